From an optimization exercise on the open Yosys and OpenROAD flow, aimed at small area; shortcuts taken in it are not production practice. The RTL was checked by simulation tests, not by an equivalence proof against the original design. Order is by start time. A run may have started before the one above it ended, and the first run may already hold edits. Some runs may be left out. An edit can pass the tests and still lose a function that they never use. Power is estimated from default activity; no workload was simulated.

===== design/flow/design.v =====
package safe_pkg;
  localparam int unsigned NHARTS = 3;
  localparam int unsigned HART_IDX_W = $clog2(NHARTS);
  localparam int unsigned ADDR_WIDTH = 32;
  localparam int unsigned DATA_WIDTH = 32;
  localparam int unsigned BE_WIDTH = 4;
  localparam logic [DATA_WIDTH-1:0] WFI_INSTR = 32'h10500073;
  typedef logic [NHARTS-1:0] hart_mask_t;
  typedef logic [HART_IDX_W-1:0] hart_idx_t;
  typedef struct packed {
    logic                  req;
    logic                  we;
    logic [BE_WIDTH-1:0]   be;
    logic [ADDR_WIDTH-1:0] addr;
    logic [DATA_WIDTH-1:0] wdata;
  } obi_req_t;
  typedef struct packed {
    logic                  gnt;
    logic                  rvalid;
    logic [DATA_WIDTH-1:0] rdata;
  } obi_rsp_t;
  localparam int unsigned REQ_WIDTH = 2 + BE_WIDTH + ADDR_WIDTH + DATA_WIDTH;
  localparam int unsigned RSP_WIDTH = 2 + DATA_WIDTH;
  typedef enum logic [1:0] {
    MODE_INDEP = 2'd0,
    MODE_TMR   = 2'd1,
    MODE_DMR   = 2'd2
  } safe_mode_e;
endpackage
module tmr_voter (
  input  logic                                       enable_i,
  input  logic [safe_pkg::NHARTS-1:0][safe_pkg::REQ_WIDTH-1:0] instr_req_i,
  input  logic [safe_pkg::NHARTS-1:0][safe_pkg::REQ_WIDTH-1:0] data_req_i,
  output safe_pkg::obi_req_t                        voted_instr_req_o,
  output safe_pkg::obi_req_t                        voted_data_req_o,
  output logic                                       error_o,
  output safe_pkg::hart_mask_t                       error_id_o
);
  safe_pkg::obi_req_t   maj_instr;
  safe_pkg::obi_req_t   maj_data;
  safe_pkg::hart_mask_t dissent;
  function automatic safe_pkg::obi_req_t majority(input safe_pkg::obi_req_t a,
                                                  input safe_pkg::obi_req_t b,
                                                  input safe_pkg::obi_req_t c);
    majority = (a & b) | (a & c) | (b & c);
  endfunction
  assign maj_instr = majority(instr_req_i[0], instr_req_i[1], instr_req_i[2]);
  assign maj_data  = majority(data_req_i[0], data_req_i[1], data_req_i[2]);
  for (genvar i = 0; i < safe_pkg::NHARTS; i++) begin : g_dissent
    assign dissent[i] = (instr_req_i[i] != maj_instr) || (data_req_i[i] != maj_data);
  end
  always_comb begin
    if (enable_i) begin
      voted_instr_req_o = maj_instr;
      voted_data_req_o  = maj_data;
      error_id_o        = dissent;
      error_o           = |dissent;
    end else begin
      voted_instr_req_o = '0;
      voted_data_req_o  = '0;
      error_id_o        = '0;
      error_o           = 1'b0;
    end
  end
endmodule
module dmr_comparator (
  input  logic               enable_i,
  input  safe_pkg::obi_req_t master_instr_req_i,
  input  safe_pkg::obi_req_t partner_instr_req_i,
  input  safe_pkg::obi_req_t master_data_req_i,
  input  safe_pkg::obi_req_t partner_data_req_i,
  output logic               error_o
);
  logic instr_mismatch;
  logic data_mismatch;
  assign instr_mismatch = (master_instr_req_i != partner_instr_req_i);
  assign data_mismatch  = (master_data_req_i != partner_data_req_i);
  assign error_o = enable_i && (instr_mismatch || data_mismatch);
endmodule
module wfi_isolator (
  input  logic               clk_i,
  input  logic               rst_ni,
  input  logic               hold_i,
  input  safe_pkg::obi_req_t instr_req_i,
  input  safe_pkg::obi_req_t data_req_i,
  input  safe_pkg::obi_rsp_t instr_rsp_i,
  input  safe_pkg::obi_rsp_t data_rsp_i,
  output safe_pkg::obi_rsp_t iso_instr_rsp_o,
  output safe_pkg::obi_rsp_t iso_data_rsp_o
);
  logic [1:0]                           bus_req;
  logic [1:0]                           bus_gnt;
  logic [1:0]                           bus_rvalid;
  logic [1:0][safe_pkg::DATA_WIDTH-1:0] iso_rdata;
  logic [1:0]                           valid_q;
  logic [1:0]                           pending_q;
  assign bus_req    = {data_req_i.req, instr_req_i.req};
  assign bus_gnt    = {data_rsp_i.gnt, instr_rsp_i.gnt};
  assign bus_rvalid = {data_rsp_i.rvalid, instr_rsp_i.rvalid};
  assign iso_rdata  = {{safe_pkg::DATA_WIDTH{1'b0}}, safe_pkg::WFI_INSTR};
  for (genvar b = 0; b < 2; b++) begin : g_bus
    always_ff @(posedge clk_i or negedge rst_ni) begin
      if (!rst_ni) begin
        valid_q[b]   <= 1'b0;
        pending_q[b] <= 1'b0;
      end else if (hold_i) begin
        valid_q[b]   <= bus_req[b];
        pending_q[b] <= 1'b0;
      end else begin
        valid_q[b]   <= 1'b0;
        pending_q[b] <= (bus_req[b] & bus_gnt[b]) |
                        (pending_q[b] & ~bus_rvalid[b]);
      end
    end
  end
  assign iso_instr_rsp_o.gnt    = bus_req[0];
  assign iso_instr_rsp_o.rvalid = valid_q[0] | pending_q[0];
  assign iso_instr_rsp_o.rdata  = iso_rdata[0];
  assign iso_data_rsp_o.gnt     = bus_req[1];
  assign iso_data_rsp_o.rvalid  = valid_q[1] | pending_q[1];
  assign iso_data_rsp_o.rdata   = iso_rdata[1];
endmodule
module redundancy_router (
  input  logic                                       clk_i,
  input  logic                                       rst_ni,
  input  safe_pkg::safe_mode_e                       mode_i,
  input  safe_pkg::hart_mask_t                       master_i,
  input  safe_pkg::hart_mask_t                       dmr_pair_i,
  input  safe_pkg::hart_mask_t                       wfi_hold_i,
  input  safe_pkg::hart_mask_t                       sleep_i,
  input  logic [safe_pkg::NHARTS-1:0][safe_pkg::REQ_WIDTH-1:0] core_instr_req_i,
  input  logic [safe_pkg::NHARTS-1:0][safe_pkg::REQ_WIDTH-1:0] core_data_req_i,
  input  logic [safe_pkg::NHARTS-1:0][safe_pkg::RSP_WIDTH-1:0] mem_instr_rsp_i,
  input  logic [safe_pkg::NHARTS-1:0][safe_pkg::RSP_WIDTH-1:0] mem_data_rsp_i,
  input  safe_pkg::obi_req_t                        voted_instr_req_i,
  input  safe_pkg::obi_req_t                        voted_data_req_i,
  input  logic [safe_pkg::NHARTS-1:0][safe_pkg::RSP_WIDTH-1:0] iso_instr_rsp_i,
  input  logic [safe_pkg::NHARTS-1:0][safe_pkg::RSP_WIDTH-1:0] iso_data_rsp_i,
  output safe_pkg::hart_mask_t                       sleep_o,
  output logic [safe_pkg::NHARTS-1:0][safe_pkg::REQ_WIDTH-1:0] mem_instr_req_o,
  output logic [safe_pkg::NHARTS-1:0][safe_pkg::REQ_WIDTH-1:0] mem_data_req_o,
  output logic [safe_pkg::NHARTS-1:0][safe_pkg::RSP_WIDTH-1:0] core_instr_rsp_o,
  output logic [safe_pkg::NHARTS-1:0][safe_pkg::RSP_WIDTH-1:0] core_data_rsp_o,
  output logic                                       vote_en_o,
  output logic                                       cmp_en_o,
  output safe_pkg::obi_req_t                        partner_instr_req_o,
  output safe_pkg::obi_req_t                        partner_data_req_o,
  output safe_pkg::obi_req_t                        master_instr_req_o,
  output safe_pkg::obi_req_t                        master_data_req_o
);
  safe_pkg::hart_mask_t master_q;
  safe_pkg::hart_mask_t sleep_q;
  safe_pkg::hart_idx_t  master_idx;
  safe_pkg::hart_idx_t  partner_idx;
  logic                 tmr_mode;
  logic                 dmr_mode;
  always_ff @(posedge clk_i or negedge rst_ni) begin
    if (!rst_ni) begin
      master_q <= safe_pkg::hart_mask_t'(1);
    end else if (&sleep_i) begin
      master_q <= master_i;
    end
  end
  always_ff @(posedge clk_i or negedge rst_ni) begin
    if (!rst_ni) begin
      sleep_q <= '0;
    end else begin
      sleep_q <= sleep_i;
    end
  end
  assign sleep_o = sleep_q;
  always_comb begin
    master_idx  = '0;
    partner_idx = '0;
    for (int i = safe_pkg::NHARTS - 1; i >= 0; i--) begin
      if (master_q[i]) begin
        master_idx = safe_pkg::hart_idx_t'(i);
      end
      if (dmr_pair_i[i] && !master_q[i]) begin
        partner_idx = safe_pkg::hart_idx_t'(i);
      end
    end
  end
  assign tmr_mode  = (mode_i == safe_pkg::MODE_TMR);
  assign dmr_mode  = (mode_i == safe_pkg::MODE_DMR);
  assign vote_en_o = tmr_mode;
  assign cmp_en_o  = dmr_mode;
  assign master_instr_req_o  = core_instr_req_i[master_idx];
  assign master_data_req_o   = core_data_req_i[master_idx];
  assign partner_instr_req_o = core_instr_req_i[partner_idx];
  assign partner_data_req_o  = core_data_req_i[partner_idx];
  for (genvar i = 0; i < safe_pkg::NHARTS; i++) begin : g_port
    always_comb begin
      if (tmr_mode) begin
        mem_instr_req_o[i] = master_q[i] ? voted_instr_req_i : '0;
        mem_data_req_o[i]  = master_q[i] ? voted_data_req_i : '0;
      end else if (dmr_mode) begin
        mem_instr_req_o[i] = master_q[i] ? core_instr_req_i[i] : '0;
        mem_data_req_o[i]  = master_q[i] ? core_data_req_i[i] : '0;
      end else begin
        mem_instr_req_o[i] = core_instr_req_i[i];
        mem_data_req_o[i]  = core_data_req_i[i];
      end
    end
    always_comb begin
      if (wfi_hold_i[i]) begin
        core_instr_rsp_o[i] = iso_instr_rsp_i[i];
        core_data_rsp_o[i]  = iso_data_rsp_i[i];
      end else if (tmr_mode || (dmr_mode && dmr_pair_i[i])) begin
        core_instr_rsp_o[i] = mem_instr_rsp_i[master_idx];
        core_data_rsp_o[i]  = mem_data_rsp_i[master_idx];
      end else begin
        core_instr_rsp_o[i] = mem_instr_rsp_i[i];
        core_data_rsp_o[i]  = mem_data_rsp_i[i];
      end
    end
  end
endmodule
module safe_cpu_wrapper (
  input  logic                                       clk_i,
  input  logic                                       rst_ni,
  input  safe_pkg::safe_mode_e                       mode_i,
  input  safe_pkg::hart_mask_t                       master_i,
  input  safe_pkg::hart_mask_t                       dmr_pair_i,
  input  safe_pkg::hart_mask_t                       wfi_hold_i,
  input  safe_pkg::hart_mask_t                       sleep_i,
  input  logic [safe_pkg::NHARTS-1:0][safe_pkg::REQ_WIDTH-1:0] core_instr_req_i,
  input  logic [safe_pkg::NHARTS-1:0][safe_pkg::REQ_WIDTH-1:0] core_data_req_i,
  input  logic [safe_pkg::NHARTS-1:0][safe_pkg::RSP_WIDTH-1:0] mem_instr_rsp_i,
  input  logic [safe_pkg::NHARTS-1:0][safe_pkg::RSP_WIDTH-1:0] mem_data_rsp_i,
  output safe_pkg::hart_mask_t                       sleep_o,
  output logic [safe_pkg::NHARTS-1:0][safe_pkg::RSP_WIDTH-1:0] core_instr_rsp_o,
  output logic [safe_pkg::NHARTS-1:0][safe_pkg::RSP_WIDTH-1:0] core_data_rsp_o,
  output logic [safe_pkg::NHARTS-1:0][safe_pkg::REQ_WIDTH-1:0] mem_instr_req_o,
  output logic [safe_pkg::NHARTS-1:0][safe_pkg::REQ_WIDTH-1:0] mem_data_req_o,
  output logic                                       tmr_error_o,
  output logic                                       dmr_error_o,
  output safe_pkg::hart_mask_t                       tmr_error_id_o
);
  localparam int unsigned NH = safe_pkg::NHARTS;
  localparam int unsigned RW = safe_pkg::REQ_WIDTH;
  localparam int unsigned SW = safe_pkg::RSP_WIDTH;
  localparam int unsigned DW = safe_pkg::DATA_WIDTH;
  safe_pkg::hart_mask_t master_q;
  safe_pkg::hart_mask_t sleep_q;
  always_ff @(posedge clk_i or negedge rst_ni) begin
    if (!rst_ni) begin
      master_q <= safe_pkg::hart_mask_t'(1);
    end else if (&sleep_i) begin
      master_q <= master_i;
    end
  end
  always_ff @(posedge clk_i or negedge rst_ni) begin
    if (!rst_ni) begin
      sleep_q <= '0;
    end else begin
      sleep_q <= sleep_i;
    end
  end
  assign sleep_o = sleep_q;
  logic tmr_mode, dmr_mode;
  assign tmr_mode = (mode_i == safe_pkg::MODE_TMR);
  assign dmr_mode = (mode_i == safe_pkg::MODE_DMR);
  safe_pkg::hart_mask_t m_oh, p_oh, pcand;
  assign m_oh[0] = master_q[0] | ~master_q[1] & ~master_q[2];
  assign m_oh[1] = ~master_q[0] & master_q[1];
  assign m_oh[2] = ~master_q[0] & ~master_q[1] & master_q[2];
  assign pcand   = dmr_pair_i & ~master_q;
  assign p_oh[0] = pcand[0] | ~pcand[1] & ~pcand[2];
  assign p_oh[1] = ~pcand[0] & pcand[1];
  assign p_oh[2] = ~pcand[0] & ~pcand[1] & pcand[2];
  logic [RW-1:0] maj_i, maj_d;
  logic [NH-1:0][RW-1:0] dis_i, dis_d;
  safe_pkg::hart_mask_t dissent;
  safe_pkg::hart_mask_t sel_vote, sel_own;
  assign maj_i = (core_instr_req_i[0] & core_instr_req_i[1]) |
                 (core_instr_req_i[0] & core_instr_req_i[2]) |
                 (core_instr_req_i[1] & core_instr_req_i[2]);
  assign maj_d = (core_data_req_i[0] & core_data_req_i[1]) |
                 (core_data_req_i[0] & core_data_req_i[2]) |
                 (core_data_req_i[1] & core_data_req_i[2]);
  for (genvar h = 0; h < NH; h++) begin : g_req
    assign dis_i[h]   = core_instr_req_i[h] ^ maj_i;
    assign dis_d[h]   = core_data_req_i[h] ^ maj_d;
    assign dissent[h] = (|dis_i[h]) | (|dis_d[h]);
    assign sel_vote[h] = tmr_mode & master_q[h];
    assign sel_own[h]  = ~tmr_mode & (~dmr_mode | master_q[h]);
    assign mem_instr_req_o[h] = ({RW{sel_vote[h]}} & maj_i) |
                                ({RW{sel_own[h]}} & core_instr_req_i[h]);
    assign mem_data_req_o[h]  = ({RW{sel_vote[h]}} & maj_d) |
                                ({RW{sel_own[h]}} & core_data_req_i[h]);
  end
  assign tmr_error_id_o = tmr_mode ? dissent : '0;
  assign tmr_error_o    = tmr_mode & (|dissent);
  assign dmr_error_o    = dmr_mode & (m_oh != p_oh) & (|((m_oh | p_oh) & dissent));
  logic [NH-1:0] iso_valid_i, iso_valid_d;   
  logic [NH-1:0] held_q;                     
  for (genvar h = 0; h < NH; h++) begin : g_rsp
    logic          to_m;
    logic [NH-1:0] sel;
    logic [SW-1:0] rt_i, rt_d;
    logic          pend_i, pend_d;
    assign to_m = tmr_mode | (dmr_mode & dmr_pair_i[h]);
    assign sel  = to_m ? m_oh : safe_pkg::hart_mask_t'(1 << h);
    assign rt_i = ({SW{sel[0]}} & mem_instr_rsp_i[0]) |
                  ({SW{sel[1]}} & mem_instr_rsp_i[1]) |
                  ({SW{sel[2]}} & mem_instr_rsp_i[2]);
    assign rt_d = ({SW{sel[0]}} & mem_data_rsp_i[0]) |
                  ({SW{sel[1]}} & mem_data_rsp_i[1]) |
                  ({SW{sel[2]}} & mem_data_rsp_i[2]);
    assign core_instr_rsp_o[h] = wfi_hold_i[h] ?
        {core_instr_req_i[h][RW-1], iso_valid_i[h], safe_pkg::WFI_INSTR} : rt_i;
    assign core_data_rsp_o[h]  = wfi_hold_i[h] ?
        {core_data_req_i[h][RW-1], iso_valid_d[h], {DW{1'b0}}} : rt_d;
    assign pend_i = iso_valid_i[h] & ~held_q[h];
    assign pend_d = iso_valid_d[h] & ~held_q[h];
    always_ff @(posedge clk_i or negedge rst_ni) begin
      if (!rst_ni) begin
        iso_valid_i[h] <= 1'b0;
        iso_valid_d[h] <= 1'b0;
        held_q[h]      <= 1'b0;
      end else begin
        held_q[h] <= wfi_hold_i[h];
        if (wfi_hold_i[h]) begin
          iso_valid_i[h] <= core_instr_req_i[h][RW-1];
          iso_valid_d[h] <= core_data_req_i[h][RW-1];
        end else begin
          iso_valid_i[h] <= (core_instr_req_i[h][RW-1] & rt_i[SW-1]) | (pend_i & ~rt_i[SW-2]);
          iso_valid_d[h] <= (core_data_req_i[h][RW-1] & rt_d[SW-1]) | (pend_d & ~rt_d[SW-2]);
        end
      end
    end
  end
endmodule

===== design/flow/run.sh =====
#!/bin/bash
# synth_recipe.tcl (not shown) runs the flow's synth.tcl, then flattens the netlist and writes it again
# the make line also repeats each setting of config.mk as NAME=value (left out here)
make -C /OpenROAD-flow-scripts/flow DESIGN_CONFIG=/design/flow/config.mk WORK_HOME=/design/flow/orfs CLKGATE_MAP_FILE= SYNTH_SCRIPT=/design/flow/synth_recipe.tcl finish

===== design/flow/config.mk =====
export PLATFORM = sky130hd
export DESIGN_NAME = safe_cpu_wrapper
export DESIGN_NICKNAME = safe_cpu_wrapper
export VERILOG_FILES = /design/flow/design.v
export SDC_FILE = /design/flow/constraint.sdc
export NUM_CORES = 4
export LEC_CHECK = 0
export CAP_MARGIN = 20
export CORE_AREA = 3 3 597 77
export DIE_AREA = 0 0 600 80
export SLEW_MARGIN = 20

===== design/flow/constraint.sdc =====
create_clock -name core_clock -period 10.0 [get_ports {clk_i}]
set_input_delay 2.0000 -clock core_clock [delete_from_list [all_inputs] [get_ports {clk_i}]]
set_output_delay 2.0000 -clock core_clock [all_outputs]
set_load 0.01 [all_outputs]

==> qor.txt, run 1 <==
Vias in the first global route -> 33.9k
IO Port Bufs -> 1271
Rows -> 26
EDFF count, synth -> 0
Top post-synthesis cells by count -> 470 x nand2_1, 450 x o21ai_0, 341 x a21oi_1
CTS Hold Bufs -> 0
Cell with the most instances after synthesis -> nand2_1
First-pass GRT wire length -> 255 mm
Status -> did not finish
Synthesis Warnings -> 1
Gr usage total -> 74.5%
Clock Path Buffers -> 2
Die Width -> 600 um
I/O pins -> 1272
Pin count of the biggest net entering global routing -> 127
Placer congestion estimate -> 1.48
Share of flip-flops with an asynchronous set or reset -> 100%
Cell accounting for the most synthesized area -> o21ai_0
Postcts setup bufs -> 0
TritonCTS Buffers -> 3
Exit stage -> 5_1_grt
Register area share after synthesis -> 2.23%
Cell variety after synth -> 53
Ys flop type -> dfrtp_1
Initial Util -> 40.2%
CTS root buf -> clkbuf_16
Top cell type's share of synthesized area -> 13.4%
Post-Syn Area per Cell -> 5.89 um2
Mapped Nets -> 3506
Tool error -> [ERROR GRT-0116] Global routing finished with congestion. Check the congestion regions in the DRC Viewer.
Die H -> 80 um
# resized after CTS -> 0
Seq cells post-synth -> 15
Total grt overflow -> 148
Synthesized area -> 16900 um2
Synth area leaders -> o21ai_0 13%, nand2_1 10%, a21oi_1 10%
H-tree depth -> 1
# clock sinks -> 15
Cells after Synth -> 2863
Placed Instances -> 4588
Hpwl dp -> 149 mm
==> cells by family after synthesis <==
logic type,Yosys count,synth area share (%)
flip-flops,15,2.23
AND/OR/NAND/NOR,1321,44.1
multiplexers,6,0.378
adder cells (fa/ha/maj),3,0.223
AO/OA/AOI/OAI,1279,47.8
buffers and inverters,239,5.33
==> per-layer routing <==
layer	track usage [%]	GRT overflow
met5	68.2	7
met3	72.8	76
met2	84.3	1
met4	40.9	0
met1	79.8	64
==> per-stage QoR <==
| stage | hold slack (ns) | utilization (%) | instance area [um2] | total power (uW) | setup WS (ns) |
|---|---|---|---|---|---|
| global placement | 0.502 | 71.9 | 30200 | 2240 | 0.947 |
| CTS | 0.531 | 72.2 | 30300 | 2400 | 1.34 |
| floorplan | 0.493 | - | 16900 | 866 | 4.19 |
| detailed placement | 0.515 | 72.0 | 30200 | 2260 | 1.35 |
==> worst max-delay path by stage <==
stage	startpoint	endpoint	cells past startpoint	slack (ns)
4_1_cts	core_data_req_i[164]	dmr_error_o	9	1.34
3_5_place_dp	core_data_req_i[164]	dmr_error_o	9	1.35
3_3_place_gp	core_data_req_i[164]	dmr_error_o	9	0.95
2_1_floorplan	core_data_req_i[139]	dmr_error_o	8	4.19
==> power groups by stage <==
stage	Clock [uW]	Combinational [uW]	Sequential (uW)
CTS	123	2200	73.4
detailed placement	0	2190	74.6
global placement	0	2170	74.3
floorplan	0	794	71.9
==> inputs of run 2 (changes only) <==
--- a/design/flow/config.mk
+++ b/design/flow/config.mk
@@ -8,4 +8,4 @@
 export CAP_MARGIN = 20
-export CORE_AREA = 3 3 597 77
-export DIE_AREA = 0 0 600 80
+export CORE_AREA = 10 10 440 440
+export DIE_AREA = 0 0 450 450
 export SLEW_MARGIN = 20
==> run 2 against run 1 <==
Net effect:
- the run now finishes clean
- synthesized cell count stayed put
- area after synthesis stayed put
==> qor.txt, run 2 <==
Worst EP arrival -> 6.58 ns
Post-Syn Area per Cell -> 5.89 um2 (unchanged)
Commonest non-fill, non-tap cells in the layout -> 1268 x clkdlybuf4s50_1, 466 x nand2_1, 446 x o21ai_0
WL/cell -> 46.3 um
CTS Hold Bufs -> 0 (unchanged)
Max-slew violations -> 0
Max_slew headroom -> 15.8%
Crit path from -> core_data_req_i[139]
Rows -> 157 (+500%)
Later-pin clock latency in the skew report -> 0.29 ns
Synth area leaders -> o21ai_0 13%, nand2_1 10%, a21oi_1 10%
Hpwl dp -> 261 mm (+75%)
Die H -> 450 um (+460%)
Final Hold Viols -> 0
Worst-case reg-to-reg path depth -> 6
Family with the most delay on the worst path -> simple AND/OR/NAND/NOR gates
Status -> finished clean
Met1 GRT Util -> 29.3%
Critical path class -> input pin to primary output
FF-to-FF End -> iso_valid_i[0]
Cell variety after synth -> 53 (unchanged)
CP Depth -> 10
DRC -> 0
Vias -> 33.1k
Mapped Nets -> 3506 (unchanged)
Cell with the most instances after synthesis -> nand2_1
Synthesized area -> 16900 um2 (unchanged)
Clk slew on worst S/H paths -> 0.06 ns
# nets final -> 4665
Least-Margin Pin Slew -> 1.26 ns
Area Overhead vs Synth -> 96.9%
Initial drt markers -> 5339
Seq cells post-synth -> 15 (unchanged)
Pin count of the biggest net entering global routing -> 141
Register area share after synthesis -> 2.23% (unchanged)
H-tree depth -> 1 (unchanged)
Worst min path class -> register to register
Max FO, Critical Path -> 9
Die ar. -> 203000 um2
Drt first pass iters -> 12
Share of cells above drive strength 1 -> 5.87%
Clock Path Buffers -> 2 (unchanged)
# resized after CTS -> 0 (unchanged)
Gr usage total -> 28.0%
Top cell type's share of synthesized area -> 13.4% (unchanged)
Ys flop type -> dfrtp_1
Cells after Synth -> 2863 (unchanged)
Min Tclk post-route -> 8.58 ns
TritonCTS Buffers -> 3 (unchanged)
Commonest non-fill, non-tap cell in the layout -> clkdlybuf4s50_1
Postcts setup bufs -> 0 (unchanged)
IO Port Bufs -> 1271 (unchanged)
Total grt overflow -> 0
Worst R2R Start -> master_q[1]
CTS tree -> done
CTS root buf -> clkbuf_16
Slowest stage delay, CP -> 0.93 ns
Final setup viols -> 0
EDFF count, synth -> 0 (unchanged)
CP endpoint kind -> primary output
Critical path capture point -> dmr_error_o
PD cells -> 85.1 nW/um2
Share of flip-flops with an asynchronous set or reset -> 100% (unchanged)
Crit share post-route -> 85.8%
Final WL -> 304 mm
RSZ-0062 raised after global routing -> no
Antenna violations before repair -> 189
Final core occ -> 18.1%
CP bufs+invs -> 3
Placer congestion estimate -> 1.06 (-29%)
# clock sinks -> 15 (unchanged)
Setup TNS -> 0 ns
Routed vias/inst -> 5.03
Fmax -> 117 MHz
I/O pins -> 1272 (unchanged)
Critical path startpoint category -> input pin
Max cap viols -> 0
Initial Util -> 9.19% (-31 points)
Leakage Power -> 0.0113 uW
Antenna Nets Post-Route -> 0
CP cell instances -> clkdlybuf4s50_1 -> and3b_1 -> nor4_1 -> buf_4 -> nand4_1 -> nor4_1 -> nand4_1 -> or4_4 -> a211o_1 -> clkdlybuf4s50_1
Cell accounting for the most synthesized area -> o21ai_0
Worst reg-to-reg setup slack -> 7.11 ns
GR Util met3 -> 7.33%
Top Usage Layer GRT -> met2
First-pass GRT wire length -> 371 mm
VDD IR max -> 67.6 uV
Met2 Resource Use GR -> 50.7%
Total core area -> 183000 um2
Power Total -> 2830 uW
Hold path start -> iso_valid_i[2]
Crit path required time -> 8.00 ns
Clock Skew -> 0.0148 ns
Synthesis Warnings -> 1 (unchanged)
Die Width -> 450 um (-25%)
Worst path slowest cell -> clkdlybuf4s50_1
Hold WS -> 0.527 ns
Vias in the first global route -> 30.3k
Top post-synthesis cells by count -> 470 x nand2_1, 450 x o21ai_0, 341 x a21oi_1
## run 2: cell counts after synthesis
Identical to the previous run, type by type.
## run 2: cell type report
class,instances,area [um2]
fillers,21100,150000
multi-input cells,2609,15900
repair buffers,1340,13400
well taps,2464,3080
flip-flops and latches,15,377
diodes,82,205
inverters,53,199
clock buffers,3,75.1
clock inverters,1,5.00
## run 2: metrics by stage
step	worst slack [ns]	instances	instance area [um2]
2_1_floorplan	4.19	2863	16900
3_3_place_gp	0.146	6474	32800
3_5_place_dp	1.29	6480	32900
4_1_cts	1.28	6484	33000
5_1_grt	1.35	6555	33200
6_report	1.42	6567	33200
## run 2: worst reg2reg max path, delay by kind of cell (launching register included)
family | cells | cell delay [ns]
DFF | 1 | 0.48
and+or+nand+nor | 1 | 0.53
AOI/OAI and AO/OA | 3 | 1.14
buffers and inverters | 2 | 0.65
## run 2: how the worst min path moves through the flow
stage | depth (start not counted) | slack, ns | to
after floorplan | 1 | 0.49 | iso_valid_d[0]
after CTS | 1 | 0.53 | iso_valid_i[2]
after detailed placement | 1 | 0.51 | iso_valid_i[2]
after global placement | 1 | 0.50 | iso_valid_i[0]
after global routing | 1 | 0.55 | iso_valid_i[2]
final | 1 | 0.53 | iso_valid_i[2]
## run 2: per-layer routing
| metal | part of all wire (%) | up-vias |
|---|---|---|
| met2 | 50 | 2547 |
| met4 | 6.6 | 16 |
| met1 | 34 | 16300 |
| li1 | - | 13600 |
| met5 | 0.031 | - |
| met3 | 9.0 | 554 |
## run 2: cells by family (layout without fill, tap and decap cells)
family          after synthesis  in the layout  share of synthesized area, %
flops                        15             15                          2.23
compound gates             1279           1279                          47.8
simple gates               1321           1321                          44.1
other cells                   0             82                             0
buf+inv                     239           1397                          5.33
mux                           6              6                         0.378
fa+ha+maj                     3              3                         0.223
## run 2: power by group
group	switching, uW	internal, uW	total [uW]	leakage (uW)
clock network	43.5	54.2	97.8	0.0000414
registers	6.98	67.3	74.3	0.000177
logic	1670	984	2650	0.0111
total	1720	1110	2830	0.0113
==> inputs of run 3 (changes only) <==
==> design/flow/flow/run.sh (new file) <==
#!/bin/bash
# Layout flow: the standard ORFS flow (standard.sh) with two changes.
#  - Synthesis runs flow/synth.tcl: synth_recipe.tcl unchanged except that ABC
#    maps with an area-oriented script (flow/abc_area_nf.script).
#  - The port buffers that buffer_ports inserts on every input and output are
#    sky130_fd_sc_hd__buf_1 cells.
# Each step's full output is in orfs/logs/; make's own output in flow_make.log.
set -euo pipefail
here=$(pwd)
bash standard.sh \
  "SYNTH_SCRIPT=$here/flow/synth.tcl" \
  "BUFFER_PORTS_ARGS=-buffer_cell sky130_fd_sc_hd__buf_1" \
  finish > "$here/flow_make.log" 2>&1
==> design/flow/flow/abc_area_nf.script (new file) <==
strash; &get -n; &st; &dch -f; &nf -a -R 1000; &put; topo
==> design/flow/flow/synth.tcl (new file) <==
# The standard synthesis (synth_recipe.tcl), with ORFS's ABC mapping script
# replaced by an area-oriented one (abc_area_nf.script beside this file).
set my_abc [file join [file dirname [file normalize [info script]]] abc_area_nf.script]
proc use_my_abc {args} {
  set i [lsearch -exact $::abc_args -script]
  if { $i >= 0 && [lindex $::abc_args [expr {$i + 1}]] ne $::my_abc } {
    lset ::abc_args [expr {$i + 1}] $::my_abc
  }
}
trace add variable ::abc_args write use_my_abc
proc synth {args} { yosys synth -nofsm -noshare {*}$args }
source $::env(SCRIPTS_DIR)/synth.tcl
# left out here: clear keep_hierarchy, flatten, clean up, hide names made inside functions, write 1_2_yosys.v
==> design/flow/standard.sh (new file) <==
#!/bin/bash
# synth_recipe.tcl (not shown) runs the flow's synth.tcl, then flattens the netlist and writes it again
# the make line also repeats each setting of config.mk as NAME=value (left out here)
make -C /OpenROAD-flow-scripts/flow DESIGN_CONFIG=/design/flow/config.mk WORK_HOME=/design/flow/orfs CLKGATE_MAP_FILE= SYNTH_SCRIPT=/design/flow/synth_recipe.tcl "${@:-finish}"
removed: design/flow/run.sh
==> run 3 against run 2 <==
Net effect:
- area after synthesis decreased by 21%
- synthesized cell count decreased by 42%
- design area decreased by 33%
- hold slack about the same
- critical path depth increased by 1
- core utilization decreased by 6.1 points
- critical path type unchanged
- clock power decreased by 1%
- still clean on timing, DRC and antenna
==> qor.txt, run 3 <==
Status -> finished clean
Worst-case reg-to-reg path depth -> 6 (unchanged)
RSZ-0062 raised after global routing -> no
Worst path slowest cell -> nor4_1
Antenna Nets Post-Route -> 0 (unchanged)
Die ar. -> 203000 um2 (unchanged)
Pin count of the biggest net entering global routing -> 141 (unchanged)
CTS root buf -> clkbuf_16
Max FO, Critical Path -> 6 (-3)
Gr usage total -> 22.1% (-6.0 points)
Seq cells post-synth -> 15 (unchanged)
Family with the most delay on the worst path -> simple AND/OR/NAND/NOR gates
Setup TNS -> 0 ns (unchanged)
Ys flop type -> dfrtp_1
Int Power -> 683 uW (-38%)
Post-Syn Area per Cell -> 8.06 um2 (+37%)
Final Hold Viols -> 0 (unchanged)
Clk slew on worst S/H paths -> 0.07 ns (about the same)
Fmax -> 120 MHz (+2.6%)
Least-Margin Pin Slew -> 1.20 ns (-0.0618 ns)
Max-slew violations -> 0 (unchanged)
TritonCTS Buffers -> 3 (unchanged)
Clock power share -> 4.5% (+1.0 points)
Register area share after synthesis -> 2.81% (+0.58 points)
Synth area leaders -> a22o_1 27%, xnor2_1 19%, a222oi_1 13%
Drt first pass iters -> 13 (+1)
Mapped Nets -> 2306 (-34%)
Final WL -> 240 mm (-21%)
CTS tree -> done
FF-to-FF End -> iso_valid_i[1]
Cells after Synth -> 1663 (-42%)
Antenna violations before repair -> 150 (-21%)
Die Width -> 450 um (unchanged)
# nets final -> 3632 (-22%)
Min Tclk post-route -> 8.36 ns (-0.216 ns)
Commonest non-fill, non-tap cell in the layout -> buf_1
Min-Delay Path Depth -> 1 (unchanged)
Net Sw Power -> 1470 uW (-14%)
# clock sinks -> 15 (unchanged)
Area Overhead vs Synth -> 64.8%
CP endpoint kind -> primary output
H-tree depth -> 1 (unchanged)
Commonest non-fill, non-tap cells in the layout -> 1267 x buf_1, 420 x a22o_1, 288 x xnor2_1
Top post-synthesis cells by count -> 420 x a22o_1, 291 x xnor2_1, 169 x a222oi_1
DRC -> 0 (unchanged)
Initial Util -> 7.30% (-1.9 points)
Crit path required time -> 8.00 ns (about the same)
Share of cells above drive strength 1 -> 2.78% (-3.1 points)
Worst EP arrival -> 6.36 ns (-0.22 ns)
Leakage Power -> 0.00620 uW (-45%)
Synthesis Warnings -> 1 (unchanged)
Vias -> 24.8k (-25%)
Final setup viols -> 0 (unchanged)
# resized after CTS -> 0 (unchanged)
Worst min path class -> register to register
Critical path class -> input pin to primary output
Initial drt markers -> 5452 (+2.1%)
I/O pins -> 1272 (unchanged)
Routed vias/inst -> 4.51 (-10%)
WL/cell -> 43.7 um (-5.5%)
Sequential group share of total power -> 3.4% (+0.8 points)
Max cap viols -> 0 (unchanged)
Hold WS -> 0.527 ns (-0.000227 ns)
Max_slew headroom -> 19.2% (+3.4 points)
Hpwl dp -> 214 mm (-18%)
PD cells -> 97.6 nW/um2 (+15%)
Rows -> 157 (unchanged)
CTS Hold Bufs -> 0 (unchanged)
Cell variety after synth -> 31 (-42%)
Share of flip-flops with an asynchronous set or reset -> 100% (unchanged)
Total grt overflow -> 0 (unchanged)
Hold path start -> iso_valid_d[1]
Vias in the first global route -> 22.9k (-24%)
Cell accounting for the most synthesized area -> a22o_1
Crit path from -> core_data_req_i[135]
Crit share post-route -> 83.6% (-2.2 points)
Final core occ -> 12.0% (-6.1 points)
VDD IR max -> 54.4 uV (-20%)
Switch share -> 68.3% (+7.5 points)
Critical path startpoint category -> input pin
EDFF count, synth -> 0 (unchanged)
Postcts setup bufs -> 0 (unchanged)
Placer congestion estimate -> 1.09 (+3.6%)
First-pass GRT wire length -> 292 mm (-21%)
Worst reg-to-reg setup slack -> 7.00 ns (-0.11 ns)
Clock Path Buffers -> 2 (unchanged)
Top cell type's share of synthesized area -> 27.4% (+14 points)
Clock Skew -> 0.00502 ns (-0.00978 ns)
Comb pwr share -> 92.1% (-1.8 points)
Worst Hold End -> iso_valid_d[1]
Later-pin clock latency in the skew report -> 0.28 ns (about the same)
Synthesized area -> 13400 um2 (-21%)
CP bufs+invs -> 2 (-1)
Total core area -> 183000 um2 (unchanged)
Die H -> 450 um (unchanged)
Slowest stage delay, CP -> 0.67 ns (-0.26 ns)
Worst R2R Start -> master_q[0]
CP cell instances -> buf_1 -> maj3_1 -> xnor2_1 -> nand4_1 -> nor4_1 -> nand4_1 -> nor3_1 -> nand3_1 -> and2_0 -> or3_1 -> buf_1
IO Port Bufs -> 1271 (unchanged)
Cell with the most instances after synthesis -> a22o_1
run 3: logic make-up (layout without fill, tap and decap cells):
kind of cell               count (synthesis)  in the layout  synth area share (%)
AOI/OAI and AO/OA                        694            694                  45.1
xor gates and xnor gates                 419            419                  27.4
adders and majority gates                142            142                  10.7
buffers and inverters                      8           1333                 0.224
DFF                                       15             15                  2.81
muxes                                      2              2                 0.168
other                                      0             45                     0
and+or+nand+nor                          383            383                  13.6
run 3: final cells by class:
class / instances / area (um2)
diodes: 45 / 113
clock buffers: 3 / 75.1
clock inverters: 1 / 5.00
fillers: 21900 / 161000
inverters: 8 / 30.0
multi-input cells: 1640 / 13200
flip-flops and latches: 15 / 377
well taps: 2464 / 3080
repair buffers: 1321 / 5250
run 3: how the worst max path moves through the flow:
stage,to,slack [ns],cells after the start
5_1_grt,tmr_error_o,1.28,11
2_1_floorplan,mem_data_req_o[0],0.06,3
3_5_place_dp,tmr_error_o,1.17,11
6_report,tmr_error_o,1.64,11
4_1_cts,tmr_error_o,1.17,11
3_3_place_gp,dmr_error_o,1.19,11
run 3: through the flow:
stage / cell area [um2] / total power (uW) / std cells / setup slack [ns]
2_1_floorplan: 13400 / 937 / 1663 / 0.0574
3_3_place_gp: 21900 / 2050 / 5448 / 1.19
3_5_place_dp: 21900 / 2040 / 5448 / 1.17
4_1_cts: 22000 / 2150 / 5452 / 1.17
5_1_grt: 22100 / 2250 / 5486 / 1.28
6_report: 22100 / 2150 / 5497 / 1.64
run 3: metal layers:
layer	track usage (%)	up-vias	part of all wire, %
li1	-	9837	-
met2	36.8	2233	47
met3	11.6	478	14
met5	0	-	0.16
met1	22.4	12200	33
met4	11.1	56	6.1
run 3: power by group through the flow:
stage	sequential, uW	clock [uW]	combinational (uW)
after global routing	75.8	102	2070
after CTS	74.3	100	1980
after floorplan	72.1	0	865
final	74.2	96.4	1980
after detailed placement	75.3	0	1960
after global placement	75.2	0	1980
==> inputs of run 4 (changes only) <==
--- a/design/flow/design.v
+++ b/design/flow/design.v
@@ -297,19 +297,25 @@
   logic [NH-1:0] held_q;                     
+  logic [SW-1:0] rm_i, rm_d;
+  assign rm_i = ({SW{m_oh[0]}} & mem_instr_rsp_i[0]) |
+                ({SW{m_oh[1]}} & mem_instr_rsp_i[1]) |
+                ({SW{m_oh[2]}} & mem_instr_rsp_i[2]);
+  assign rm_d = ({SW{m_oh[0]}} & mem_data_rsp_i[0]) |
+                ({SW{m_oh[1]}} & mem_data_rsp_i[1]) |
+                ({SW{m_oh[2]}} & mem_data_rsp_i[2]);
   for (genvar h = 0; h < NH; h++) begin : g_rsp
-    logic          to_m;
-    logic [NH-1:0] sel;
+    logic          to_m, use_m, use_own;
     logic [SW-1:0] rt_i, rt_d;
+    logic [SW-1:0] iso_i, iso_d;
     logic          pend_i, pend_d;
-    assign to_m = tmr_mode | (dmr_mode & dmr_pair_i[h]);
-    assign sel  = to_m ? m_oh : safe_pkg::hart_mask_t'(1 << h);
-    assign rt_i = ({SW{sel[0]}} & mem_instr_rsp_i[0]) |
-                  ({SW{sel[1]}} & mem_instr_rsp_i[1]) |
-                  ({SW{sel[2]}} & mem_instr_rsp_i[2]);
-    assign rt_d = ({SW{sel[0]}} & mem_data_rsp_i[0]) |
-                  ({SW{sel[1]}} & mem_data_rsp_i[1]) |
-                  ({SW{sel[2]}} & mem_data_rsp_i[2]);
-    assign core_instr_rsp_o[h] = wfi_hold_i[h] ?
-        {core_instr_req_i[h][RW-1], iso_valid_i[h], safe_pkg::WFI_INSTR} : rt_i;
-    assign core_data_rsp_o[h]  = wfi_hold_i[h] ?
-        {core_data_req_i[h][RW-1], iso_valid_d[h], {DW{1'b0}}} : rt_d;
+    assign to_m    = tmr_mode | (dmr_mode & dmr_pair_i[h]);
+    assign use_m   = ~wfi_hold_i[h] & to_m;
+    assign use_own = ~wfi_hold_i[h] & ~to_m;
+    assign rt_i = to_m ? rm_i : mem_instr_rsp_i[h];
+    assign rt_d = to_m ? rm_d : mem_data_rsp_i[h];
+    assign iso_i = {core_instr_req_i[h][RW-1], iso_valid_i[h], safe_pkg::WFI_INSTR};
+    assign iso_d = {core_data_req_i[h][RW-1], iso_valid_d[h], {DW{1'b0}}};
+    assign core_instr_rsp_o[h] = ({SW{use_m}} & rm_i) | ({SW{use_own}} & mem_instr_rsp_i[h]) |
+                                 ({SW{wfi_hold_i[h]}} & iso_i);
+    assign core_data_rsp_o[h]  = ({SW{use_m}} & rm_d) | ({SW{use_own}} & mem_data_rsp_i[h]) |
+                                 ({SW{wfi_hold_i[h]}} & iso_d);
     assign pend_i = iso_valid_i[h] & ~held_q[h];
==> run 4 against run 3 <==
Net effect:
- sequential share of layout area about the same
- design area down 2.2%
- sequential cell count unchanged
- maximum frequency down 6.9%
- core utilization down 0.27 points
- area after synthesis down 2.5%
- worst setup slack worse by 0.62 ns
- largest cell class unchanged
==> qor.txt, run 4 <==
Routed vias/inst -> 4.27 (-5.4%)
Crit share post-route -> 89.8% (+6.2 points)
Worst R2R Start -> master_q[1]
Worst reg-to-reg setup slack -> 7.84 ns (+0.84 ns)
Commonest non-fill, non-tap cell in the layout -> buf_1
DRC -> 0 (unchanged)
Crit path required time -> 8.00 ns (about the same)
Worst EP arrival -> 6.98 ns (+0.62 ns)
Total core area -> 183000 um2 (unchanged)
First-pass GRT wire length -> 282 mm (-3.5%)
EDFF count, synth -> 0 (unchanged)
# resized after CTS -> 0 (unchanged)
Clock Path Buffers -> 2 (unchanged)
Top cell type's share of synthesized area -> 28.8% (+1.4 points)
Initial Util -> 7.12% (-0.19 points)
Power Total -> 2170 uW (+0.53%)
Critical path startpoint category -> input pin
Register area share after synthesis -> 2.88% (+0.073 points)
Share of cells above drive strength 1 -> 2.31% (-0.47 points)
Later-pin clock latency in the skew report -> 0.29 ns (about the same)
Initial drt markers -> 3334 (-39%)
Seq cells post-synth -> 15 (unchanged)
TritonCTS Buffers -> 3 (unchanged)
Die ar. -> 203000 um2 (unchanged)
Placed Area -> 21400 um2 (-2.3%)
I/O pins -> 1272 (unchanged)
RSZ-0062 raised after global routing -> no
Hold path start -> iso_valid_i[1]
Final Hold Viols -> 0 (unchanged)
Setup TNS -> 0 ns (unchanged)
H-tree depth -> 1 (unchanged)
Wire length on met1 -> 70.7 mm (-10%)
Hpwl dp -> 211 mm (-1.4%)
Vias -> 23.6k (-4.7%)
Cell variety after synth -> 33 (+6.5%)
Clock Skew -> 0.0117 ns (+0.00671 ns)
Mapped Nets -> 2357 (+2.2%)
Met3 wire length -> 26.6 mm (-21%)
CTS tree -> done
# clock sinks -> 15 (unchanged)
Clk slew on worst S/H paths -> 0.06 ns (about the same)
Leakage Power -> 0.00602 uW (-2.8%)
Fmax -> 111 MHz (-6.9%)
Max FO, Critical Path -> 6 (unchanged)
Max cap viols -> 0 (unchanged)
Synthesis Warnings -> 1 (unchanged)
PD cells -> 100 nW/um2 (+2.8%)
Synthesized area -> 13100 um2 (-2.5%)
Antenna violations before repair -> 167 (+11%)
Antenna Nets Post-Route -> 0 (unchanged)
Total grt overflow -> 0 (unchanged)
Setup WS post-layout -> 1.02 ns (-0.621 ns)
IO Port Bufs -> 1271 (unchanged)
Die H -> 450 um (unchanged)
Cells after Synth -> 1714 (+3.1%)
Rows -> 157 (unchanged)
Least-Margin Pin Slew -> 1.04 ns (-0.162 ns)
Pin count of the biggest net entering global routing -> 69 (-51%)
Placer congestion estimate -> 1.05 (-4.3%)
Hold WS -> 0.530 ns (+0.00304 ns)
Area Overhead vs Synth -> 65.3%
Crit path from -> core_data_req_i[205]
CTS Hold Bufs -> 0 (unchanged)
Die Width -> 450 um (unchanged)
Postcts setup bufs -> 0 (unchanged)
CTS root buf -> clkbuf_16
Max-slew violations -> 0 (unchanged)
Fillers -> 21.8k (-0.25%)
Post-Syn Area per Cell -> 7.62 um2 (-5.4%)
Max_slew headroom -> 30.6% (+11 points)
# nets final -> 3674 (+1.2%)
Post-route cell area -> 21600 um2 (-2.2%)
Critical path class -> input pin to primary output
Final WL -> 232 mm (-3.5%)
Final setup viols -> 0 (unchanged)
Drt first pass iters -> 9 (-4)
Metal2 WL -> 120 mm (+6.3%)
Top layer in use -> met5
Share of flip-flops with an asynchronous set or reset -> 100% (unchanged)
Placement Setup Slack -> 0.782 ns (-0.387 ns)
Cell with the most instances after synthesis -> a22o_1
Min Tclk post-route -> 8.98 ns (+0.621 ns)
Status -> finished clean
Cell accounting for the most synthesized area -> a22o_1
Gr usage total -> 21.4% (-0.64 points)
Synth area leaders -> a22o_1 29%, xnor2_1 19%, maj3_1 11%
CP endpoint kind -> primary output
Ys flop type -> dfrtp_1
Commonest non-fill, non-tap cells in the layout -> 1271 x buf_1, 430 x a22o_1, 284 x xnor2_1
Vias in the first global route -> 22.2k (-3.0%)
WL/cell -> 41.9 um (-4.1%)
Worst min path class -> register to register
VDD IR max -> 49.6 uV (-8.9%)
Top post-synthesis cells by count -> 430 x a22o_1, 285 x xnor2_1, 173 x nand2_1
==> run 4: cell families after synthesis <==
group           share of synthesized area (%)
fa+ha+maj                                10.8
simple gates                             14.3
mux                                     0.259
compound gates                           43.2
flops                                    2.88
buf+inv                                 0.517
xor+xnor                                 28.1
==> run 4: path summary, 6_finish.rpt <==
path                                   to  depth (start not counted)
setup reg to reg           iso_valid_d[0]                          5
min in group asynchronous      sleep_q[1]                          2
setup / recovery              tmr_error_o                         11
hold reg to reg            iso_valid_i[1]                          1
max in group asynchronous     master_q[0]                          2
hold / removal             iso_valid_i[1]                          1
==> run 4: routing by layer <==
layer | vias up | GRT usage, %
met4 | 38 | 10.2
met1 | 11600 | 20.1
li1 | 9657 | -
met3 | 460 | 8.69
met5 | - | 0
met2 | 1922 | 40.1
==> run 4: worst max-delay path, cell delays in order <==
cell and delay (ns):
buf_1 0.13, maj3_1 0.49, xnor2_1 0.56, nand4_1 0.41
nor4_2 0.73, nand4_1 0.57, nor3_1 0.65, nand3_1 0.30
and2_0 0.29, or3_1 0.60, buf_1 0.22
==> run 4: final cells by class <==
class	instances	area [um2]	share of cell area, %
Clock buffer	3	75.1	0.348
Inverter	18	67.6	0.313
Clock inverter	1	5.00	0.0232
Sequential cell	15	377	1.74
Multi-Input combinational cell	1681	12800	59.2
Timing Repair Buffer	1312	5110	23.7
Antenna cell	39	97.6	0.452
Tap cell	2464	3080	14.3
==> run 4: report_power, final <==
| part | switching, uW | internal (uW) | total [uW] | leakage (uW) |
|---|---|---|---|---|
| Clock | 45.5 | 54.3 | 99.8 | 0.0000411 |
| Sequential | 7.32 | 67.4 | 74.7 | 0.000177 |
| Combinational | 1440 | 554 | 1990 | 0.00580 |
==> run 4: per-stage QoR <==
| step | utilization [%] | cells |
|---|---|---|
| final | 11.8 | 5533 |
| after global routing | 11.8 | 5524 |
| after CTS | 11.7 | 5493 |
| after detailed placement | 11.7 | 5489 |
| after global placement | 11.6 | 5489 |
| after floorplan | - | 1714 |
==> inputs of run 5 (changes only) <==
--- a/design/flow/config.mk
+++ b/design/flow/config.mk
@@ -7,5 +7,5 @@
 export LEC_CHECK = 0
-export CAP_MARGIN = 20
+export CAP_MARGIN = 0
 export CORE_AREA = 10 10 440 440
 export DIE_AREA = 0 0 450 450
-export SLEW_MARGIN = 20
+export SLEW_MARGIN = 0
==> run 5 against run 4 <==
Net effect:
- critical path depth is 1 higher
- non-clock buffer count is 1 lower
- die area stayed put
- register-to-register slack worse by 0.06 ns
- worst setup slack better by 0.22 ns
- sequential cell count stayed put
- total power hardly changed
- area after synthesis stayed put
- clock skew is 0.0027 ns lower
- clock power hardly changed
- synthesized cell count stayed put
- largest power group unchanged
- highest routed layer unchanged
==> qor.txt, run 5 <==
Max cap viols -> 0 (unchanged)
CP endpoint kind -> primary output
Top cell type's share of synthesized area -> 28.8% (unchanged)
Area Overhead vs Synth -> 65.3% (about the same)
Mapped Nets -> 2357 (unchanged)
Clock Path Buffers -> 2 (unchanged)
Share of flip-flops with an asynchronous set or reset -> 100% (unchanged)
Mux cell area share after synthesis -> 0.259% (unchanged)
Area taken by multi-input logic gates -> 12800 um2 (-0.14%)
IO Port Bufs -> 1271 (unchanged)
Clk slew on worst S/H paths -> 0.06 ns (about the same)
Antenna violations before repair -> 175 (+4.8%)
Cell variety after synth -> 33 (unchanged)
I/O pins -> 1272 (unchanged)
Final WL -> 232 mm (about the same)
# resized after CTS -> 0 (unchanged)
Worst reg-to-reg setup slack -> 7.78 ns (-0.06 ns)
Pin count of the biggest net entering global routing -> 69 (unchanged)
Cells after Synth -> 1714 (unchanged)
Share of cells above drive strength 1 -> 2.28% (-0.032 points)
Seq cells post-synth -> 15 (unchanged)
Crit path required time -> 8.00 ns (about the same)
Placed Area -> 21400 um2 (about the same)
First-pass GRT wire length -> 281 mm (-0.33%)
Vias -> 23.7k (+0.18%)
Die Width -> 450 um (unchanged)
Critical path class -> input pin to primary output
Initial Util -> 7.12% (unchanged)
Critical path startpoint category -> input pin
Gr usage total -> 21.4% (about the same)
Family with the most delay on the worst path -> simple AND/OR/NAND/NOR gates
Synthesized area -> 13100 um2 (unchanged)
Total core area -> 183000 um2 (unchanged)
Initial drt markers -> 3309 (-0.75%)
Synthesis Warnings -> 1 (unchanged)
Worst EP arrival -> 6.76 ns (-0.22 ns)
Met1 GRT Util -> 19.5% (-0.63 points)
H-tree depth -> 1 (unchanged)
Die ar. -> 203000 um2 (unchanged)
Top post-synthesis cells by count -> 430 x a22o_1, 285 x xnor2_1, 173 x nand2_1
# nets final -> 3673 (-0.027%)
Compound-Gate Fraction of Synth Area -> 43.2% (unchanged)
Max-slew violations -> 0 (unchanged)
EDFF count, synth -> 0 (unchanged)
Final Hold Viols -> 0 (unchanged)
Cell with the most instances after synthesis -> a22o_1
Sequential standard cell area -> 377 um2 (unchanged)
Cell accounting for the most synthesized area -> a22o_1
CTS Hold Bufs -> 0 (unchanged)
Least-Margin Pin Slew -> 1.20 ns (+0.159 ns)
DRC -> 0 (unchanged)
PD cells -> 100 nW/um2 (about the same)
Placer congestion estimate -> 1.05 (unchanged)
Drt first pass iters -> 12 (+3)
Vias in the first global route -> 22.3k (+0.45%)
WL/cell -> 41.8 um (-0.24%)
RSZ-0062 raised after global routing -> no
Die H -> 450 um (unchanged)
Commonest non-fill, non-tap cell in the layout -> buf_1
Min Tclk post-route -> 8.76 ns (-0.220 ns)
Clock Skew -> 0.00901 ns (-0.00272 ns)
Simple-Gate Fraction of Synth Area -> 14.3% (unchanged)
Later-pin clock latency in the skew report -> 0.29 ns (about the same)
CTS root buf -> clkbuf_16
Post-synthesis xor/xnor area fraction -> 28.1% (unchanged)
Postcts setup bufs -> 0 (unchanged)
CTS tree -> done
CP bufs+invs -> 3 (+1)
Commonest non-fill, non-tap cells in the layout -> 1271 x buf_1, 430 x a22o_1, 284 x xnor2_1
Max_slew headroom -> 20.0% (-11 points)
Largest family of logic cells by synthesized area -> compound AO/OA/AOI/OAI gates
Synth area leaders -> a22o_1 29%, xnor2_1 19%, maj3_1 11%
Adder-cell area share of the yosys netlist -> 10.8% (unchanged)
CP cell instances -> buf_1 -> clkinv_1 -> o21ai_0 -> xnor2_2 -> nand4_1 -> nor3_1 -> nand3_1 -> nor4_1 -> nand3_1 -> and2_0 -> or3_1 -> buf_1
Worst path slowest cell -> o21ai_0
Ys flop type -> dfrtp_1
Final setup viols -> 0 (unchanged)
# clock sinks -> 15 (unchanged)
Slowest stage delay, CP -> 0.77 ns (+0.04 ns)
Fmax -> 114 MHz (+2.5%)
Antenna Nets Post-Route -> 0 (unchanged)
TritonCTS Buffers -> 3 (unchanged)
Post-route cell area -> 21600 um2 (about the same)
Routed vias/inst -> 4.27 (-0.11%)
Rows -> 157 (unchanged)
Crit share post-route -> 87.6% (-2.2 points)
Setup TNS -> 0 ns (unchanged)
VDD IR max -> 47.6 uV (-3.9%)
Status -> finished clean
Met2 Resource Use GR -> 39.8% (-0.26 points)
Post-Syn Area per Cell -> 7.62 um2 (unchanged)
Leakage Power -> 0.00598 uW (-0.63%)
Hpwl dp -> 211 mm (about the same)
Max FO, Critical Path -> 6 (unchanged)
Top Usage Layer GRT -> met2
Fillers -> 21.9k (+0.31%)
Worst min path class -> register to register
Register area share after synthesis -> 2.88% (unchanged)
GR Util met3 -> 9.52% (+0.83 points)
Total grt overflow -> 0 (unchanged)
[run 5: cell counts after synthesis]
Identical to the previous run, type by type.
[run 5: cell families after synthesis]
family / after synthesis
simple gates: 386
buf+inv: 18
compound gates: 733
mux: 3
xor+xnor: 419
flops: 15
fa+ha+maj: 140
[run 5: final timing paths]
kind                       depth (start not counted)                 start              to
max in group asynchronous                          2                rst_ni     master_q[0]
max reg2reg                                        5           master_q[1]  iso_valid_d[0]
min in group asynchronous                          2                rst_ni      sleep_q[1]
min                                                1        iso_valid_i[1]  iso_valid_i[1]
min reg2reg                                        1        iso_valid_i[1]  iso_valid_i[1]
max                                               12  core_data_req_i[209]     tmr_error_o
[run 5: where the power goes]
part           internal, uW  total, uW  switching (uW)
clock                  54.3       99.8            45.5
combinational           553       1990            1440
sequential             67.4       74.8            7.36
total                   675       2170            1490
[run 5: area by class of cell]
type                       instances  share of cell area (%)
clock inverter                     1                  0.0232
inverter                          18                   0.313
timing repair buffer            1311                    23.5
tap                             2464                    14.3
clock buffer                       3                   0.348
multi-input combinational       1681                    59.1
sequential                        15                    1.74
antenna                           56                   0.649
[run 5: metal layers]
| layer | share of wire (%) | routed length, um |
|---|---|---|
| met3 | 12 | 27600 |
| met4 | 6.1 | 14100 |
| met2 | 52 | 121000 |
| met5 | 0.11 | 253 |
| met1 | 30 | 69700 |
[run 5: through the flow]
step,power (uW),utilization [%],setup slack (ns),cells,hold slack (ns)
after floorplan,973,-,0.793,1714,0.501
after global placement,2070,11.6,0.657,5489,0.512
after detailed placement,2060,11.6,0.705,5489,0.518
after CTS,2180,11.7,0.677,5493,0.533
after global routing,2270,11.7,0.897,5532,0.553
final,2170,11.8,1.24,5549,0.531
==> inputs of run 6 (changes only) <==
--- a/design/flow/config.mk
+++ b/design/flow/config.mk
@@ -10,2 +10,3 @@
 export DIE_AREA = 0 0 450 450
+export GPL_TIMING_DRIVEN = 0
 export SLEW_MARGIN = 0
==> run 6 against run 5 <==
Net effect:
- synthesized cell count stayed put
- die area stayed put
- critical path depth is 1 lower
- clock power is 7% higher
- non-clock buffer count is 1 higher
- clock-buffer cell count stayed put
- total power is 0.77% higher
- global-route usage is 0.31 points lower
- clock skew is 0.014 ns higher
- area after synthesis stayed put
- critical path type unchanged
==> qor.txt, run 6 <==
Top post-synthesis cells by count -> 430 x a22o_1, 285 x xnor2_1, 173 x nand2_1
Min Tclk post-route -> 9.07 ns (+0.313 ns)
Final Hold Viols -> 0 (unchanged)
Final non-filler cell total -> 5544 (-0.090%)
Rows -> 157 (unchanged)
# resized after CTS -> 0 (unchanged)
Top cell type's share of synthesized area -> 28.8% (unchanged)
Worst EP arrival -> 7.07 ns (+0.31 ns)
Power Total -> 2180 uW (+0.77%)
Critical path class -> input pin to primary output
Later-pin clock latency in the skew report -> 0.31 ns (+0.02 ns)
Max_slew headroom -> 11.6% (-8.4 points)
Sequential standard cell area -> 377 um2 (unchanged)
Initial Util -> 7.12% (unchanged)
Clock power share -> 4.9% (+0.3 points)
Synthesized area -> 13100 um2 (unchanged)
Fmax -> 110 MHz (-3.5%)
Worst R2R Start -> master_q[2]
Seq cells post-synth -> 15 (unchanged)
Register area share after synthesis -> 2.88% (unchanged)
Gr usage total -> 21.1% (-0.31 points)
Commonest non-fill, non-tap cell in the layout -> buf_1
Drt first pass iters -> 8 (-4)
H-tree depth -> 1 (unchanged)
CP endpoint kind -> primary output
Cells after Synth -> 1714 (unchanged)
EDFF count, synth -> 0 (unchanged)
Total core area -> 183000 um2 (unchanged)
Share of flip-flops with an asynchronous set or reset -> 100% (unchanged)
Cell variety after synth -> 33 (unchanged)
Placer congestion estimate -> 1.03 (-1.6%)
Switch share -> 67.2% (-1.6 points)
CTS Hold Bufs -> 0 (unchanged)
Worst reg-to-reg setup slack -> 7.67 ns (-0.11 ns)
Clk slew on worst S/H paths -> 0.07 ns (about the same)
PD cells -> 99.2 nW/um2 (-1.1%)
Area Overhead vs Synth -> 68.5%
Synthesis Warnings -> 1 (unchanged)
Hpwl dp -> 209 mm (-0.73%)
Placed Instances -> 5490 (+0.018%)
CTS root buf -> clkbuf_16
Antenna Nets Post-Route -> 0 (unchanged)
Vias -> 23.9k (+0.78%)
Antenna violations before repair -> 171 (-2.3%)
Max FO, Critical Path -> 6 (unchanged)
Critical path startpoint category -> input pin
# clock sinks -> 15 (unchanged)
Status -> finished clean
Least-Margin Pin Slew -> 1.32 ns (+0.126 ns)
Crit path required time -> 8.00 ns (about the same)
Die Width -> 450 um (unchanged)
Area taken by multi-input logic gates -> 12700 um2 (-0.12%)
Commonest non-fill, non-tap cells in the layout -> 1270 x buf_1, 430 x a22o_1, 285 x xnor2_1
TritonCTS Buffers -> 3 (unchanged)
Postcts setup bufs -> 0 (unchanged)
# nets final -> 3674 (+0.027%)
RSZ-0062 raised after global routing -> no
I/O pins -> 1272 (unchanged)
Max-slew violations -> 0 (unchanged)
Max cap viols -> 0 (unchanged)
Share of cells above drive strength 1 -> 2.24% (-0.034 points)
Mapped Nets -> 2357 (unchanged)
Vias in the first global route -> 21.9k (-1.5%)
WL/cell -> 41.3 um (-1.3%)
Fillers -> 21.8k (-0.61%)
Die ar. -> 203000 um2 (unchanged)
Crit path from -> core_instr_req_i[29]
Total grt overflow -> 0 (unchanged)
Clock Skew -> 0.0226 ns (+0.0136 ns)
Worst-case reg-to-reg path depth -> 7 (+2)
IO Port Bufs -> 1271 (unchanged)
Final setup viols -> 0 (unchanged)
Cell with the most instances after synthesis -> a22o_1
Int Power -> 716 uW (+6.1%)
Routed vias/inst -> 4.30 (+0.87%)
FF-to-FF End -> iso_valid_d[0]
Setup WS post-layout -> 0.926 ns (-0.313 ns)
CTS tree -> done
First-pass GRT wire length -> 277 mm (-1.2%)
Critical path capture point -> tmr_error_o
Worst min path class -> register to register
Ys flop type -> dfrtp_1
VDD IR max -> 47.2 uV (-0.90%)
Placement Setup Slack -> 0.449 ns (-0.257 ns)
DRC -> 0 (unchanged)
Post-Syn Area per Cell -> 7.62 um2 (unchanged)
Pin count of the biggest net entering global routing -> 68 (-1.4%)
Die H -> 450 um (unchanged)
Sequential group share of total power -> 3.4% (about the same)
Clock Path Buffers -> 2 (unchanged)
Initial drt markers -> 3504 (+5.9%)
Net Sw Power -> 1470 uW (-1.6%)
Leakage Power -> 0.00615 uW (+2.7%)
Crit share post-route -> 90.7% (+3.1 points)
Synth area leaders -> a22o_1 29%, xnor2_1 19%, maj3_1 11%
Comb pwr share -> 91.7% (-0.2 points)
Final WL -> 229 mm (-1.4%)
Cell accounting for the most synthesized area -> a22o_1
run 6: cells by family (layout without fill, tap and decap cells):
family                     count (synthesis)  in the layout  share of synthesized area (%)
AOI/OAI and AO/OA                        733            733                           43.2
xor gates and xnor gates                 419            419                           28.1
adders and majority gates                140            140                           10.8
buffers and inverters                     18           1334                          0.517
DFF                                       15             15                           2.88
muxes                                      3              3                          0.259
other                                      0             50                              0
and+or+nand+nor                          386            386                           14.3
run 6: metrics by stage:
step	utilization (%)	hold slack [ns]	area [um2]	TNS [ns]
floorplan	-	0.501	13100	0
global placement	11.4	0.511	20900	-2682.42
detailed placement	11.9	0.520	21800	0
CTS	11.9	0.535	21900	0
global route	12.0	0.559	22000	0
finish	12.0	0.537	22000	0
run 6: power groups by stage:
stage | combinational (uW) | sequential (uW) | clock [uW]
2_1_floorplan | 900 | 72.9 | 0
3_3_place_gp | 2010 | 73.6 | 0
3_5_place_dp | 1990 | 76.0 | 0
4_1_cts | 2000 | 74.8 | 120
5_1_grt | 2100 | 75.7 | 114
6_report | 2000 | 75.1 | 107
run 6: worst min path at each step:
stage               slack [ns]  depth (start not counted)            from             end
global placement          0.51                          1  iso_valid_d[2]  iso_valid_d[2]
global route              0.56                          1  iso_valid_i[0]  iso_valid_i[0]
CTS                       0.53                          1  iso_valid_i[1]  iso_valid_i[1]
detailed placement        0.52                          1  iso_valid_i[1]  iso_valid_i[1]
finish                    0.54                          1  iso_valid_i[0]  iso_valid_i[0]
floorplan                 0.50                          1  iso_valid_d[0]  iso_valid_d[0]
run 6: per-layer routing:
| metal | part of all wire, % | global-route usage [%] | wire, um |
|---|---|---|---|
| met3 | 11 | 8.70 | 25900 |
| met5 | 0.10 | 0 | 235 |
| met1 | 31 | 19.8 | 70300 |
| met2 | 52 | 39.4 | 120000 |
| met4 | 5.5 | 9.92 | 12600 |
run 6: final cells by class:
cell class              instances  area share (%)
multi-input cells            1681            57.9
repair buffers               1312            25.1
well taps                    2464            14.0
flip-flops and latches         15            1.71
diodes                         50           0.569
clock buffers                   3           0.341
inverters                      18           0.307
clock inverters                 1          0.0227
run 6: worst max-delay path, cell delays in order:
cell	delay, ns
buf_1	0.41
maj3_1	0.54
xnor2_1	0.21
nand4_1	0.27
nor4_1	1.10
nand4_1	0.43
nor3_1	0.54
nand3_1	0.33
and2_0	0.57
or3_1	0.50
buf_1	0.14
==> inputs of run 7 (changes only) <==
--- a/design/flow/config.mk
+++ b/design/flow/config.mk
@@ -9,4 +9,5 @@
 export CORE_AREA = 10 10 440 440
+export CTS_BUF_LIST = sky130_fd_sc_hd__clkbuf_4 sky130_fd_sc_hd__clkbuf_8
 export DIE_AREA = 0 0 450 450
-export GPL_TIMING_DRIVEN = 0
+export PLACE_DENSITY = 0.9
 export SLEW_MARGIN = 0
==> run 7 against run 6 <==
Net effect:
- highest routed layer unchanged
- total power is 1.8% higher
- clock skew is 0.016 ns lower
- register-to-register slack worse by 0.72 ns
- largest power group unchanged
- core utilization is 0.20 points lower
==> qor.txt, run 7 <==
Status -> finished clean
Die H -> 450 um (unchanged)
Postcts setup bufs -> 0 (unchanged)
Seq cells post-synth -> 15 (unchanged)
Sequential standard cell area -> 377 um2 (unchanged)
Pin count of the biggest net entering global routing -> 141 (+110%)
Later-pin clock latency in the skew report -> 0.33 ns (+0.02 ns)
TritonCTS Buffers -> 3 (unchanged)
Least-Margin Pin Slew -> 1.22 ns (-0.0993 ns)
DRC -> 0 (unchanged)
Critical path startpoint category -> input pin
Top post-synthesis cells by count -> 430 x a22o_1, 285 x xnor2_1, 173 x nand2_1
Leakage Power -> 0.00602 uW (-2.0%)
Share of flip-flops with an asynchronous set or reset -> 100% (unchanged)
IO Port Bufs -> 1271 (unchanged)
Min Tclk post-route -> 8.29 ns (-0.781 ns)
CP endpoint kind -> primary output
Final non-filler cell total -> 5552 (+0.14%)
Vias in the first global route -> 22.5k (+2.5%)
Synthesized area -> 13100 um2 (unchanged)
Worst R2R Start -> master_q[1]
Net Sw Power -> 1570 uW (+6.8%)
Setup WS post-layout -> 1.71 ns (+0.781 ns)
Die Width -> 450 um (unchanged)
First-pass GRT wire length -> 298 mm (+7.4%)
CTS tree -> done
Max cap viols -> 0 (unchanged)
Sequential group share of total power -> 3.4% (about the same)
# nets final -> 3677 (+0.082%)
Gr usage total -> 22.8% (+1.8 points)
Clock power share -> 3.2% (-1.7 points)
Clock Skew -> 0.00684 ns (-0.0158 ns)
CTS Hold Bufs -> 0 (unchanged)
Int Power -> 656 uW (-8.3%)
Hold path start -> iso_valid_i[1]
EDFF count, synth -> 0 (unchanged)
Max_slew headroom -> 18.7% (+7.1 points)
Placement Setup Slack -> 1.45 ns (+1.00 ns)
Vias -> 24.5k (+2.6%)
Switch share -> 70.5% (+3.3 points)
Worst path slowest cell -> nor4_1
Placer congestion estimate -> 1.07 (+4.2%)
Crit share post-route -> 82.9% (-7.8 points)
Die ar. -> 203000 um2 (unchanged)
Placed Instances -> 5493 (+0.055%)
Cell accounting for the most synthesized area -> a22o_1
Hpwl dp -> 225 mm (+7.8%)
Cell variety after synth -> 33 (unchanged)
Synthesis Warnings -> 1 (unchanged)
CP bufs+invs -> 3 (+1)
Initial drt markers -> 4023 (+15%)
Critical path class -> input pin to primary output
Final WL -> 248 mm (+8.3%)
PD cells -> 103 nW/um2 (+3.5%)
Drt first pass iters -> 9 (+1)
Share of cells above drive strength 1 -> 2.64% (+0.39 points)
Commonest non-fill, non-tap cell in the layout -> buf_1
Worst min path class -> register to register
VDD IR max -> 47.3 uV (+0.20%)
Crit path from -> core_instr_req_i[168]
# resized after CTS -> 0 (unchanged)
Slowest stage delay, CP -> 0.57 ns (-0.53 ns)
Worst EP arrival -> 6.29 ns (-0.78 ns)
WL/cell -> 44.7 um (+8.2%)
H-tree depth -> 1 (unchanged)
Rows -> 157 (unchanged)
Commonest non-fill, non-tap cells in the layout -> 1265 x buf_1, 430 x a22o_1, 284 x xnor2_1
RSZ-0062 raised after global routing -> no
Final Hold Viols -> 0 (unchanged)
Crit path required time -> 8.00 ns (about the same)
Total grt overflow -> 0 (unchanged)
Routed vias/inst -> 4.41 (+2.5%)
Register area share after synthesis -> 2.88% (unchanged)
Family with the most delay on the worst path -> simple AND/OR/NAND/NOR gates
Max FO, Critical Path -> 6 (unchanged)
Area taken by multi-input logic gates -> 12800 um2 (+0.21%)
Fillers -> 21.7k (-0.29%)
Total core area -> 183000 um2 (unchanged)
Area Overhead vs Synth -> 65.7%
Comb pwr share -> 93.3% (+1.6 points)
Top cell type's share of synthesized area -> 28.8% (unchanged)
Clk slew on worst S/H paths -> 0.09 ns (+0.02 ns)
Initial Util -> 7.12% (unchanged)
Fmax -> 121 MHz (+9.4%)
Clock Path Buffers -> 2 (unchanged)
Final core occ -> 11.8% (-0.20 points)
Ys flop type -> dfrtp_1
I/O pins -> 1272 (unchanged)
Max-slew violations -> 0 (unchanged)
Antenna Nets Post-Route -> 0 (unchanged)
Synth area leaders -> a22o_1 29%, xnor2_1 19%, maj3_1 11%
CTS root buf -> clkbuf_8
Cells after Synth -> 1714 (unchanged)
CP cell instances -> buf_1 -> maj3_1 -> xnor2_1 -> nand4_1 -> nor4_1 -> nand4_1 -> nor4_2 -> buf_4 -> nand3_1 -> nand2b_1 -> a31oi_1 -> buf_1
Final setup viols -> 0 (unchanged)
Antenna violations before repair -> 165 (-3.5%)
Cell with the most instances after synthesis -> a22o_1
Mapped Nets -> 2357 (unchanged)
Post-Syn Area per Cell -> 7.62 um2 (unchanged)
# clock sinks -> 15 (unchanged)
Setup TNS -> 0 ns (unchanged)
Hold WS -> 0.549 ns (+0.0120 ns)
## run 7: final timing paths
path | to | slack (ns) | cells after the start
max | dmr_error_o | 1.71 | 12
min | iso_valid_i[1] | 0.55 | 1
max reg2reg | iso_valid_i[1] | 6.95 | 6
min reg2reg | iso_valid_i[1] | 0.55 | 1
max in group asynchronous | master_q[0] | 8.04 | 2
min in group asynchronous | sleep_q[0] | 1.64 | 2
## run 7: stage by stage
| stage | total power (uW) | instance area (um2) |
|---|---|---|
| 2_1_floorplan | 973 | 13100 |
| 3_3_place_gp | 2130 | 21400 |
| 3_5_place_dp | 2140 | 21500 |
| 4_1_cts | 2220 | 21500 |
| 5_1_grt | 2310 | 21600 |
| 6_report | 2220 | 21600 |
## run 7: worst register-to-register path: stages (launching register included)
cell and delay [ns]:
dfrtp_1 0.56, nor2b_4 0.76, buf_4 0.65, a22o_1 0.30, a21oi_1 0.06, a21oi_1 0.46, a32o_1 0.19
## run 7: cell families (layout without fill, tap and decap cells)
logic type	Yosys count	after routing	share of synthesized area [%]
flops	15	15	2.88
other cells	0	55	0
mux	3	3	0.259
simple gates	386	386	14.3
buf+inv	18	1337	0.517
fa+ha+maj	140	140	10.8
compound gates	733	733	43.2
xor+xnor	419	419	28.1
## run 7: cell type report
cell class / instances / area share, %
Antenna cell: 55 / 0.636
Clock buffer: 3 / 0.191
Clock inverter: 1 / 0.0231
Inverter: 18 / 0.312
Multi-Input combinational cell: 1681 / 59.0
Sequential cell: 15 / 1.74
Tap cell: 2464 / 14.2
Timing Repair Buffer: 1315 / 23.9
## run 7: per-layer routing
metal	vias to the layer above	GRT usage, %	wire (um)
met2	2361	42.1	127000
met4	38	10.1	13300
met5	-	0.639	437
met1	11900	21.2	75300
met3	524	11.0	31800
li1	9664	-	-
## run 7: power by group through the flow
stage | logic [uW] | clock network [uW] | registers (uW)
after CTS | 2070 | 76.3 | 76.8
after detailed placement | 2060 | 0 | 78.0
after floorplan | 900 | 0 | 72.9
after global placement | 2050 | 0 | 77.7
final | 2070 | 71.9 | 76.5
after global routing | 2160 | 72.7 | 77.9
==> inputs of run 8 (changes only) <==
--- a/design/flow/config.mk
+++ b/design/flow/config.mk
@@ -11,3 +11,3 @@
 export DIE_AREA = 0 0 450 450
-export PLACE_DENSITY = 0.9
+export PLACE_DENSITY = 0.35
 export SLEW_MARGIN = 0
==> run 8 against run 7 <==
Net effect:
- still clean on timing, DRC and antenna
- via count shrank 7.4%
- worst setup slack got worse by 0.45 ns
- cell count down 0.72%
- critical path depth shrank 1
- sequential power fell by 1%
- first-iteration DRC count down 44%
- maximum frequency is 5.2% lower
- critical path type unchanged
- highest routed layer unchanged
==> qor.txt, run 8 <==
Worst min path class -> register to register
Vias -> 22.7k (-7.4%)
Seq cells post-synth -> 15 (unchanged)
Die Width -> 450 um (unchanged)
Clock Path Buffers -> 2 (unchanged)
Area taken by multi-input logic gates -> 12800 um2 (+0.53%)
Compound-Gate Fraction of Synth Area -> 43.2% (unchanged)
Worst reg-to-reg setup slack -> 7.49 ns (+0.54 ns)
Final core occ -> 11.8% (-0.027 points)
Cell accounting for the most synthesized area -> a22o_1
Max_slew headroom -> 19.3% (+0.56 points)
Worst Hold End -> iso_valid_i[1]
DRC -> 0 (unchanged)
Later-pin clock latency in the skew report -> 0.30 ns (-0.03 ns)
Drt first pass iters -> 7 (-2)
Simple-Gate Fraction of Synth Area -> 14.3% (unchanged)
# resized after CTS -> 0 (unchanged)
Die H -> 450 um (unchanged)
Gr usage total -> 18.5% (-4.3 points)
Postcts setup bufs -> 0 (unchanged)
Largest family of logic cells by synthesized area -> compound AO/OA/AOI/OAI gates
IO Port Bufs -> 1271 (unchanged)
Post-Syn Area per Cell -> 7.62 um2 (unchanged)
Clk slew on worst S/H paths -> 0.08 ns (about the same)
Final setup viols -> 0 (unchanged)
Share of flip-flops with an asynchronous set or reset -> 100% (unchanged)
Crit path required time -> 8.00 ns (about the same)
Setup WS post-layout -> 1.26 ns (-0.452 ns)
Synthesis Warnings -> 1 (unchanged)
EDFF count, synth -> 0 (unchanged)
Final non-filler cell total -> 5512 (-0.72%)
Critical path class -> input pin to primary output
I/O pins -> 1272 (unchanged)
FF-to-FF End -> iso_valid_i[1]
PD cells -> 93.2 nW/um2 (-9.2%)
Synth area leaders -> a22o_1 29%, xnor2_1 19%, maj3_1 11%
Post-route cell area -> 21600 um2 (-0.23%)
Area Overhead vs Synth -> 65.3%
CP cell instances -> buf_1 -> maj3_1 -> xnor2_1 -> nand4_1 -> nor4_4 -> nand4_1 -> nor3_1 -> nand3_1 -> and2_0 -> or3_1 -> buf_1
Adder-cell area share of the yosys netlist -> 10.8% (unchanged)
RSZ-0062 raised after global routing -> no
TritonCTS Buffers -> 3 (unchanged)
Wire length on met1 -> 68.4 mm (-9.1%)
Hold path start -> iso_valid_i[1]
Post-synthesis xor/xnor area fraction -> 28.1% (unchanged)
Slowest stage delay, CP -> 0.83 ns (+0.26 ns)
Critical path startpoint category -> input pin
Met3 wire length -> 13.4 mm (-58%)
Placer congestion estimate -> 0.977 (-9.0%)
Commonest non-fill, non-tap cells in the layout -> 1270 x buf_1, 430 x a22o_1, 280 x xnor2_1
Max FO, Critical Path -> 6 (unchanged)
CTS root buf -> clkbuf_8
Top post-synthesis cells by count -> 430 x a22o_1, 285 x xnor2_1, 173 x nand2_1
WL/cell -> 36.7 um (-18%)
Min-Delay Path Depth -> 1 (unchanged)
Placed Area -> 21500 um2 (+0.14%)
Max cap viols -> 0 (unchanged)
Metal2 WL -> 115 mm (-9.1%)
Top layer in use -> met5
Placement Setup Slack -> 0.341 ns (-1.11 ns)
Total core area -> 183000 um2 (unchanged)
Status -> finished clean
Die ar. -> 203000 um2 (unchanged)
Power Total -> 2010 uW (-9.4%)
Placed Instances -> 5485 (-0.15%)
Ys flop type -> dfrtp_1
First-pass GRT wire length -> 252 mm (-15%)
Fmax -> 114 MHz (-5.2%)
Antenna violations before repair -> 88 (-47%)
Register area share after synthesis -> 2.88% (unchanged)
Antenna Nets Post-Route -> 0 (unchanged)
Cells after Synth -> 1714 (unchanged)
Sequential standard cell area -> 377 um2 (unchanged)
Initial drt markers -> 2259 (-44%)
Vias in the first global route -> 22.0k (-2.2%)
VDD IR max -> 32.6 uV (-31%)
Mapped Nets -> 2357 (unchanged)
Fillers -> 21.9k (+0.87%)
Worst-case reg-to-reg path depth -> 6 (unchanged)
Worst path slowest cell -> nor4_4
# nets final -> 3669 (-0.22%)
Share of cells above drive strength 1 -> 2.41% (-0.22 points)
Crit share post-route -> 87.4% (+4.5 points)
Routed vias/inst -> 4.12 (-6.7%)
CP endpoint kind -> primary output
Leakage Power -> 0.00604 uW (+0.31%)
Synthesized area -> 13100 um2 (unchanged)
Clock Skew -> 0.00471 ns (-0.00213 ns)
CTS tree -> done
Cell variety after synth -> 33 (unchanged)
Mux cell area share after synthesis -> 0.259% (unchanged)
Worst R2R Start -> master_q[1]
Family with the most delay on the worst path -> simple AND/OR/NAND/NOR gates
Commonest non-fill, non-tap cell in the layout -> buf_1
Worst EP arrival -> 6.74 ns (+0.45 ns)
# clock sinks -> 15 (unchanged)
H-tree depth -> 1 (unchanged)
Pin count of the biggest net entering global routing -> 113 (-20%)
Least-Margin Pin Slew -> 1.20 ns (-0.0244 ns)
Initial Util -> 7.12% (unchanged)
Final Hold Viols -> 0 (unchanged)
Cell with the most instances after synthesis -> a22o_1
Total grt overflow -> 0 (unchanged)
CP bufs+invs -> 2 (-1)
Final WL -> 202 mm (-18%)
Top cell type's share of synthesized area -> 28.8% (unchanged)
Hpwl dp -> 178 mm (-21%)
Min Tclk post-route -> 8.74 ns (+0.452 ns)
Rows -> 157 (unchanged)
CTS Hold Bufs -> 0 (unchanged)
Max-slew violations -> 0 (unchanged)
-- run 8: cell count changes in the layout (fill, tap and decap cells not counted), sizes merged --
cell / before / now
buf: 1315 / 1307
diode: 55 / 23
-- run 8: cell families after synthesis --
logic type / Yosys count
AOI/OAI and AO/OA: 733
adders and majority gates: 140
muxes: 3
xor gates and xnor gates: 419
buffers and inverters: 18
DFF: 15
and+or+nand+nor: 386
-- run 8: stage by stage --
stage	hold slack, ns	TNS [ns]
after floorplan	0.501	0
after global placement	0.512	-0.372
after detailed placement	0.520	0
after CTS	0.540	0
after global routing	0.553	0
final	0.535	0
-- run 8: worst max-delay path by stage --
stage / startpoint / endpoint / depth (start not counted)
6_report: core_instr_req_i[64] / tmr_error_o / 11
5_1_grt: core_data_req_i[205] / tmr_error_o / 11
4_1_cts: core_data_req_i[205] / tmr_error_o / 11
3_5_place_dp: core_data_req_i[205] / tmr_error_o / 11
3_3_place_gp: core_data_req_i[205] / tmr_error_o / 11
2_1_floorplan: mode_i[0] / mem_data_req_o[0] / 3
-- run 8: final cells by class --
type | instances | share of cell area (%)
antenna | 23 | 0.267
clock buffer | 3 | 0.191
clock inverter | 1 | 0.0232
inverter | 18 | 0.313
multi-input combinational | 1681 | 59.4
sequential | 15 | 1.74
tap | 2464 | 14.3
timing repair buffer | 1307 | 23.7
-- run 8: per-layer routing --
metal  vias up  GRT usage (%)
met2      1344           38.2
met5         -              0
met1     11500           18.6
li1       9615              -
met3       213           4.00
met4        10           3.84
-- run 8: where the power goes --
part	leakage, uW	total (uW)	internal (uW)	switching (uW)
clock network	0.0000256	61.7	28.0	33.7
registers	0.000177	75.7	67.4	8.31
logic	0.00584	1880	559	1320
total	0.00604	2010	655	1360
-- run 8: worst register-to-register path: stages (launching register included) --
cell and delay (ns):
dfrtp_1 0.51, nor3b_2 0.67, buf_4 0.46, a22oi_1 0.17, nand2_1 0.15, o22ai_1 0.12
a32o_1 0.33
==> inputs of run 9 (changes only) <==
--- a/design/flow/config.mk
+++ b/design/flow/config.mk
@@ -11,3 +11,2 @@
 export DIE_AREA = 0 0 450 450
-export PLACE_DENSITY = 0.35
 export SLEW_MARGIN = 0
==> run 9 against run 8 <==
Net effect:
- clock-buffer cell count is the same
- register-to-register slack improved by 0.25 ns
- total power grew 6.2%
- maximum frequency shrank 1.1%
- sequential cell count is the same
- worst setup slack lost 0.096 ns
- clock power up 15%
- routed wire length up 15%
- hold slack worse by 0.00062 ns
- die area unchanged
- clock skew grew 0.017 ns
- critical endpoint unchanged
==> qor.txt, run 9 <==
Cell with the most instances after synthesis -> a22o_1
Initial drt markers -> 3111 (+38%)
Share of cells above drive strength 1 -> 2.28% (-0.14 points)
Commonest non-fill, non-tap cell in the layout -> buf_1
Commonest non-fill, non-tap cells in the layout -> 1271 x buf_1, 430 x a22o_1, 284 x xnor2_1
CTS Hold Bufs -> 0 (unchanged)
RSZ-0062 raised after global routing -> no
Clock Skew -> 0.0218 ns (+0.0170 ns)
PD cells -> 99.1 nW/um2 (+6.3%)
Worst reg-to-reg setup slack -> 7.74 ns (+0.25 ns)
Placer congestion estimate -> 1.05 (+7.1%)
Die H -> 450 um (unchanged)
CTS tree -> done
Min Tclk post-route -> 8.84 ns (+0.0959 ns)
I/O pins -> 1272 (unchanged)
Antenna Nets Post-Route -> 0 (unchanged)
Status -> finished clean
Worst EP arrival -> 6.84 ns (+0.10 ns)
Synthesis Warnings -> 1 (unchanged)
Pin count of the biggest net entering global routing -> 69 (-39%)
Die Width -> 450 um (unchanged)
Vias in the first global route -> 22.3k (+1.3%)
Share of flip-flops with an asynchronous set or reset -> 100% (unchanged)
Met1 GRT Util -> 19.5% (+0.86 points)
H-tree depth -> 1 (unchanged)
Final WL -> 232 mm (+15%)
Seq cells post-synth -> 15 (unchanged)
Area Overhead vs Synth -> 65.1%
VDD IR max -> 38.5 uV (+18%)
Fmax -> 113 MHz (-1.1%)
Critical path class -> input pin to primary output
Least-Margin Pin Slew -> 1.18 ns (-0.0217 ns)
Routed vias/inst -> 4.27 (+3.6%)
Postcts setup bufs -> 0 (unchanged)
Top cell type's share of synthesized area -> 28.8% (unchanged)
Initial Util -> 7.12% (unchanged)
# nets final -> 3673 (+0.11%)
Crit share post-route -> 88.4% (+0.96 points)
Top post-synthesis cells by count -> 430 x a22o_1, 285 x xnor2_1, 173 x nand2_1
Max-slew violations -> 0 (unchanged)
Later-pin clock latency in the skew report -> 0.33 ns (+0.03 ns)
Cell accounting for the most synthesized area -> a22o_1
Setup TNS -> 0 ns (unchanged)
Max_slew headroom -> 21.3% (+2.0 points)
Power Total -> 2140 uW (+6.2%)
Top Usage Layer GRT -> met2
# resized after CTS -> 0 (unchanged)
DRC -> 0 (unchanged)
Leakage Power -> 0.00597 uW (-1.2%)
Synth area leaders -> a22o_1 29%, xnor2_1 19%, maj3_1 11%
EDFF count, synth -> 0 (unchanged)
CTS root buf -> clkbuf_8
Total core area -> 183000 um2 (unchanged)
Register area share after synthesis -> 2.88% (unchanged)
Mapped Nets -> 2357 (unchanged)
Cell variety after synth -> 33 (unchanged)
Drt first pass iters -> 7 (unchanged)
Vias -> 23.7k (+4.4%)
Crit path required time -> 8.00 ns (about the same)
Max cap viols -> 0 (unchanged)
Clk slew on worst S/H paths -> 0.08 ns (about the same)
Cells after Synth -> 1714 (unchanged)
TritonCTS Buffers -> 3 (unchanged)
GR Util met3 -> 9.55% (+5.5 points)
Met2 Resource Use GR -> 39.8% (+1.6 points)
Final setup viols -> 0 (unchanged)
WL/cell -> 41.8 um (+14%)
Synthesized area -> 13100 um2 (unchanged)
Total grt overflow -> 0 (unchanged)
Ys flop type -> dfrtp_1
Worst min path class -> register to register
CP endpoint kind -> primary output
Clock Path Buffers -> 2 (unchanged)
First-pass GRT wire length -> 281 mm (+11%)
# clock sinks -> 15 (unchanged)
IO Port Bufs -> 1271 (unchanged)
Die ar. -> 203000 um2 (unchanged)
Antenna violations before repair -> 175 (+99%)
Hpwl dp -> 211 mm (+18%)
Final Hold Viols -> 0 (unchanged)
Rows -> 157 (unchanged)
Critical path startpoint category -> input pin
Max FO, Critical Path -> 6 (unchanged)
Gr usage total -> 21.4% (+2.8 points)
Post-Syn Area per Cell -> 7.62 um2 (unchanged)
[run 9: cell counts after synthesis]
No cell type changed its count.
[run 9: stage by stage]
| stage | cell area [um2] | utilization (%) | cells | worst slack (ns) | hold WS [ns] |
|---|---|---|---|---|---|
| finish | 21600 | 11.8 | 5554 | 1.16 | 0.534 |
| global route | 21500 | 11.7 | 5533 | 0.897 | 0.558 |
| CTS | 21400 | 11.7 | 5493 | 0.677 | 0.539 |
| detailed placement | 21400 | 11.6 | 5489 | 0.705 | 0.518 |
| global placement | 21400 | 11.6 | 5489 | 0.657 | 0.512 |
| floorplan | 13100 | - | 1714 | 0.793 | 0.501 |
[run 9: power breakdown]
group | switching [uW] | internal, uW
Combinational | 1440 | 553
Clock | 42.8 | 28.2
Sequential | 7.32 | 67.4
Total | 1490 | 649
[run 9: path summary, 6_finish.rpt]
| kind | start | end | cells past startpoint |
|---|---|---|---|
| worst max-delay path | core_data_req_i[205] | tmr_error_o | 11 |
| worst min-delay path | iso_valid_i[1] | iso_valid_i[1] | 1 |
| worst max register to register | master_q[1] | iso_valid_d[0] | 5 |
| worst min register to register | iso_valid_i[1] | iso_valid_i[1] | 1 |
| max in group asynchronous | rst_ni | iso_valid_d[1] | 2 |
| min in group asynchronous | rst_ni | sleep_q[2] | 2 |
[run 9: worst max-delay path: stages]
cell     delay, ns
buf_1         0.13
maj3_1        0.48
xnor2_1       0.58
nand4_1       0.39
nor4_2        0.76
nand4_1       0.49
nor3_1        0.55
nand3_1       0.30
and2_0        0.33
or3_1         0.57
buf_1         0.21
[run 9: logic make-up after synthesis]
family | synth area share, %
AOI/OAI and AO/OA | 43.2
xor gates and xnor gates | 28.1
and+or+nand+nor | 14.3
adders and majority gates | 10.8
buffers and inverters | 0.517
DFF | 2.88
muxes | 0.259
[run 9: layout make-up]
cell class                      count  area, um2
Tap cell                         2464       3080
Sequential cell                    15        377
Clock buffer                        3       41.3
Inverter                           18       67.6
Antenna cell                       61        153
Clock inverter                      1       5.00
Timing Repair Buffer             1311       5080
Fill cell                       21900     162000
Multi-Input combinational cell   1681      12800
[run 9: routing by layer]
metal	part of all wire (%)	wire (um)	vias up
met5	0.091	212	-
li1	-	-	9673
met2	52	121000	1944
met3	12	27600	457
met4	6.1	14100	32
met1	30	69700	11600
==> inputs of run 10 (changes only) <==
==> design/flow/flow/abc_area_nf.script (replaced) <==
strash; &get -n; &st; &dch -f; &nf -a -R 1000 -E 100; &put; topo
--- a/design/flow/config.mk
+++ b/design/flow/config.mk
@@ -9,3 +9,2 @@
 export CORE_AREA = 10 10 440 440
-export CTS_BUF_LIST = sky130_fd_sc_hd__clkbuf_4 sky130_fd_sc_hd__clkbuf_8
 export DIE_AREA = 0 0 450 450
==> run 10 against run 9 <==
Net effect:
- clock-buffer cell count unchanged
- largest cell class unchanged
- via count is 0.87% lower
- critical endpoint unchanged
- clock skew is 0.0077 ns higher
- design area decreased by 0.55%
- register-to-register slack got worse by 0.83 ns
==> qor.txt, run 10 <==
Crit share post-route -> 85.2% (-3.2 points)
FF-to-FF End -> iso_valid_i[1]
Cells after Synth -> 1703 (-0.64%)
Max FO, Critical Path -> 6 (unchanged)
Later-pin clock latency in the skew report -> 0.31 ns (-0.02 ns)
Critical path class -> input pin to primary output
Worst-case reg-to-reg path depth -> 5 (unchanged)
Net Sw Power -> 1390 uW (-6.7%)
First-pass GRT wire length -> 248 mm (-12%)
CP endpoint kind -> primary output
Die ar. -> 203000 um2 (unchanged)
Worst Hold End -> iso_valid_i[1]
I/O pins -> 1272 (unchanged)
Fmax -> 117 MHz (+3.8%)
Postcts setup bufs -> 0 (unchanged)
Clock Skew -> 0.0294 ns (+0.00768 ns)
Die Width -> 450 um (unchanged)
PD cells -> 95.4 nW/um2 (-3.8%)
Min-Delay Path Depth -> 1 (unchanged)
Int Power -> 657 uW (+1.3%)
Placed Instances -> 5463 (-0.47%)
Worst reg-to-reg setup slack -> 6.91 ns (-0.83 ns)
# nets final -> 3647 (-0.71%)
Pin count of the biggest net entering global routing -> 141 (+100%)
TritonCTS Buffers -> 3 (unchanged)
Worst min path class -> register to register
Share of flip-flops with an asynchronous set or reset -> 100% (unchanged)
Clk slew on worst S/H paths -> 0.06 ns (-0.02 ns)
Max_slew headroom -> 18.7% (-2.6 points)
Max-slew violations -> 0 (unchanged)
Die H -> 450 um (unchanged)
Worst EP arrival -> 6.52 ns (-0.32 ns)
CTS root buf -> clkbuf_16
Placer congestion estimate -> 1.07 (+1.9%)
Rows -> 157 (unchanged)
Ys flop type -> dfrtp_1
Power Total -> 2050 uW (-4.3%)
Share of cells above drive strength 1 -> 1.70% (-0.58 points)
VDD IR max -> 61.0 uV (+58%)
# clock sinks -> 15 (unchanged)
Initial drt markers -> 3605 (+16%)
Leakage Power -> 0.00619 uW (+3.7%)
Post-Syn Area per Cell -> 7.64 um2 (+0.28%)
Total core area -> 183000 um2 (unchanged)
Routed vias/inst -> 4.26 (-0.22%)
Vias in the first global route -> 21.5k (-3.4%)
Worst R2R Start -> master_q[1]
Hpwl dp -> 181 mm (-14%)
Vias -> 23.5k (-0.87%)
Synth area leaders -> a22o_1 28%, xor2_1 18%, xnor2_1 11%
Commonest non-fill, non-tap cell in the layout -> buf_1
Final setup viols -> 0 (unchanged)
Top cell type's share of synthesized area -> 28.3% (-0.57 points)
Antenna violations before repair -> 140 (-20%)
Seq cells post-synth -> 15 (unchanged)
Antenna Nets Post-Route -> 0 (unchanged)
CTS Hold Bufs -> 0 (unchanged)
# resized after CTS -> 0 (unchanged)
Clock Path Buffers -> 2 (unchanged)
Sequential group share of total power -> 3.7% (+0.2 points)
Switch share -> 67.9% (-1.8 points)
Final WL -> 202 mm (-13%)
Setup TNS -> 0 ns (unchanged)
DRC -> 0 (unchanged)
Register area share after synthesis -> 2.89% (+0.011 points)
Commonest non-fill, non-tap cells in the layout -> 1271 x buf_1, 420 x a22o_1, 262 x xor2_1
Min Tclk post-route -> 8.52 ns (-0.324 ns)
Final non-filler cell total -> 5518 (-0.65%)
Total grt overflow -> 0 (unchanged)
Initial Util -> 7.09% (-0.026 points)
Top post-synthesis cells by count -> 420 x a22o_1, 262 x xor2_1, 173 x nand2_1
Hold path start -> iso_valid_i[1]
Least-Margin Pin Slew -> 1.21 ns (+0.0313 ns)
Drt first pass iters -> 10 (+3)
Mapped Nets -> 2346 (-0.47%)
Final core occ -> 11.7% (-0.065 points)
WL/cell -> 36.7 um (-12%)
Synthesized area -> 13000 um2 (-0.36%)
Gr usage total -> 18.5% (-2.9 points)
H-tree depth -> 1 (unchanged)
Crit path required time -> 8.00 ns (about the same)
Area Overhead vs Synth -> 64.8%
IO Port Bufs -> 1271 (unchanged)
Cell with the most instances after synthesis -> a22o_1
Max cap viols -> 0 (unchanged)
Final Hold Viols -> 0 (unchanged)
EDFF count, synth -> 0 (unchanged)
CTS tree -> done
Synthesis Warnings -> 1 (unchanged)
Status -> finished clean
Clock power share -> 5.2% (+1.9 points)
Comb pwr share -> 91.1% (-2.1 points)
RSZ-0062 raised after global routing -> no
Critical path startpoint category -> input pin
Cell accounting for the most synthesized area -> a22o_1
Cell variety after synth -> 32 (-3.0%)
## run 10: cell types whose count changed after synthesis
| cell | change |
|---|---|
| a21o_1 | -3 |
| a21oi_1 | -7 |
| a222oi_1 | +10 |
| a22o_1 | -10 |
| nand3_1 | -2 |
| nand4_1 | -25 |
| nor2_1 | -1 |
| nor3_1 | +1 |
| nor4_1 | +26 |
| xnor2_1 | -128 |
| xor2_1 | +128 |
## run 10: cell type report
type / instances / area, um2
flip-flops and latches: 15 / 377
fillers: 21800 / 162000
clock buffers: 3 / 75.1
well taps: 2464 / 3080
clock inverters: 1 / 5.00
inverters: 18 / 67.6
diodes: 51 / 128
multi-input cells: 1670 / 12700
repair buffers: 1296 / 5030
## run 10: power by group through the flow
stage	Sequential (uW)	Combinational [uW]	Clock, uW
after CTS	75.0	1850	115
after global routing	76.3	1950	110
after floorplan	72.9	880	0
after global placement	76.0	1850	0
after detailed placement	76.1	1840	0
final	75.1	1860	106
## run 10: how the worst max path moves through the flow
stage,depth (start not counted),to,from
after floorplan,3,mem_data_req_o[0],mode_i[0]
after global placement,11,tmr_error_o,core_instr_req_i[24]
after detailed placement,11,tmr_error_o,core_instr_req_i[94]
after CTS,11,tmr_error_o,core_instr_req_i[24]
after global routing,11,tmr_error_o,core_instr_req_i[24]
final,11,tmr_error_o,core_data_req_i[169]
## run 10: kinds of logic after synthesis
family,synth area share (%)
fa+ha+maj,10.8
compound gates,43.0
flops,2.89
mux,0.260
xor+xnor,28.2
simple gates,14.3
buf+inv,0.519
## run 10: critical path: stages
cell	delay [ns]
buf_1	0.12
maj3_1	0.47
xnor2_1	0.40
nand4_1	0.15
nor4_1	0.86
nand4_1	0.55
nor4_1	0.60
nand3_1	0.30
and2_0	0.37
or3_1	0.47
buf_1	0.19
## run 10: per-layer routing
| layer | wire length, um | vias up | part of all wire [%] | track usage [%] |
|---|---|---|---|---|
| met5 | 368 | - | 0.18 | 0 |
| met4 | 9480 | 54 | 4.7 | 7.11 |
| met3 | 27700 | 411 | 14 | 9.90 |
| met2 | 100000 | 1975 | 49 | 32.7 |
| met1 | 64700 | 11500 | 32 | 18.0 |
| li1 | - | 9594 | - | - |
## run 10: through the flow
| step | setup WS (ns) | hold slack [ns] | area (um2) |
|---|---|---|---|
| final | 1.48 | 0.534 | 21400 |
| after global placement | 1.02 | 0.514 | 21200 |
| after CTS | 0.974 | 0.534 | 21300 |
| after global routing | 1.07 | 0.560 | 21400 |
| after detailed placement | 1.00 | 0.520 | 21200 |
| after floorplan | 0.794 | 0.501 | 13000 |
==> inputs of run 11 (changes only) <==
--- a/design/flow/config.mk
+++ b/design/flow/config.mk
@@ -10,2 +10,3 @@
 export DIE_AREA = 0 0 450 450
+export GPL_ROUTABILITY_DRIVEN = 0
 export SLEW_MARGIN = 0
==> run 11 against run 10 <==
Net effect:
- still clean
- first-iteration DRC count grew 6.3%
- synthesized cell count unchanged
- core utilization barely moved
- sequential share of layout area is essentially flat
- sequential cell count did not move
- sequential power barely moved
- die area unchanged
- largest cell class unchanged
- largest power group unchanged
==> qor.txt, run 11 <==
Synthesis Warnings -> 1 (unchanged)
I/O pins -> 1272 (unchanged)
Max cap viols -> 0 (unchanged)
Total core area -> 183000 um2 (unchanged)
First-pass GRT wire length -> 247 mm (-0.32%)
H-tree depth -> 1 (unchanged)
CP endpoint kind -> primary output
Worst min path class -> register to register
Ys flop type -> dfrtp_1
Leakage Power -> 0.00619 uW (about the same)
Mux cell area share after synthesis -> 0.260% (unchanged)
Synth area leaders -> a22o_1 28%, xor2_1 18%, xnor2_1 11%
Adder-cell area share of the yosys netlist -> 10.8% (unchanged)
Die H -> 450 um (unchanged)
Post-Syn Area per Cell -> 7.64 um2 (unchanged)
Antenna violations before repair -> 137 (-2.1%)
Register area share after synthesis -> 2.89% (unchanged)
Sequential group share of total power -> 3.7% (about the same)
# clock sinks -> 15 (unchanged)
Clock Skew -> 0.0338 ns (+0.00441 ns)
Synthesized area -> 13000 um2 (unchanged)
Area Overhead vs Synth -> 64.9% (about the same)
Commonest non-fill, non-tap cell in the layout -> buf_1
CTS tree -> done
Total grt overflow -> 0 (unchanged)
VDD IR max -> 63.3 uV (+3.7%)
Max_slew headroom -> 21.2% (+2.5 points)
EDFF count, synth -> 0 (unchanged)
Die Width -> 450 um (unchanged)
Comb pwr share -> 91.0% (about the same)
Compound-Gate Fraction of Synth Area -> 43.0% (unchanged)
Drt first pass iters -> 11 (+1)
Clock power share -> 5.3% (about the same)
Antenna Nets Post-Route -> 0 (unchanged)
Final setup viols -> 0 (unchanged)
Largest family of logic cells by synthesized area -> compound AO/OA/AOI/OAI gates
Int Power -> 656 uW (-0.11%)
Seq cells post-synth -> 15 (unchanged)
TritonCTS Buffers -> 3 (unchanged)
Setup TNS -> 0 ns (unchanged)
Simple-Gate Fraction of Synth Area -> 14.3% (unchanged)
Vias in the first global route -> 21.9k (+1.5%)
Cells after Synth -> 1703 (unchanged)
RSZ-0062 raised after global routing -> no
Die ar. -> 203000 um2 (unchanged)
CTS Hold Bufs -> 0 (unchanged)
Top cell type's share of synthesized area -> 28.3% (unchanged)
Min Tclk post-route -> 8.77 ns (+0.256 ns)
Worst-case reg-to-reg path depth -> 5 (unchanged)
Power Total -> 2040 uW (-0.27%)
Commonest non-fill, non-tap cells in the layout -> 1271 x buf_1, 420 x a22o_1, 262 x xor2_1
Final Hold Viols -> 0 (unchanged)
Min-Delay Path Depth -> 1 (unchanged)
Worst EP arrival -> 6.77 ns (+0.25 ns)
Fmax -> 114 MHz (-2.9%)
Switch share -> 67.8% (about the same)
Clk slew on worst S/H paths -> 0.06 ns (about the same)
DRC -> 0 (unchanged)
Pin count of the biggest net entering global routing -> 141 (unchanged)
Mapped Nets -> 2346 (unchanged)
# resized after CTS -> 0 (unchanged)
Share of flip-flops with an asynchronous set or reset -> 100% (unchanged)
PD cells -> 95.1 nW/um2 (-0.33%)
Cell variety after synth -> 32 (unchanged)
Max FO, Critical Path -> 6 (unchanged)
Initial Util -> 7.09% (unchanged)
Routed vias/inst -> 4.25 (about the same)
Net Sw Power -> 1380 uW (-0.35%)
Top post-synthesis cells by count -> 420 x a22o_1, 262 x xor2_1, 173 x nand2_1
Max-slew violations -> 0 (unchanged)
Gr usage total -> 18.3% (-0.12 points)
Critical path class -> input pin to primary output
Crit path required time -> 8.00 ns (about the same)
Critical path startpoint category -> input pin
Vias -> 23.5k (+0.098%)
Crit share post-route -> 87.7% (+2.6 points)
CTS root buf -> clkbuf_16
# nets final -> 3647 (unchanged)
Rows -> 157 (unchanged)
Cell with the most instances after synthesis -> a22o_1
Hpwl dp -> 180 mm (-0.51%)
Fillers -> 21.7k (-0.76%)
Final WL -> 200 mm (-0.96%)
Initial drt markers -> 3832 (+6.3%)
Share of cells above drive strength 1 -> 1.70% (unchanged)
Least-Margin Pin Slew -> 1.17 ns (-0.0384 ns)
IO Port Bufs -> 1271 (unchanged)
WL/cell -> 36.2 um (-1.1%)
Later-pin clock latency in the skew report -> 0.32 ns (about the same)
Post-synthesis xor/xnor area fraction -> 28.2% (unchanged)
Postcts setup bufs -> 0 (unchanged)
Cell accounting for the most synthesized area -> a22o_1
Status -> finished clean
Clock Path Buffers -> 2 (unchanged)
## run 11: cell counts after synthesis
No cell type changed its count.
## run 11: worst paths after layout
path	to	start	slack [ns]
setup / recovery	tmr_error_o	core_data_req_i[29]	1.23
hold / removal	iso_valid_i[0]	iso_valid_i[0]	0.53
setup reg to reg	iso_valid_i[1]	master_q[1]	6.86
hold reg to reg	iso_valid_i[0]	iso_valid_i[0]	0.53
max in group asynchronous	iso_valid_d[2]	rst_ni	8.00
min in group asynchronous	sleep_q[2]	rst_ni	1.65
## run 11: cell type report
cell class / count / area, um2 / area share, %
Tap cell: 2464 / 3080 / 14.4
Timing Repair Buffer: 1296 / 5020 / 23.4
Multi-Input combinational cell: 1670 / 12700 / 59.1
Antenna cell: 61 / 153 / 0.711
Sequential cell: 15 / 377 / 1.75
Clock inverter: 1 / 5.00 / 0.0233
Clock buffer: 3 / 75.1 / 0.350
Inverter: 18 / 67.6 / 0.315
## run 11: routing by layer
| metal | share of wire (%) | GRT usage [%] | wire length [um] |
|---|---|---|---|
| met5 | 0.22 | 0 | 431 |
| met4 | 6.2 | 8.99 | 12400 |
| met3 | 15 | 10.9 | 30300 |
| met2 | 48 | 31.6 | 96100 |
| met1 | 31 | 17.3 | 61200 |
## run 11: critical path, cell delays in order
cell,delay [ns]
buf_1,0.12
maj3_1,0.47
xnor2_1,0.47
nand4_1,0.17
nor4_1,1.01
nand4_1,0.54
nor4_1,0.67
nand3_1,0.32
and2_0,0.38
or3_1,0.41
buf_1,0.20
## run 11: power by group through the flow
stage               sequential (uW)  combinational, uW  clock [uW]
global route                   76.0               1950         112
floorplan                      72.9                880           0
finish                         74.8               1860         108
detailed placement             75.9               1830           0
CTS                            74.8               1840         116
global placement               75.8               1830           0
## run 11: kinds of logic (layout without fill, tap and decap cells)
logic type | Yosys count | in the layout
AOI/OAI and AO/OA | 723 | 723
and+or+nand+nor | 385 | 385
xor gates and xnor gates | 419 | 419
other | 0 | 61
DFF | 15 | 15
buffers and inverters | 18 | 1318
muxes | 3 | 3
adders and majority gates | 140 | 140
## run 11: through the flow
stage / util [%] / hold WS, ns / setup WS, ns / cells / instance area (um2)
final: 11.7 / 0.530 / 1.23 / 5528 / 21500
after detailed placement: 11.6 / 0.519 / 0.884 / 5463 / 21200
after CTS: 11.6 / 0.533 / 0.834 / 5467 / 21300
after global placement: 11.6 / 0.513 / 0.985 / 5463 / 21200
after floorplan: - / 0.501 / 0.794 / 1703 / 13000
after global routing: 11.7 / 0.552 / 0.987 / 5504 / 21400
==> inputs of run 12 (changes only) <==
--- a/design/flow/flow/run.sh
+++ b/design/flow/flow/run.sh
@@ -1,3 +1,3 @@
 #!/bin/bash
-# Layout flow: the standard ORFS flow (standard.sh) with two changes.
+# Layout flow: the standard ORFS flow (standard.sh) with three changes.
 #  - Synthesis runs flow/synth.tcl: synth_recipe.tcl unchanged except that ABC
@@ -6,2 +6,4 @@
 #    sky130_fd_sc_hd__buf_1 cells.
+#  - After global routing, repair_timing -recover_power downsizes gates on
+#    paths with slack to spare (RECOVER_POWER=100).
 # Each step's full output is in orfs/logs/; make's own output in flow_make.log.
@@ -12,2 +14,3 @@
   "BUFFER_PORTS_ARGS=-buffer_cell sky130_fd_sc_hd__buf_1" \
+  "RECOVER_POWER=100" \
   finish > "$here/flow_make.log" 2>&1
==> run 12 against run 11 <==
Net effect:
- now fails the layout checks on capacitance limit, slew limit
- sequential cell count did not move
- worst setup slack lost 0.37 ns
- clock-buffer cell count unchanged
- clock power is essentially flat
- area after synthesis unchanged
- largest power group unchanged
==> qor.txt, run 12 <==
Status -> complete, but fails checks
Blocking Checks -> capacitance limit, slew limit
Placed Area -> 21200 um2 (unchanged)
IO Port Bufs -> 1271 (unchanged)
Worst EP arrival -> 7.14 ns (+0.37 ns)
EDFF count, synth -> 0 (unchanged)
Cell with the most instances after synthesis -> a22o_1
Top post-synthesis cells by count -> 420 x a22o_1, 262 x xor2_1, 173 x nand2_1
Later-pin clock latency in the skew report -> 0.32 ns (about the same)
Pin count of the biggest net entering global routing -> 141 (unchanged)
Total core area -> 183000 um2 (unchanged)
Share of flip-flops with an asynchronous set or reset -> 100% (unchanged)
Vias in the first global route -> 21.9k (unchanged)
Top layer in use -> met5
VDD IR max -> 65.8 uV (+4.0%)
Crit path required time -> 8.00 ns (about the same)
Postcts setup bufs -> 0 (unchanged)
Clock Skew -> 0.0396 ns (+0.00579 ns)
First-pass GRT wire length -> 247 mm (unchanged)
Worst min path class -> register to register
Critical path capture point -> core_instr_rsp_o[89]
Min Tclk post-route -> 9.14 ns (+0.368 ns)
Antenna Nets Post-Route -> 0 (unchanged)
# nets final -> 3647 (unchanged)
Rows -> 157 (unchanged)
Final setup viols -> 0 (unchanged)
Fillers -> 21.7k (-0.018%)
Max FO, Critical Path -> 49 (+43)
I/O pins -> 1272 (unchanged)
DRC -> 0 (unchanged)
Share of cells above drive strength 1 -> 1.30% (-0.40 points)
Least-Margin Pin Slew -> 3.19 ns (+2.02 ns)
Switch share -> 67.9% (about the same)
FF-to-FF End -> iso_valid_d[2]
RSZ-0062 raised after global routing -> no
Comb pwr share -> 91.0% (about the same)
Fmax -> 109 MHz (-4.0%)
Seq cells post-synth -> 15 (unchanged)
Post-Syn Area per Cell -> 7.64 um2 (unchanged)
Antenna violations before repair -> 137 (unchanged)
Power Total -> 2050 uW (+0.25%)
Family with the most delay on the worst path -> buffers and inverters
Metal2 WL -> 96.0 mm (about the same)
H-tree depth -> 1 (unchanged)
Hold path start -> iso_valid_i[1]
Synth area leaders -> a22o_1 28%, xor2_1 18%, xnor2_1 11%
Die Width -> 450 um (unchanged)
# resized after CTS -> 0 (unchanged)
Post-route cell area -> 21400 um2 (-0.22%)
Sequential standard cell area -> 377 um2 (unchanged)
Worst path slowest cell -> clkbuf_1
Cells after Synth -> 1703 (unchanged)
Cell accounting for the most synthesized area -> a22o_1
Clk slew on worst S/H paths -> 0.06 ns (about the same)
Worst R2R Start -> master_q[2]
CP bufs+invs -> 4 (+2)
Setup TNS -> 0 ns (unchanged)
Vias -> 23.5k (+0.14%)
Synthesis Warnings -> 1 (unchanged)
Initial Util -> 7.09% (unchanged)
TritonCTS Buffers -> 3 (unchanged)
CP cell instances -> buf_1 -> nor2b_1 -> clkbuf_1 -> a21oi_1 -> or2_0 -> clkbuf_1 -> o21ai_0 -> buf_1
Die H -> 450 um (unchanged)
Met3 wire length -> 31.5 mm (+4.0%)
Commonest non-fill, non-tap cell in the layout -> buf_1
Max-slew violations -> 241 (+241)
Gr usage total -> 18.3% (unchanged)
Initial drt markers -> 4033 (+5.2%)
Critical path class -> input pin to primary output
Die ar. -> 203000 um2 (unchanged)
CTS tree -> done
PD cells -> 95.5 nW/um2 (+0.47%)
Worst reg-to-reg setup slack -> 6.84 ns (-0.02 ns)
Final WL -> 201 mm (about the same)
Wire length on met1 -> 60.1 mm (-1.9%)
Crit path from -> mode_i[0]
Drt first pass iters -> 11 (unchanged)
Worst-case reg-to-reg path depth -> 6 (+1)
Sequential group share of total power -> 3.6% (about the same)
Net Sw Power -> 1390 uW (+0.35%)
Max cap viols -> 5 (+5)
Top cell type's share of synthesized area -> 28.3% (unchanged)
Critical path startpoint category -> input pin
Ys flop type -> dfrtp_1
Final core occ -> 11.7% (-0.026 points)
CTS Hold Bufs -> 0 (unchanged)
Commonest non-fill, non-tap cells in the layout -> 980 x buf_1, 420 x a22o_1, 297 x clkbuf_1
CTS root buf -> clkbuf_16
CP endpoint kind -> primary output
Leakage Power -> 0.00615 uW (-0.61%)
Crit share post-route -> 91.4% (+3.7 points)
Hpwl dp -> 180 mm (unchanged)
Final Hold Viols -> 0 (unchanged)
Slowest stage delay, CP -> 1.82 ns (+0.81 ns)
Clock power share -> 5.4% (about the same)
Synthesized area -> 13000 um2 (unchanged)
Clock Path Buffers -> 2 (unchanged)
Mapped Nets -> 2346 (unchanged)
Cell variety after synth -> 32 (unchanged)
Int Power -> 656 uW (about the same)
Area taken by multi-input logic gates -> 12700 um2 (-0.12%)
Max_slew headroom -> -113% (-130 points)
Area Overhead vs Synth -> 64.6%
WL/cell -> 36.3 um (+0.14%)
Routed vias/inst -> 4.26 (+0.19%)
CP Depth -> 8 (-3)
Total grt overflow -> 0 (unchanged)
# clock sinks -> 15 (unchanged)
Register area share after synthesis -> 2.89% (unchanged)
## run 12: cell counts after synthesis
Identical to the previous run, type by type.
## run 12: metrics by stage
| step | std cells | hold WS (ns) | worst slack (ns) |
|---|---|---|---|
| global route | 5498 | 0.552 | 0.854 |
| CTS | 5467 | 0.533 | 0.834 |
| floorplan | 1703 | 0.501 | 0.794 |
| finish | 5525 | 0.532 | 0.860 |
| detailed placement | 5463 | 0.519 | 0.884 |
| global placement | 5463 | 0.513 | 0.985 |
## run 12: worst min path at each step
stage | endpoint | slack (ns) | cells after the start
after floorplan | iso_valid_d[0] | 0.50 | 1
after global placement | iso_valid_i[2] | 0.51 | 1
after detailed placement | iso_valid_i[0] | 0.52 | 1
after CTS | iso_valid_i[0] | 0.53 | 1
after global routing | iso_valid_i[1] | 0.55 | 1
final | iso_valid_i[1] | 0.53 | 1
## run 12: kinds of logic (layout without fill, tap and decap cells)
kind of cell	Yosys count	count (layout)	share of synthesized area [%]
fa+ha+maj	140	140	10.8
buf+inv	18	1318	0.519
xor+xnor	419	419	28.2
compound gates	723	723	43.0
mux	3	3	0.260
simple gates	385	385	14.3
other cells	0	58	0
flops	15	15	2.89
## run 12: worst reg2reg max path, delay by kind of cell, from the launching register on
family | cells | cell delay (ns)
and+or+nand+nor | 2 | 1.06
buffers and inverters | 1 | 0.75
DFF | 1 | 0.47
AOI/OAI and AO/OA | 3 | 0.73
## run 12: area by class of cell
cell class / count / share of cell area, %
Tap cell: 2464 / 14.4
Timing Repair Buffer: 1296 / 23.3
Clock buffer: 3 / 0.351
Multi-Input combinational cell: 1670 / 59.1
Sequential cell: 15 / 1.76
Antenna cell: 58 / 0.678
Clock inverter: 1 / 0.0234
Inverter: 18 / 0.316
## run 12: metal layers
layer | GRT usage, % | vias to the layer above
met2 | 31.6 | 2163
met4 | 8.99 | 54
met3 | 10.9 | 478
met1 | 17.3 | 11200
li1 | - | 9609
met5 | 0 | -
## run 12: power groups by stage
stage / logic [uW] / registers, uW / clock network, uW
after global routing: 1950 / 75.8 / 112
after floorplan: 880 / 72.9 / 0
after global placement: 1830 / 75.8 / 0
after CTS: 1840 / 74.8 / 116
final: 1860 / 74.6 / 110
after detailed placement: 1830 / 75.9 / 0
==> inputs of run 13 (changes only) <==
==> design/flow/flow/run.sh (replaced) <==
#!/bin/bash
# Layout flow: the standard ORFS flow (standard.sh) with two changes.
#  - Synthesis runs flow/synth.tcl: synth_recipe.tcl unchanged except that ABC
#    maps with an area-oriented script (flow/abc_area_nf.script).
#  - The port buffers that buffer_ports inserts on every input and output are
#    sky130_fd_sc_hd__buf_1 cells.
# Each step's full output is in orfs/logs/; make's own output in flow_make.log.
set -euo pipefail
here=$(pwd)
bash standard.sh \
  "SYNTH_SCRIPT=$here/flow/synth.tcl" \
  "BUFFER_PORTS_ARGS=-buffer_cell sky130_fd_sc_hd__buf_1" \
  finish > "$here/flow_make.log" 2>&1
--- a/design/flow/config.mk
+++ b/design/flow/config.mk
@@ -8,4 +8,4 @@
 export CAP_MARGIN = 0
-export CORE_AREA = 10 10 440 440
-export DIE_AREA = 0 0 450 450
+export CORE_AREA = 10 10 610 250
+export DIE_AREA = 0 0 620 260
 export GPL_ROUTABILITY_DRIVEN = 0
==> run 13 against run 12 <==
Net effect:
- still fails the layout checks on capacitance limit, slew limit
- synthesized cell count stayed put
- maximum frequency rose by 9.3%
- clock-buffer cell count unchanged
- highest routed layer unchanged
- routed wire length increased by 6.8%
- critical path type unchanged
- total power up 5.7%
==> qor.txt, run 13 <==
Final non-filler cell total -> 4964 (-10%)
Mapped Nets -> 2346 (unchanged)
Hpwl dp -> 190 mm (+5.7%)
Initial Util -> 9.17% (+2.1 points)
Hold WS -> 0.531 ns (-0.00160 ns)
Top post-synthesis cells by count -> 420 x a22o_1, 262 x xor2_1, 173 x nand2_1
PD cells -> 104 nW/um2 (+9.2%)
CTS tree -> done
Synth area leaders -> a22o_1 28%, xor2_1 18%, xnor2_1 11%
Simple-Gate Fraction of Synth Area -> 14.3% (unchanged)
Final Hold Viols -> 0 (unchanged)
CTS Hold Bufs -> 0 (unchanged)
Total grt overflow -> 0 (unchanged)
Clock Path Buffers -> 2 (unchanged)
Final setup viols -> 0 (unchanged)
EDFF count, synth -> 0 (unchanged)
Status -> complete, but fails checks
Area Overhead vs Synth -> 59.3%
WL/cell -> 43.1 um (+19%)
Cell accounting for the most synthesized area -> a22o_1
Critical path class -> input pin to primary output
Clk slew on worst S/H paths -> 0.06 ns (about the same)
Antenna Nets Post-Route -> 0 (unchanged)
First-pass GRT wire length -> 260 mm (+5.3%)
Max-slew violations -> 3 (-99%)
Post-route cell area -> 20700 um2 (-3.2%)
VDD IR max -> 65.7 uV (about the same)
Blocking Checks -> capacitance limit, slew limit
Later-pin clock latency in the skew report -> 0.30 ns (-0.02 ns)
Worst min path class -> register to register
Seq cells post-synth -> 15 (unchanged)
Adder-cell area share of the yosys netlist -> 10.8% (unchanged)
Least-Margin Pin Slew -> 1.60 ns (-1.59 ns)
Post-synthesis xor/xnor area fraction -> 28.2% (unchanged)
# clock sinks -> 15 (unchanged)
Mux cell area share after synthesis -> 0.260% (unchanged)
Rows -> 87 (-45%)
Commonest non-fill, non-tap cells in the layout -> 1271 x buf_1, 420 x a22o_1, 262 x xor2_1
Critical path startpoint category -> input pin
# nets final -> 3649 (+0.055%)
Largest family of logic cells by synthesized area -> compound AO/OA/AOI/OAI gates
Post-Syn Area per Cell -> 7.64 um2 (unchanged)
Die H -> 260 um (-42%)
Max cap viols -> 1 (-4)
RSZ-0062 raised after global routing -> no
Pin count of the biggest net entering global routing -> 114 (-19%)
Total core area -> 142000 um2 (-23%)
Fmax -> 120 MHz (+9.3%)
Setup TNS -> 0 ns (unchanged)
Final WL -> 214 mm (+6.8%)
Postcts setup bufs -> 0 (unchanged)
Worst reg-to-reg setup slack -> 7.58 ns (+0.74 ns)
Placed Instances -> 4914 (-10%)
Ys flop type -> dfrtp_1
Compound-Gate Fraction of Synth Area -> 43.0% (unchanged)
Placed Area -> 20500 um2 (-3.3%)
DRC -> 0 (unchanged)
Die ar. -> 161000 um2 (-20%)
Crit share post-route -> 83.6% (-7.8 points)
I/O pins -> 1272 (unchanged)
Cells after Synth -> 1703 (unchanged)
Share of flip-flops with an asynchronous set or reset -> 100% (unchanged)
Register area share after synthesis -> 2.89% (unchanged)
Max FO, Critical Path -> 6 (-88%)
Cell with the most instances after synthesis -> a22o_1
Synthesized area -> 13000 um2 (unchanged)
IO Port Bufs -> 1271 (unchanged)
Initial drt markers -> 5820 (+44%)
TritonCTS Buffers -> 3 (unchanged)
Max_slew headroom -> -7.90% (+100 points)
Synthesis Warnings -> 1 (unchanged)
Routed vias/inst -> 5.08 (+19%)
Leakage Power -> 0.00619 uW (+0.75%)
Fillers -> 16.7k (-23%)
Die Width -> 620 um (+38%)
Drt first pass iters -> 14 (+3)
Vias in the first global route -> 22.1k (+0.86%)
Min Tclk post-route -> 8.36 ns (-0.780 ns)
Share of cells above drive strength 1 -> 1.56% (+0.27 points)
Worst EP arrival -> 6.36 ns (-0.78 ns)
Cell variety after synth -> 32 (unchanged)
# resized after CTS -> 0 (unchanged)
Clock Skew -> 0.0220 ns (-0.0176 ns)
Commonest non-fill, non-tap cell in the layout -> buf_1
Power Total -> 2160 uW (+5.7%)
CTS root buf -> clkbuf_16
H-tree depth -> 1 (unchanged)
Antenna violations before repair -> 117 (-15%)
Top cell type's share of synthesized area -> 28.3% (unchanged)
CP endpoint kind -> primary output
Vias -> 25.2k (+7.1%)
Crit path required time -> 8.00 ns (about the same)
Gr usage total -> 24.4% (+6.1 points)
## run 13: routing by layer
layer,GRT usage (%),vias to the layer above,share of wire [%]
li1,-,9617,-
met1,30.3,12100,40
met2,29.0,2674,34
met3,21.1,645,20
met4,8.47,130,4.6
met5,3.17,-,0.73
## run 13: final cells by class
type                            instances  area [um2]  share of cell area, %
Tap cell                             1913        2390                   11.5
Multi-Input combinational cell       1670       12600                   61.0
Clock inverter                          1        5.00                 0.0241
Clock buffer                            3        75.1                  0.362
Inverter                               18        67.6                  0.326
Timing Repair Buffer                 1298        5050                   24.4
Sequential cell                        15         377                   1.82
Antenna cell                           46         115                  0.555
## run 13: kinds of logic after synthesis
family / count (synthesis)
adder cells (fa/ha/maj): 140
multiplexers: 3
buffers and inverters: 18
AO/OA/AOI/OAI: 723
XOR/XNOR: 419
AND/OR/NAND/NOR: 385
flip-flops: 15
## run 13: through the flow
| stage | util [%] | worst slack, ns |
|---|---|---|
| floorplan | - | 0.794 |
| global placement | 14.5 | 1.63 |
| detailed placement | 14.5 | 1.55 |
| CTS | 14.5 | 1.55 |
| global route | 14.6 | 1.49 |
| finish | 14.6 | 1.64 |
## run 13: worst max-delay path, cell delays in order
cell and delay [ns]:
buf_1 0.20, maj3_1 0.51, xnor2_1 0.17, nand4_1 0.18, nor4_1 0.88, nand4_1 0.47
nor4_1 0.66, nand3_1 0.28, and2_0 0.25, or3_1 0.54, buf_1 0.21
## run 13: path summary, 6_finish.rpt
| kind | from | depth (start not counted) | endpoint |
|---|---|---|---|
| min in group asynchronous | rst_ni | 2 | sleep_q[1] |
| hold reg to reg | iso_valid_d[2] | 1 | iso_valid_d[2] |
| setup / recovery | core_instr_req_i[167] | 11 | tmr_error_o |
| setup reg to reg | master_q[0] | 5 | iso_valid_i[2] |
| max in group asynchronous | rst_ni | 2 | master_q[0] |
| hold / removal | iso_valid_d[2] | 1 | iso_valid_d[2] |
## run 13: power by group
group | internal (uW) | switching, uW
Combinational | 538 | 1450
Sequential | 67.4 | 9.48
Clock | 54.3 | 45.4
Total | 659 | 1500

## separate check: timing with driven ports
No port has a modelled driver above. Below, the same layouts with a new extraction and two added sets of constraints.
Step 1, drivers: a clkbuf_16 drives clk_i and a buf_2 each remaining input, both assumed.
Step 2 times the ports against the registers' clock, not the clock port: input delays grow and output delays shrink by t, the midpoint of the rising clock arrivals with the driver on.
a / b / c = ideal / step 1 / step 2; a / b = the first two.
run	shift t [ns]	setup WS [ns]	cell pins on the clock port's net
run 2	0.357	1.424 / 1.364 / 1.364	1
run 3	0.345	1.640 / 1.607 / 1.607	1
run 4	0.357	1.019 / 0.991 / 0.991	1
run 5	0.348	1.239 / 1.194 / 1.194	1
run 6	0.364	0.926 / 0.886 / 0.886	1
run 7	0.390	1.707 / 1.679 / 1.679	1
run 8	0.357	1.256 / 1.108 / 1.108	1
run 9	0.377	1.160 / 1.131 / 1.131	1
run 10	0.369	1.484 / 1.314 / 1.314	1
run 11	0.366	1.228 / 1.197 / 1.197	1
run 12	0.367	0.860 / 0.652 / 0.652	1
run 13	0.363	1.640 / 1.582 / 1.582	1
The setup slack of run 12, which loses most, moves by -0.208 ns with the drivers and by -0.208 ns with both steps.
